This design comes from an exercise in tuning for a short achievable clock period and few clock cycles on the open sky130 flow, not from production work. The RTL was checked by simulation tests, not by an equivalence proof against the original design. Runs are listed by start time; runs that overlapped did not see each other's results, and the first one shown may already differ from the original design. The series may have gaps, and a smaller design here may also do less where the tests do not look. No activity file was given, so power comes from the tool's default toggle rates.

File: design/flow/design.v
module imem_icache #(
  parameter int ADDR_WIDTH     = 32,
  parameter int INST_WIDTH     = 32,
  parameter int LINES          = 16,
  parameter int WORDS_PER_LINE = 4
) (
  input  logic                  clk,
  input  logic                  rst,
  input  logic [ADDR_WIDTH-1:0] cpu_addr,
  input  logic                  cpu_read,
  output logic [INST_WIDTH-1:0] cpu_rdata,
  output logic                  cpu_stall,
  input  logic                  inv,
  output logic                  mem_req,
  output logic [ADDR_WIDTH-1:0] mem_addr,
  input  logic                  mem_gnt,
  input  logic                  mem_rvalid,
  input  logic [INST_WIDTH-1:0] mem_rdata
);
  localparam int OFF   = $clog2(WORDS_PER_LINE);
  localparam int IDX   = $clog2(LINES);
  localparam int TAG_W = ADDR_WIDTH - 2 - OFF - IDX;
  localparam int NW    = LINES * WORDS_PER_LINE;
  localparam logic [INST_WIDTH-1:0] NOP = INST_WIDTH'(32'h0000_0013);
  typedef enum logic [1:0] {IDLE, REQ, WAIT, RESP} state_e;
  state_e                state_q, state_d;
  logic [LINES-1:0][TAG_W-1:0]   tag_q;
  logic [LINES-1:0][TAG_W-1:0]   tag_d;
  logic [NW-1:0][INST_WIDTH-1:0] data_q;
  logic [NW-1:0][INST_WIDTH-1:0] data_d;
  logic [LINES-1:0]      valid_q, valid_d;
  logic [TAG_W-1:0]      ltag_q, ltag_d;
  logic [IDX-1:0]        lidx_q, lidx_d;
  logic [OFF-1:0]        loff_q, loff_d;
  logic [OFF-1:0]        cnt_q, cnt_d;
  logic                  inv_pend_q, inv_pend_d;
  logic [INST_WIDTH-1:0] rdata_q, rdata_d;
  logic                  stall_q, stall_d;
  logic                  req_q, req_d;
  logic [ADDR_WIDTH-1:0] maddr_q, maddr_d;
  logic [OFF-1:0]   c_off;
  logic [IDX-1:0]   c_idx;
  logic [TAG_W-1:0] c_tag;
  logic             hit_s;
  logic [OFF-1:0]   cnt_inc_s;
  logic             unused_addr_bits;
  assign c_off            = cpu_addr[2 +: OFF];
  assign c_idx            = cpu_addr[2+OFF +: IDX];
  assign c_tag            = cpu_addr[ADDR_WIDTH-1 -: TAG_W];
  assign hit_s            = valid_q[c_idx] && (tag_q[c_idx] == c_tag);
  assign cnt_inc_s        = cnt_q + OFF'(1);
  assign unused_addr_bits = ^cpu_addr[1:0];
  always_comb begin
    state_d    = state_q;
    tag_d      = tag_q;
    data_d     = data_q;
    valid_d    = valid_q;
    ltag_d     = ltag_q;
    lidx_d     = lidx_q;
    loff_d     = loff_q;
    cnt_d      = cnt_q;
    inv_pend_d = inv_pend_q;
    rdata_d    = rdata_q;
    stall_d    = stall_q;
    req_d      = req_q;
    maddr_d    = maddr_q;
    case (state_q)
      IDLE, RESP: begin
        state_d    = IDLE;
        stall_d    = 1'b0;
        inv_pend_d = 1'b0;
        if (cpu_read) begin
          if (hit_s) begin
            rdata_d = data_q[{c_idx, c_off}];
          end else begin
            ltag_d  = c_tag;
            lidx_d  = c_idx;
            loff_d  = c_off;
            cnt_d   = '0;
            state_d = REQ;
            stall_d = 1'b1;
            req_d   = 1'b1;
            maddr_d = {c_tag, c_idx, {OFF{1'b0}}, 2'b00};
          end
        end else begin
          rdata_d = rdata_q;
        end
        if (inv) begin
          valid_d = '0;
        end else begin
          valid_d = valid_q;
        end
      end
      REQ: begin
        stall_d = 1'b1;
        if (inv) begin
          inv_pend_d = 1'b1;
        end else begin
          inv_pend_d = inv_pend_q;
        end
        if (mem_gnt) begin
          req_d   = 1'b0;
          state_d = WAIT;
        end else begin
          req_d   = 1'b1;
        end
      end
      WAIT: begin
        stall_d = 1'b1;
        if (inv) begin
          inv_pend_d = 1'b1;
        end else begin
          inv_pend_d = inv_pend_q;
        end
        if (mem_rvalid) begin
          data_d[{lidx_q, cnt_q}] = mem_rdata;
          if (&cnt_q) begin
            tag_d[lidx_q] = ltag_q;
            if (inv_pend_q || inv) begin
              valid_d = '0;
            end else begin
              valid_d[lidx_q] = 1'b1;
            end
            inv_pend_d = 1'b0;
            state_d    = RESP;
            stall_d    = 1'b0;
            rdata_d    = data_d[{lidx_q, loff_q}];
          end else begin
            cnt_d   = cnt_inc_s;
            state_d = REQ;
            req_d   = 1'b1;
            maddr_d = {ltag_q, lidx_q, cnt_inc_s, 2'b00};
          end
        end else begin
          state_d = WAIT;
        end
      end
      default: begin
        state_d = IDLE;
      end
    endcase
  end
  always_ff @(posedge clk) begin
    if (rst) begin
      state_q    <= IDLE;
      valid_q    <= '0;
      ltag_q     <= '0;
      lidx_q     <= '0;
      loff_q     <= '0;
      cnt_q      <= '0;
      inv_pend_q <= 1'b0;
      rdata_q    <= NOP;
      stall_q    <= 1'b0;
      req_q      <= 1'b0;
      maddr_q    <= '0;
    end else begin
      state_q    <= state_d;
      valid_q    <= valid_d;
      ltag_q     <= ltag_d;
      lidx_q     <= lidx_d;
      loff_q     <= loff_d;
      cnt_q      <= cnt_d;
      inv_pend_q <= inv_pend_d;
      rdata_q    <= rdata_d;
      stall_q    <= stall_d;
      req_q      <= req_d;
      maddr_q    <= maddr_d;
    end
  end
  always_ff @(posedge clk) begin
    tag_q  <= tag_d;
    data_q <= data_d;
  end
  assign cpu_rdata    = rdata_q;
  assign cpu_stall    = stall_q;
  assign mem_req  = req_q;
  assign mem_addr = maddr_q;
endmodule
File: design/flow/run.sh
#!/bin/bash
# synth_recipe.tcl (not shown) runs the flow's synth.tcl, then flattens the netlist and writes it again
# the make line also repeats each setting of config.mk as NAME=value (left out here)
make -C /OpenROAD-flow-scripts/flow DESIGN_CONFIG=/design/flow/config.mk WORK_HOME=/design/flow/orfs CLKGATE_MAP_FILE= SYNTH_SCRIPT=/design/flow/synth_recipe.tcl finish
File: design/flow/config.mk
export PLATFORM = sky130hd
export DESIGN_NAME = imem_icache
export DESIGN_NICKNAME = imem_icache
export VERILOG_FILES = /design/flow/design.v
export SDC_FILE = /design/flow/constraint.sdc
export NUM_CORES = 4
export LEC_CHECK = 0
export CAP_MARGIN = 20
export CORE_MARGIN = 2
export CORE_UTILIZATION = 40
export SLEW_MARGIN = 20
File: design/flow/constraint.sdc
create_clock -name core_clock -period 8.0 [get_ports {clk}]
set_input_delay 1.6000 -clock core_clock [delete_from_list [all_inputs] [get_ports {clk}]]
set_output_delay 1.6000 -clock core_clock [all_outputs]
set_load 0.01 [all_outputs]
==> results.toml, run 1 <==
[worst_setup_path]
cp_common_cell = "buf_4"
ff2ff_setup_slack_ns = 1.13
cp-end-kind = "flop"
critPathLaunchType = "flop"
crit_path_cell_trace = "buf_4, buf_4, and2_1, nand2b_1, a211oi_4, buf_4, buf_4, mux2i_1, a221o_1, nor3_1, a31oi_1, o22ai_1, nor2_1, a31o_2"
worstPathRequired_ns = 8.87
r2r-end = "rdata_q[3]"
worstPathMaxFanout = 32
slowest_stage = "a211oi_4"
r2r-start = "lidx_q[1]"
crit_type = "flop to flop"
rr_worst_depth = 14
max_stage_delay_ns = 1.12
worst_ep_arrival_time_ns = 7.73

[power_and_ir_drop]
netSwitchingPower_mw = 8.996
power_frac_clock_pct = 42.3
p_total_mw = 32.57
ir_drop_v = 0.0001579
comb_power_share_pct = 12.5
p_seq_share_pct = 45.2
leakage_nw = 51.83
power_density_nw_per_um2 = 199.6
p_sw_share_pct = 27.62
p_int_mw = 23.57

[clock_tree]
cts_setup_buffers = 0
htree_num_levels = 5
ctsResizeCount = 0
clock_latency_ns = 0.98
clock_sinks = 2545
holdBufCountCts = 0
cts_root_buf = "clkbuf_16"
cts-root-to-sink-buffers = 4
clk_pin_slew_ns = 0.06
cts_inserted_buffers = 298
cts_tree = "done"

[global_route]
grt_pass1_wl_mm = 884.5
globalRouteTotalUtil_pct = 34.59
grt_max_degree = 182
grt_antenna_before_repair = 74
grt-ovfl-total = 0
grt_pass1_vias = 105382

[hold_path]
hold_path.class = "flop to flop"
hold_path.startpoint = "valid_q[14]"
min_to = "valid_q[14]"
whs_path_depth = 2

[sta]
slew_violations = 0
max_freq_mhz = 145.7
worst_pin_slew_ns = 1.329
finalSetupTns_ns = 0
fin_crit_ns = 6.865
setup_violations = 0
finalHoldViolations = 0
timing.final.crit_share_pct = 85.81
slew_headroom_pct = 11.39
skew_ns = 0.06457
rsz0062_at_grt = "no"

[synthesis]
synth_warnings = 1
syn-instance-count = 10398
synth-edff-count = 2432
synth_top_cell_by_area = "edfxtp_1"
syn_avg_cell_area_um2 = 13.97
synth-seq-area-share_pct = 51.85
ys.flop_type = "edfxtp_1"
syn-cell-area_um2 = 145200
ys_ff_latch = 2545
synth_top_area_share_pct = 50.29
synth_area_leaders = "edfxtp_1 50%, mux2_2 15%, mux4_2 11%"
async_reset_ff_share_pct = 0
synth_cell_types = 113

[place]
dp_hpwl_mm = 413.7
place.gp.congestion = 0.9813
io_buffers = 131

[route]
drtAntennaViolNets = 0
routed_via_density = 7.201
postRouteWirelength_mm = 655.8
vias = 110951
firstDrtPassIters = 7
drt_iter0_drc = 19800
wl_per_cell_um = 42.57
drc = 0

[final_layout]
drive_gt1_share_pct = 36.76
synthToLayoutAreaGrowth_pct = 12.34
fill_cells = 31984
nNetsFinal = 10412

[floorplan]
dieArea_um2 = 367900
initial_core_util_pct = 40.12
io_pins = 136
coreArea_um2 = 362000
num_rows = 221
die_width_um = 606.5
die-height_um = 606.5

[run_status]
status = "finished clean"

[flow_run]
maxCapViolCount = 0
power groups by stage:
stage / Sequential, mW / Combinational [mW] / Clock, mW
finish: 14.7 / 4.08 / 13.8
global route: 14.7 / 4.09 / 14.3
CTS: 14.7 / 3.89 / 13.8
detailed placement: 15.0 / 3.88 / 0
global placement: 15.0 / 3.85 / 0
floorplan: 15.1 / 2.16 / 0
cells by family after synthesis:
| kind of cell | after synthesis | synth area share, % |
|---|---|---|
| other | 1 | 0.002582 |
| buffers and inverters | 1095 | 3.203 |
| XOR/XNOR | 39 | 0.2456 |
| AO/OA/AOI/OAI | 1908 | 9.715 |
| multiplexers | 3127 | 29.63 |
| flip-flops | 2545 | 51.85 |
| AND/OR/NAND/NOR | 1663 | 5.180 |
| adder cells (fa/ha/maj) | 20 | 0.1775 |
worst max-delay path, delay by kind of cell, from the launching register on:
family                 cells  cell delay (ns)
AOI/OAI and AO/OA          5             2.34
buffers and inverters      4             2.06
DFF                        1             0.36
muxes                      1             0.12
and+or+nand+nor            4             1.75
final cells by class:
type | instances | area [um^2] | share of cell area [%]
Clock buffer | 413 | 8378 | 5.135
Multi-Input combinational cell | 6759 | 66070 | 40.50
Tap cell | 4794 | 5998 | 3.677
Inverter | 74 | 297.8 | 0.1825
Clock inverter | 127 | 1116 | 0.6841
Antenna cell | 52 | 130.1 | 0.07976
Timing Repair Buffer | 644 | 5838 | 3.578
Sequential cell | 2545 | 75310 | 46.16
metal layers:
layer / vias to the layer above / wire length [um] / global-route usage, %
li1: 41706 / - / -
met1: 57162 / 230300 / 44.26
met2: 9765 / 275000 / 49.62
met3: 2264 / 97040 / 11.64
met4: 54 / 53090 / 23.19
met5: - / 429 / 0.06533
worst max-delay path by stage:
stage / depth (start not counted) / to / slack [ns] / startpoint
CTS: 14 / rdata_q[8] / 1.50 / lidx_q[1]
global placement: 13 / rdata_q[2] / 1.29 / cpu_addr[5]
finish: 14 / rdata_q[3] / 1.13 / lidx_q[1]
detailed placement: 13 / rdata_q[24] / 1.28 / cpu_addr[5]
global route: 13 / tag_q[153] / 1.35 / lidx_q[0]
floorplan: 8 / tag_q[0] / -37.35 / state_q[0]
per-stage QoR:
step / util (%) / area (um^2) / setup slack [ns] / cells / hold slack (ns)
6_report: 45.07 / 163100 / 1.135 / 15408 / 0.4703
2_1_floorplan: - / 145300 / -37.35 / 10399 / 0.4315
4_1_cts: 45.02 / 163000 / 1.501 / 15354 / 0.4745
5_1_grt: 45.05 / 163000 / 1.355 / 15368 / 0.4898
3_5_place_dp: 42.40 / 153500 / 1.285 / 14814 / 0.4590
3_3_place_gp: 42.37 / 153400 / 1.295 / 14808 / 0.4467
registers in the layout (all words and copies together) (netlist names):
signal,cells
ltag_q,24
tag_q,384
loff_q,2
stall_q,1
maddr_q,29
inv_pend_q,1
state_q,2
req_q,1
lidx_q,4
cnt_q,1
valid_q,16
rdata_q,32
data_q,2048
Yosys cell counts, types with 195 or more instances:
cell type     n
clkbuf_1    636
buf_2       195
edfxtp_1   2432
mux4_2      738
a22o_1      282
nor2_1      415
o21ai_0     350
mux2i_1     408
a21oi_1     207
mux2_2     1969
a22oi_1     197
nand2_1     774
placed cells by master, fill, tap and decap left out, drive strengths merged, types with 33 or more instances in the layout:
master | synthesis | final
inv | 73 | 85
a221o | 64 | 64
mux4 | 738 | 738
dfxtp | 113 | 113
o21a | 33 | 33
edfxtp | 2432 | 2432
nor3 | 71 | 71
nand4 | 35 | 35
o211ai | 73 | 73
o22ai | 88 | 88
nand3 | 103 | 103
a22oi | 197 | 197
diode | 0 | 52
o21ai | 358 | 358
a22o | 282 | 282
clkinv | 1 | 96
a21oi | 207 | 207
a211oi | 81 | 81
and2 | 65 | 65
a31oi | 57 | 57
buf | 385 | 552
a221oi | 94 | 94
mux2i | 408 | 408
nand2 | 774 | 774
mux2 | 1981 | 1981
nor2 | 416 | 416
clkdlybuf4s50 | 0 | 92
clkbuf | 636 | 413
Testbench counts, summed over its fixed seeds: cycles 37,213.
==> run 2, diff against run 1 <==
==> design/flow/design.v (replaced) <==
module imem_icache #(
  parameter int ADDR_WIDTH     = 32,
  parameter int INST_WIDTH     = 32,
  parameter int LINES          = 16,
  parameter int WORDS_PER_LINE = 4
) (
  input  logic                  clk,
  input  logic                  rst,
  input  logic [ADDR_WIDTH-1:0] cpu_addr,
  input  logic                  cpu_read,
  output logic [INST_WIDTH-1:0] cpu_rdata,
  output logic                  cpu_stall,
  input  logic                  inv,
  output logic                  mem_req,
  output logic [ADDR_WIDTH-1:0] mem_addr,
  input  logic                  mem_gnt,
  input  logic                  mem_rvalid,
  input  logic [INST_WIDTH-1:0] mem_rdata
);
  localparam int OFF   = $clog2(WORDS_PER_LINE);
  localparam int IDX   = $clog2(LINES);
  localparam int TAG_W = ADDR_WIDTH - 2 - OFF - IDX;
  localparam int WA    = IDX + OFF;             
  localparam int LA    = ADDR_WIDTH - 2 - OFF;  
  localparam int NW    = LINES * WORDS_PER_LINE;
  localparam int FD    = 4;                     
  localparam logic [INST_WIDTH-1:0] NOP = INST_WIDTH'(32'h0000_0013);
  logic [LINES-1:0][TAG_W-1:0]   tag_q;
  logic [LINES-1:0]              valid_q;
  logic [NW-1:0][INST_WIDTH-1:0] data_q;
  logic [NW-1:0]                 wv_q;
  logic                  stall_q;
  logic [INST_WIDTH-1:0] rdata_q;
  logic [ADDR_WIDTH-3:0] pr_addr_q;    
  logic                  missnew_q;    
  logic                  act_v_q;      
  logic [LA-1:0]         act_line_q;
  logic [OFF-1:0]        act_off_q;    
  logic [OFF-1:0]        act_cnt_q;    
  logic                  act_live_q;
  logic                  act_new_q;    
  logic                  que_v_q;
  logic [LA-1:0]         que_line_q;
  logic [OFF-1:0]        que_off_q;
  logic [FD-1:0][WA-1:0] ff_w_q;       
  logic [FD-1:0]         ff_live_q;
  logic [1:0]            ff_rd_q, ff_wr_q;
  logic                  rsp_live_q;
  logic [INST_WIDTH-1:0] rsp_d_q;
  assign cpu_stall = stall_q;
  assign cpu_rdata = rdata_q;
  assign mem_req   = act_v_q;
  assign mem_addr  = {act_line_q, act_off_q, 2'b00};
  logic [TAG_W-1:0] c_tag;
  logic [IDX-1:0]   c_idx;
  logic [OFF-1:0]   c_off;
  logic [WA-1:0]    c_w;
  assign c_tag = cpu_addr[ADDR_WIDTH-1 -: TAG_W];
  assign c_idx = cpu_addr[2+OFF +: IDX];
  assign c_off = cpu_addr[2 +: OFF];
  assign c_w   = cpu_addr[2 +: WA];
  logic [IDX-1:0] pr_idx;
  logic [WA-1:0]  pr_w;
  logic [LINES-1:0] pr_dec_q;          
  logic [NW-1:0]    rsp_dec_q;         
  assign pr_idx = pr_addr_q[OFF +: IDX];
  assign pr_w   = pr_addr_q[0 +: WA];
  logic [NW-1:0][INST_WIDTH-1:0] data_d;
  logic [NW-1:0]                 wv_d;
  always_comb begin
    for (int j = 0; j < NW; j++) begin
      data_d[j] = rsp_dec_q[j] ? rsp_d_q : data_q[j];
      wv_d[j]   = wv_q[j] | (rsp_dec_q[j] && rsp_live_q);
    end
  end
  logic [WA-1:0] head_w;
  logic          head_live;
  logic          arr_c, match_p;
  assign head_w    = ff_w_q[ff_rd_q];
  assign head_live = ff_live_q[ff_rd_q];
  assign arr_c     = mem_rvalid && head_live && head_w == c_w;
  assign match_p   = mem_rvalid && head_live && head_w == pr_w && !missnew_q;
  logic acc, hit, pres, newmiss;
  assign acc     = cpu_read && !stall_q;
  logic [LINES-1:0] c_dec, c_eqv;
  logic [NW-1:0]    c_wdec;
  logic [INST_WIDTH-1:0] c_data;
  always_comb begin
    for (int i = 0; i < LINES; i++) begin
      c_dec[i] = c_idx == IDX'(i);
      c_eqv[i] = valid_q[i] && tag_q[i] == c_tag;
    end
    c_data = '0;
    for (int j = 0; j < NW; j++) begin
      c_wdec[j] = c_w == WA'(j);
      c_data    = c_data | (c_wdec[j] ? data_d[j] : '0);
    end
  end
  assign hit     = |(c_dec & c_eqv);
  assign pres    = |(c_wdec & wv_d) || arr_c;
  assign newmiss = acc && !hit;
  logic           kill;
  logic [IDX-1:0] kill_idx;
  logic           act_old_kill;
  assign kill         = missnew_q;
  assign kill_idx     = pr_idx;
  assign act_old_kill = kill && !act_new_q && act_line_q[IDX-1:0] == kill_idx;
  logic push, last;
  assign push = act_v_q && mem_gnt;
  assign last = act_cnt_q == OFF'(WORDS_PER_LINE - 1);
  always_ff @(posedge clk) begin
    if (!stall_q) pr_addr_q <= cpu_addr[ADDR_WIDTH-1:2];
    for (int i = 0; i < LINES; i++)
      if (!stall_q) pr_dec_q[i] <= c_dec[i];
    for (int j = 0; j < NW; j++)
      rsp_dec_q[j] <= mem_rvalid && !rst && head_w == WA'(j);
    rdata_q <= (acc && !arr_c) ? c_data : mem_rdata;
    if (rst) begin
      stall_q   <= 1'b0;
      missnew_q <= 1'b0;
      rdata_q   <= NOP;
    end else begin
      stall_q   <= acc ? !(hit && pres) : (stall_q && !match_p);
      missnew_q <= newmiss;
    end
    for (int i = 0; i < LINES; i++)
      if (kill && pr_dec_q[i]) tag_q[i] <= pr_addr_q[ADDR_WIDTH-3 -: TAG_W];
    if (rst || inv) valid_q <= '0;
    else if (kill)  valid_q <= valid_q | pr_dec_q;
    for (int j = 0; j < NW; j++) begin
      if (rsp_dec_q[j]) data_q[j] <= rsp_d_q;
      wv_q[j] <= (kill && pr_dec_q[j / WORDS_PER_LINE]) ? 1'b0 : wv_d[j];
    end
    rsp_live_q <= head_live && !(kill && head_w[WA-1 -: IDX] == kill_idx);
    rsp_d_q    <= mem_rdata;
    for (int k = 0; k < FD; k++)
      if (kill && ff_w_q[k][WA-1 -: IDX] == kill_idx) ff_live_q[k] <= 1'b0;
    for (int k = 0; k < FD; k++)
      if (push && ff_wr_q == 2'(k)) begin
        ff_w_q[k]    <= {act_line_q[IDX-1:0], act_off_q};
        ff_live_q[k] <= act_live_q && !act_old_kill;
      end
    if (rst) begin
      ff_rd_q <= '0;
      ff_wr_q <= '0;
    end else begin
      if (push)       ff_wr_q <= ff_wr_q + 2'd1;
      if (mem_rvalid) ff_rd_q <= ff_rd_q + 2'd1;
    end
    if (!que_v_q) begin
      que_line_q <= cpu_addr[ADDR_WIDTH-1:2+OFF];
      que_off_q  <= c_off;
    end
    act_new_q <= 1'b0;
    if (act_old_kill) act_live_q <= 1'b0;
    if (rst) begin
      act_v_q    <= 1'b0;
      que_v_q    <= 1'b0;
      act_line_q <= '0;
      act_off_q  <= '0;
    end else if (!act_v_q || (push && last && !que_v_q)) begin
      act_v_q    <= newmiss;
      act_new_q  <= 1'b1;
      act_line_q <= cpu_addr[ADDR_WIDTH-1:2+OFF];
      act_off_q  <= c_off;
      act_cnt_q  <= '0;
      act_live_q <= 1'b1;
    end else if (push && last) begin
      act_line_q <= que_line_q;
      act_off_q  <= que_off_q;
      act_cnt_q  <= '0;
      act_live_q <= 1'b1;
      que_v_q    <= 1'b0;
    end else begin
      if (push) begin
        act_off_q <= act_off_q + OFF'(1);
        act_cnt_q <= act_cnt_q + OFF'(1);
      end
      if (newmiss) que_v_q <= 1'b1;
    end
  end
  logic unused;
  assign unused = ^cpu_addr[1:0];
endmodule
--- a/design/flow/config.mk
+++ b/design/flow/config.mk
@@ -6,6 +6,9 @@
 export NUM_CORES = 4
 export LEC_CHECK = 0
+export ABC_CLOCK_PERIOD_IN_PS = 1000
 export CAP_MARGIN = 20
 export CORE_MARGIN = 2
-export CORE_UTILIZATION = 40
+export CORE_UTILIZATION = 55
+export SETUP_SLACK_MARGIN = 5
 export SLEW_MARGIN = 20
+export TNS_END_PERCENT = 100
==> results.toml, run 2 <==
[run_status]
status = "finished clean"

[final_layout]
drive_gt1_share_pct = 42.26
final_common_cell = "dfxtp_1"
nNetsFinal = 8861
final_core_util_pct = 67.74
largest-register = "data_q"
multi_input_area_um2 = 43330
largest_register_ffs = 2048
synthToLayoutAreaGrowth_pct = 22.25
largest_registers = "data_q x2048, tag_q x384"
final_cell_mix = "2175 x dfxtp_1, 2048 x mux2_2, 876 x a22oi_1"
final-instance-count-excl-fill = 11528
fill_cells = 13805
seqCellArea_um2 = 61040

[synthesis]
synth_top_area_share_pct = 43.64
syn-cell-area_um2 = 105400
synth_cell_types = 63
syn_avg_cell_area_um2 = 12.63
synth_top_cell_by_area = "dfxtp_1"
ys.flop_type = "dfxtp_1"
ys_ff_latch = 2787
synth_area_leaders = "dfxtp_1 44%, mux2_2 22%, edfxtp_1 14%"
yosysMostFrequentCell = "dfxtp_1"
synth-seq-area-share_pct = 57.60
syn-instance-count = 8343
synth_warnings = 1
async_reset_ff_share_pct = 0
ys_top_cells_by_count = "2297 x dfxtp_1, 2048 x mux2_2, 950 x a22oi_1"
synth-edff-count = 490

[sta]
rsz0062_at_grt = "yes"
timing.final.crit_share_pct = 42.47
slew_violations = 0
finalWorstSetupSlack_ns = 4.603
worst_pin_slew_ns = 1.257
fin_crit_ns = 3.397
max_freq_mhz = 294.3
slew_headroom_pct = 16.21
skew_ns = 0.03332
finalHoldViolations = 0
holdWs_ns = 0.4503
finalSetupTns_ns = 0
setup_violations = 0

[global_route]
grt_max_degree = 65
grt-ovfl-total = 0
grt_pass1_vias = 74286
globalRouteTotalUtil_pct = 46.32
grt_pass1_wl_mm = 622.7
grt_antenna_before_repair = 43

[floorplan]
coreArea_um2 = 190200
dieArea_um2 = 195100
die-height_um = 441.7
die_width_um = 441.7
num_rows = 160
io_pins = 136
initial_core_util_pct = 55.41

[route]
drt_iter0_drc = 12103
routed_via_density = 6.903
firstDrtPassIters = 6
vias = 79579
drtAntennaViolNets = 0
postRouteWirelength_mm = 473.9
drc = 0
wl_per_cell_um = 41.11

[worst_setup_path]
worst_ep_arrival_time_ns = 4.23
worstPathRequired_ns = 8.83
cp-end-kind = "flop"
crit_type = "primary input to flop"
rr_worst_depth = 7
critPathLaunchType = "primary input"
r2r-start = "rsp_dec_q[6]"
ff2ff_setup_slack_ns = 4.64
r2r-end = "rdata_q[4]"
worstPathMaxFanout = 22

[clock_tree]
clock_sinks = 2787
cts_tree = "done"
htree_num_levels = 5
cts-root-to-sink-buffers = 4
holdBufCountCts = 0
cts_root_buf = "clkbuf_16"
cts_inserted_buffers = 301
clk_pin_slew_ns = 0.06
clock_latency_ns = 0.97

[power_and_ir_drop]
p_sw_share_pct = 23.88
power_density_nw_per_um2 = 265.3
ir_drop_v = 0.0003259
netSwitchingPower_mw = 8.163
power_frac_clock_pct = 40.0
comb_power_share_pct = 10.7
p_int_mw = 26.01
p_seq_share_pct = 49.3
leakage_nw = 50.09

[place]
place_ws_ns = 1.917
dp_hpwl_mm = 240.8
place.gp.congestion = 0.8527
io_buffers = 131
dp.cells = 10440

[flow_run]
maxCapViolCount = 0

[hold_path]
whs_path_depth = 2
min_to = "act_line_q[9]"
hold_path.class = "flop to flop"
hold_path.startpoint = "act_line_q[9]"
[run 2: cell count changes in the layout (fill, tap and decap cells not counted), moves of 234 or more]
| cell | delta |
|---|---|
| o21ai_0 | -347 |
| a22oi_1 | +681 |
| nand4_1 | +234 |
| dfxtp_1 | +2068 |
| a22o_1 | -274 |
| mux4_2 | -731 |
| mux2i_1 | -401 |
| edfxtp_1 | -1942 |
| nand2_1 | -579 |
[run 2: area by class of cell]
cell class              count  area share (%)
clock inverters            51          0.3477
flip-flops and latches   2787           47.38
inverters                  31          0.1059
diodes                     19         0.03691
clock buffers             464           7.030
multi-input cells        4712           33.64
repair buffers            953           9.024
well taps                2511           2.439
[run 2: cell families after synthesis]
family | after synthesis | synth area share (%)
fa+ha+maj | 5 | 0.05937
flops | 2787 | 57.60
other cells | 1 | 0.003559
buf+inv | 848 | 3.186
xor+xnor | 417 | 3.466
compound gates | 1205 | 8.588
mux | 2062 | 22.10
simple gates | 1018 | 4.996
[run 2: worst max-delay path, stage by stage]
cell and delay [ns]:
buf_6 0.10, buf_12 0.14, nor2b_4 0.13, buf_6 0.22
a32oi_2 0.34, nand4_1 0.12, or4_4 0.56, or4b_4 0.63
a211o_1 0.30
[run 2: power groups by stage]
| stage | sequential (mW) | clock, mW | combinational [mW] |
|---|---|---|---|
| final | 16.8 | 13.7 | 3.67 |
| after global routing | 17.0 | 14.2 | 3.88 |
| after CTS | 16.8 | 13.6 | 3.44 |
| after detailed placement | 17.1 | 0 | 3.19 |
| after global placement | 17.0 | 0 | 3.04 |
| after floorplan | 16.9 | 0 | 2.41 |
[run 2: metrics by stage]
step	area [um^2]	power, mW
2_1_floorplan	105800	19.27
6_report	128800	34.18
4_1_cts	125800	33.90
3_3_place_gp	109500	20.08
3_5_place_dp	109600	20.31
5_1_grt	128800	35.08
[run 2: worst max-delay path by stage]
stage                     slack [ns]     endpoint        start  cells after the start
final                           4.60   rdata_q[4]  cpu_addr[2]                      9
after global routing            4.68   rdata_q[4]  cpu_addr[2]                     12
after CTS                       4.66   rdata_q[4]  cpu_addr[2]                     12
after detailed placement        1.92  rdata_q[18]  cpu_addr[5]                      9
after global placement          1.97  rdata_q[18]  cpu_addr[5]                      9
after floorplan                 4.41   rdata_q[4]  cpu_addr[2]                      9
[run 2: layer usage]
layer	track usage, %	part of all wire (%)	vias up	routed length [um]
met5	0	0.044	-	207
met4	30.44	8.6	32	40680
met2	67.33	41	5844	194600
met3	14.06	13	1938	63650
met1	59.69	37	40233	174700
li1	-	-	31532	-
[run 2: what timing repair did]
item                       CTS  global route
gates cloned                30            15
setup endpoints to repair  106           119
gates resized for setup    895           317
setup buffers              383           125
pin swaps                  168           188
Testbench counts for the RTL of run 2, summed over its fixed seeds: cycles 26,851.
==> run 3, diff against run 2 <==
==> design/flow/flow/run.sh (new file) <==
#!/bin/bash
# Own layout flow: the standard layout (standard.sh, all steps up to finish), except that the
# port buffers are plain sky130_fd_sc_hd__buf_8 cells instead of the default delay-cell buffers.
# Make's output, with every tool's output, goes to make.log in the work folder.
set -euo pipefail
bash standard.sh "BUFFER_PORTS_ARGS=-buffer_cell sky130_fd_sc_hd__buf_8" finish > make.log 2>&1
==> design/flow/standard.sh (new file) <==
#!/bin/bash
# synth_recipe.tcl (not shown) runs the flow's synth.tcl, then flattens the netlist and writes it again
# the make line also repeats each setting of config.mk as NAME=value (left out here)
make -C /OpenROAD-flow-scripts/flow DESIGN_CONFIG=/design/flow/config.mk WORK_HOME=/design/flow/orfs CLKGATE_MAP_FILE= SYNTH_SCRIPT=/design/flow/synth_recipe.tcl "${@:-finish}"
removed: design/flow/run.sh
==> results.toml, run 3 <==
[worst_setup_path]
startpoint = "rsp_dec_q[53]"
worst_ep_arrival_time_ns = 4.12
cp-end-kind = "flop"
worstPathRequired_ns = 8.83
worstPathMaxFanout = 19
max_stage_delay_ns = 0.72
r2r-start = "rsp_dec_q[53]"
slowest_stage = "dfxtp_4"
critPathLaunchType = "flop"
cp_num_buf_inv = 1
critPathTopFamily = "simple AND/OR/NAND/NOR gates"
crit_path_cell_trace = "buf_8, mux2_2, a22oi_2, nand4_1, nor4b_4, nand4_1, a211o_1"
r2r-end = "rdata_q[0]"
ff2ff_setup_slack_ns = 4.70
cp_common_cell = "nand4_1"
crit_type = "flop to flop"
rr_worst_depth = 7

[final_layout]
largest-register = "data_q"
drive_gt1_share_pct = 39.96
nNetsFinal = 8613
final_common_cell = "dfxtp_1"
largest_register_ffs = 2048
final_cell_mix = "2165 x dfxtp_1, 2048 x mux2_2, 923 x a22oi_1"
largest_registers = "data_q x2048, tag_q x384"
synthToLayoutAreaGrowth_pct = 18.74

[place]
place.gp.congestion = 0.8598
io_buffers = 131
dp_hpwl_mm = 239.7

[global_route]
grt_antenna_before_repair = 30
grt_pass1_vias = 73031
globalRouteTotalUtil_pct = 45.27
grt_max_degree = 65
grt-ovfl-total = 0
grt_pass1_wl_mm = 610.3

[floorplan]
initial_core_util_pct = 55.41
die-height_um = 441.7
dieArea_um2 = 195100
io_pins = 136
num_rows = 160
die_width_um = 441.7
coreArea_um2 = 190200

[clock_tree]
htree_num_levels = 5
cts_root_buf = "clkbuf_16"
cts_inserted_buffers = 303
cts_tree = "done"
holdBufCountCts = 0
clk_pin_slew_ns = 0.06
clock_sinks = 2787
clock_latency_ns = 0.97
cts-root-to-sink-buffers = 4

[synthesis]
yosysMostFrequentCell = "dfxtp_1"
syn-cell-area_um2 = 105400
synth_warnings = 1
synth_area_leaders = "dfxtp_1 44%, mux2_2 22%, edfxtp_1 14%"
synth-edff-count = 490
ys.flop_type = "dfxtp_1"
ys_top_cells_by_count = "2297 x dfxtp_1, 2048 x mux2_2, 950 x a22oi_1"
synth-seq-area-share_pct = 57.60
syn_avg_cell_area_um2 = 12.63
syn-instance-count = 8343
synth_cell_types = 63
ys_ff_latch = 2787
synth_top_area_share_pct = 43.64
synth_top_cell_by_area = "dfxtp_1"
async_reset_ff_share_pct = 0

[power_and_ir_drop]
comb_power_share_pct = 10.3
power_density_nw_per_um2 = 270.8
ir_drop_v = 0.0002171
power_frac_clock_pct = 40.0
leakage_nw = 48.33
p_seq_share_pct = 49.7
p_sw_share_pct = 23.86
p_int_mw = 25.80
netSwitchingPower_mw = 8.085

[route]
drt_iter0_drc = 11810
drtAntennaViolNets = 0
vias = 78029
drc = 0
wl_per_cell_um = 40.68
routed_via_density = 6.925
postRouteWirelength_mm = 458.4
firstDrtPassIters = 6

[sta]
finalHoldViolations = 0
rsz0062_at_grt = "yes"
holdWs_ns = 0.4551
slew_headroom_pct = 12.37
max_freq_mhz = 303.4
worst_pin_slew_ns = 1.315
fin_crit_ns = 3.296
timing.final.crit_share_pct = 41.20
slew_violations = 0
skew_ns = 0.03831
finalSetupTns_ns = 0
setup_violations = 0

[hold_path]
hold_path.class = "flop to flop"
hold_path.startpoint = "wv_q[7]"
min_to = "wv_q[7]"
whs_path_depth = 2

[run_status]
status = "finished clean"

[flow_run]
maxCapViolCount = 0
## run 3: cell types whose count changed in the layout (fill, tap and decap cells not counted), sizes merged, moves of 3 or more
cell           previous run  this run
diode                    19        14
inv                      30        33
dlymetal6s2s              4         0
clkdlybuf4s15             3         0
bufbuf                   13         3
clkdlybuf4s50            35         0
clkinv                   39        51
clkbuf                  484       454
buf                     867       689
dlygate4sd2              11         0
## run 3: cell type report
cell class,count,area [um^2]
clock buffer,445,8875
tap,2511,3142
fill,14284,65050
multi-input combinational,4713,42680
clock inverter,65,508.0
inverter,31,152.6
sequential,2787,61050
antenna,14,35.03
timing repair inverter,1,8.758
timing repair buffer,701,8673
## run 3: tightest hold or removal path: cells and delay by family (launching register included)
kind | cells | cell delay [ns]
simple gates | 1 | 0.07
compound gates | 1 | 0.04
flops | 1 | 0.31
## run 3: kinds of logic (layout without fill, tap and decap cells)
| logic type | after synthesis | count (layout) | synth area share [%] |
|---|---|---|---|
| compound gates | 1205 | 1205 | 8.588 |
| xor+xnor | 417 | 417 | 3.466 |
| fa+ha+maj | 5 | 5 | 0.05937 |
| buf+inv | 848 | 1243 | 3.186 |
| flops | 2787 | 2787 | 57.60 |
| mux | 2062 | 2062 | 22.10 |
| other cells | 1 | 16 | 0.003559 |
| simple gates | 1018 | 1022 | 4.996 |
## run 3: metrics by stage
stage / total power [mW] / utilization, % / std cells / setup slack, ns / area, um^2
floorplan: 19.27 / - / 8344 / 4.414 / 105800
global placement: 20.12 / 57.74 / 10396 / 2.635 / 109800
detailed placement: 20.36 / 57.76 / 10398 / 2.617 / 109900
CTS: 33.73 / 65.01 / 11176 / 4.809 / 123600
global route: 34.82 / 65.78 / 11256 / 4.750 / 125100
finish: 33.89 / 65.79 / 11268 / 4.704 / 125100
## run 3: repair_timing
action / 4_1_cts / 5_1_grt
setup endpoints to repair: 99 / 96
pin swaps: 81 / 60
gates cloned: 15 / 8
setup buffers: 253 / 68
resized for setup: 408 / 134
## run 3: worst max path at each step
stage	cells after the start	end	slack [ns]
after detailed placement	9	rdata_q[4]	2.62
after global routing	11	rdata_q[4]	4.75
final	7	rdata_q[0]	4.70
after global placement	9	rdata_q[4]	2.64
after floorplan	9	rdata_q[4]	4.41
after CTS	11	rdata_q[4]	4.81
## run 3: layer usage
metal / GRT usage (%) / part of all wire, % / up-vias
met3: 11.72 / 13 / 1656
li1: - / - / 31045
met2: 66.44 / 42 / 5489
met5: 0 / 0.019 / -
met4: 28.30 / 7.5 / 14
met1: 59.65 / 38 / 39825
## run 3: power by group through the flow
stage	sequential (mW)	combinational, mW	clock (mW)
5_1_grt	17.0	3.69	14.1
4_1_cts	16.9	3.35	13.5
6_report	16.9	3.49	13.5
2_1_floorplan	16.9	2.41	0
3_3_place_gp	17.1	3.05	0
3_5_place_dp	17.2	3.19	0
==> run 4, diff against run 3 <==
==> design/flow/design.v (replaced) <==
module imem_icache #(
  parameter int ADDR_WIDTH     = 32,
  parameter int INST_WIDTH     = 32,
  parameter int LINES          = 16,
  parameter int WORDS_PER_LINE = 4
) (
  input  logic                  clk,
  input  logic                  rst,
  input  logic [ADDR_WIDTH-1:0] cpu_addr,
  input  logic                  cpu_read,
  output logic [INST_WIDTH-1:0] cpu_rdata,
  output logic                  cpu_stall,
  input  logic                  inv,
  output logic                  mem_req,
  output logic [ADDR_WIDTH-1:0] mem_addr,
  input  logic                  mem_gnt,
  input  logic                  mem_rvalid,
  input  logic [INST_WIDTH-1:0] mem_rdata
);
  localparam int OFF   = $clog2(WORDS_PER_LINE);
  localparam int IDX   = $clog2(LINES);
  localparam int TAG_W = ADDR_WIDTH - 2 - OFF - IDX;
  localparam int WA    = IDX + OFF;             
  localparam int LA    = ADDR_WIDTH - 2 - OFF;  
  localparam int NW    = LINES * WORDS_PER_LINE;
  localparam int FD    = 4;                     
  logic [LINES-1:0][TAG_W-1:0]   tag_q;
  logic [LINES-1:0]              valid_q;
  logic [NW-1:0][INST_WIDTH-1:0] data_q;       
  logic [NW-1:0]                 wv_q;
  logic                  stall_q;      
  logic                  free_q;       
  logic [INST_WIDTH-1:0] rdata_q;
  logic [ADDR_WIDTH-3:0] pr_addr_q;    
  logic [LINES-1:0]      pr_dec_q;     
  logic                  missnew_q;    
  logic                  act_v_q;      
  logic                  act_nv_q;     
  logic [ADDR_WIDTH-3:0] maddr_q;      
  logic [WA-1:0]         act_w_q;      
  logic [LINES-1:0]      act_dec_q;    
  logic [OFF-1:0]        act_cnt_q;    
  logic                  act_live_q;
  logic                  act_new_q;    
  logic                  que_v_q;
  logic [LA-1:0]         que_line_q;
  logic [OFF-1:0]        que_off_q;
  logic [LINES-1:0]      que_dec_q;
  logic [FD-1:0][WA-1:0]    ff_w_q;
  logic [FD-1:0][LINES-1:0] ff_dec_q;   
  logic [FD-1:0]            ff_live_q;
  logic [2:0]               ff_n_q;     
  assign cpu_stall = stall_q;
  assign cpu_rdata = rdata_q;
  assign mem_req   = act_v_q;
  assign mem_addr  = {maddr_q, 2'b00};
  logic [TAG_W-1:0] c_tag;
  logic [IDX-1:0]   c_idx;
  logic [OFF-1:0]   c_off;
  logic [WA-1:0]    c_w;
  assign c_tag = cpu_addr[ADDR_WIDTH-1 -: TAG_W];
  assign c_idx = cpu_addr[2+OFF +: IDX];
  assign c_off = cpu_addr[2 +: OFF];
  assign c_w   = cpu_addr[2 +: WA];
  logic [WA-1:0] pr_w;
  assign pr_w = pr_addr_q[0 +: WA];
  logic kill;
  assign kill = missnew_q;
  logic [WA-1:0]    head_w;
  logic [LINES-1:0] head_dec;
  logic             head_live, head_live_eff;
  logic             arr_c, match_p;
  assign head_w        = ff_w_q[0];
  assign head_dec      = ff_dec_q[0];
  assign head_live     = ff_live_q[0];
  assign head_live_eff = head_live && !(kill && |(pr_dec_q & head_dec));
  assign arr_c         = mem_rvalid && head_live && head_w == c_w;
  assign match_p       = mem_rvalid && head_live && head_w == pr_w && !missnew_q;
  logic acc, hit, pres, newmiss;
  logic [LINES-1:0] c_dec, c_eqv;
  logic [NW-1:0]    c_wdec;
  logic [INST_WIDTH-1:0] c_data;
  always_comb begin
    for (int i = 0; i < LINES; i++) begin
      c_dec[i] = c_idx == IDX'(i);
      c_eqv[i] = valid_q[i] && tag_q[i] == c_tag;
    end
    c_data = '0;
    for (int j = 0; j < NW; j++) begin
      c_wdec[j] = c_w == WA'(j);
      c_data    = c_data | (c_wdec[j] ? data_q[j] : '0);
    end
  end
  assign acc     = cpu_read && free_q;
  assign hit     = |(c_dec & c_eqv);
  assign pres    = |(c_wdec & wv_q) || arr_c;
  assign newmiss = acc && !hit;
  logic act_old_kill, push, last;
  assign act_old_kill = kill && !act_new_q && |(pr_dec_q & act_dec_q);
  assign push         = !act_nv_q && mem_gnt;
  assign last         = act_cnt_q == OFF'(WORDS_PER_LINE - 1);
  always_ff @(posedge clk) begin
    if (free_q) begin
      pr_addr_q <= cpu_addr[ADDR_WIDTH-1:2];
      pr_dec_q  <= c_dec;
    end
    rdata_q <= (acc && !arr_c) ? c_data : mem_rdata;
    if (rst) begin
      stall_q   <= 1'b0;
      free_q    <= 1'b1;
      missnew_q <= 1'b0;
    end else begin
      missnew_q <= newmiss;
      if (acc) begin
        stall_q <= !(hit && pres);
        free_q  <=   hit && pres;
      end else begin
        stall_q <= !free_q && !match_p;
        free_q  <=  free_q || match_p;
      end
    end
    for (int i = 0; i < LINES; i++)
      if (kill && pr_dec_q[i]) tag_q[i] <= pr_addr_q[ADDR_WIDTH-3 -: TAG_W];
    if (rst || inv) valid_q <= '0;
    else if (kill)  valid_q <= valid_q | pr_dec_q;
    for (int i = 0; i < LINES; i++)
      for (int w = 0; w < WORDS_PER_LINE; w++) begin
        logic hd;
        hd = mem_rvalid && head_dec[i] && head_w[OFF-1:0] == OFF'(w);
        if (hd) data_q[i*WORDS_PER_LINE+w] <= mem_rdata;
        if (kill && pr_dec_q[i])      wv_q[i*WORDS_PER_LINE+w] <= 1'b0;
        else if (hd && head_live_eff) wv_q[i*WORDS_PER_LINE+w] <= 1'b1;
      end
    for (int k = 0; k < FD; k++) begin
      logic [2:0] n;
      n = mem_rvalid ? ff_n_q - 3'd1 : ff_n_q;
      if (push && n == 3'(k)) begin
        ff_w_q[k]    <= act_w_q;
        ff_dec_q[k]  <= act_dec_q;
        ff_live_q[k] <= act_live_q && !act_old_kill;
      end else if (mem_rvalid) begin
        if (k < FD - 1) begin
          ff_w_q[k]    <= ff_w_q[k+1];
          ff_dec_q[k]  <= ff_dec_q[k+1];
          ff_live_q[k] <= ff_live_q[k+1] && !(kill && |(pr_dec_q & ff_dec_q[k+1]));
        end
      end else if (kill && |(pr_dec_q & ff_dec_q[k])) begin
        ff_live_q[k] <= 1'b0;
      end
    end
    if (rst) ff_n_q <= '0;
    else     ff_n_q <= ff_n_q + (push ? 3'd1 : 3'd0) - (mem_rvalid ? 3'd1 : 3'd0);
    if (!que_v_q) begin
      que_line_q <= cpu_addr[ADDR_WIDTH-1:2+OFF];
      que_off_q  <= c_off;
      que_dec_q  <= c_dec;
    end
    act_new_q <= 1'b0;
    if (act_old_kill) act_live_q <= 1'b0;
    if (rst) begin
      act_v_q  <= 1'b0;
      act_nv_q <= 1'b1;
      que_v_q  <= 1'b0;
      maddr_q  <= '0;
    end else if (act_nv_q || (push && last && !que_v_q)) begin
      act_v_q    <= newmiss;
      act_nv_q   <= !newmiss;
      act_new_q  <= 1'b1;
      maddr_q    <= cpu_addr[ADDR_WIDTH-1:2];
      act_w_q    <= c_w;
      act_dec_q  <= c_dec;
      act_cnt_q  <= '0;
      act_live_q <= 1'b1;
    end else if (push && last) begin
      maddr_q    <= {que_line_q, que_off_q};
      act_w_q    <= {que_line_q[IDX-1:0], que_off_q};
      act_dec_q  <= que_dec_q;
      act_cnt_q  <= '0;
      act_live_q <= 1'b1;
      que_v_q    <= 1'b0;
    end else begin
      if (push) begin
        maddr_q[OFF-1:0] <= maddr_q[OFF-1:0] + OFF'(1);
        act_w_q[OFF-1:0] <= act_w_q[OFF-1:0] + OFF'(1);
        act_cnt_q        <= act_cnt_q + OFF'(1);
      end
      if (newmiss) que_v_q <= 1'b1;
    end
  end
  logic unused;
  assign unused = ^cpu_addr[1:0];
endmodule
==> results.toml, run 4 <==
[worst_setup_path]
worst_ep_arrival_time_ns = 3.92
worstPathRequired_ns = 8.80
cp-end-kind = "flop"
critPathLaunchType = "primary input"
crit_type = "primary input to flop"
worstPathMaxFanout = 17

[synthesis]
synth_warnings = 1
synth_area_leaders = "edfxtp_1 77%, a22oi_1 6.7%, xnor2_1 3.0%"
syn-cell-area_um2 = 103100
ys_top_cells_by_count = "2640 x edfxtp_1, 923 x a22oi_1, 356 x xnor2_1"
synth_top_area_share_pct = 76.86
syn-instance-count = 5885
yosysMostFrequentCell = "edfxtp_1"
syn_avg_cell_area_um2 = 17.53
synth-seq-area-share_pct = 79.83
synth_cell_types = 63
async_reset_ff_share_pct = 0
synth_top_cell_by_area = "edfxtp_1"
synth-edff-count = 2640
ys_ff_latch = 2793
ys.flop_type = "edfxtp_1"

[global_route]
grt_pass1_vias = 60342
grt_pass1_wl_mm = 543.4
grt_antenna_before_repair = 20
grt_max_degree = 95
globalRouteTotalUtil_pct = 42.82
grt-ovfl-total = 0

[power_and_ir_drop]
ir_drop_v = 0.0001933
p_total_mw = 32.69
power_density_nw_per_um2 = 267.4
leakage_nw = 39.19

[sta]
slew_headroom_pct = 15.61
holdWs_ns = 0.4560
max_freq_mhz = 319.8
skew_ns = 0.04964
worst_pin_slew_ns = 1.266
rsz0062_at_grt = "yes"
slew_violations = 0
finalHoldViolations = 0
timing.final.crit_share_pct = 39.08
finalSetupTns_ns = 0
fin_crit_ns = 3.127
setup_violations = 0

[route]
drc = 0
drt_iter0_drc = 13625
firstDrtPassIters = 8
wl_per_cell_um = 45.82
routed_via_density = 7.387
drtAntennaViolNets = 0
postRouteWirelength_mm = 416.9
vias = 67211

[clock_tree]
holdBufCountCts = 0
htree_num_levels = 5
cts_tree = "done"
cts-root-to-sink-buffers = 4
cts_inserted_buffers = 299
cts_root_buf = "clkbuf_16"
clock_sinks = 2793
clock_latency_ns = 0.95
clk_pin_slew_ns = 0.06

[final_layout]
largest_registers = "data_q x2048, tag_q x384"
largest_register_ffs = 2048
nNetsFinal = 6466
final_core_util_pct = 65.79
largest-register = "data_q"
synthToLayoutAreaGrowth_pct = 18.54
finalInstanceArea_um2 = 122300
final_common_cell = "edfxtp_1"
fill_cells = 12797
drive_gt1_share_pct = 19.53
final_cell_mix = "2640 x edfxtp_1, 915 x a22oi_1, 356 x xnor2_1"

[floorplan]
die_width_um = 437.0
coreArea_um2 = 185800
dieArea_um2 = 191000
die-height_um = 437.0
io_pins = 136
num_rows = 158
initial_core_util_pct = 55.50

[flow_run]
maxCapViolCount = 0

[place]
placed_area_um2 = 109800
place.gp.congestion = 0.8534
io_buffers = 131
dp_hpwl_mm = 207.0

[hold_path]
hold_path.class = "flop to flop"

[run_status]
status = "finished clean"
run 4: critical path, stage by stage:
cell      delay (ns)
buf_16          0.12
nand4b_1        0.20
buf_6           0.18
nor2_4          0.47
buf_12          0.27
buf_8           0.32
a221oi_2        0.11
nand4_1         0.20
o41ai_4         0.15
a21o_1          0.20
run 4: routing by layer:
metal | global-route usage, % | up-vias | wire length, um
met3 | 14.55 | 1479 | 68990
met1 | 59.52 | 34292 | 145700
li1 | - | 24953 | -
met4 | 22.17 | 23 | 28110
met2 | 60.10 | 6464 | 173600
met5 | 0.6804 | - | 485
run 4: logic make-up (layout without fill, tap and decap cells):
group,count (synthesis),count (layout),synth area share [%]
AND/OR/NAND/NOR,945,945,4.701
AO/OA/AOI/OAI,1290,1290,9.483
buffers and inverters,364,1077,1.590
adder cells (fa/ha/maj),5,5,0.06794
flip-flops,2793,2793,79.83
other,1,22,0.003636
XOR/XNOR,398,398,3.380
multiplexers,89,89,0.9438
run 4: final cells by class:
| class | instances | area (um^2) | share of cell area (%) |
|---|---|---|---|
| flip-flops and latches | 2793 | 82450 | 67.44 |
| multi-input cells | 2729 | 21050 | 17.22 |
| clock buffers | 409 | 8298 | 6.787 |
| repair buffers | 538 | 6476 | 5.297 |
| well taps | 2480 | 3103 | 2.538 |
| clock inverters | 100 | 700.7 | 0.5731 |
| inverters | 30 | 130.1 | 0.1064 |
| diodes | 20 | 50.05 | 0.04094 |
run 4: worst paths after layout:
kind / startpoint / to / slack, ns / cells after the start
max: cpu_addr[7] / stall_q / 4.87 / 10
min: valid_q[13] / valid_q[13] / 0.46 / 1
max reg2reg: ff_w_q[1] / data_q[1947] / 4.90 / 3
min reg2reg: valid_q[13] / valid_q[13] / 0.46 / 1
run 4: timing repair:
action | in CTS | in global routing
setup buffers | 138 | 48
resized for setup | 225 | 97
setup endpoints to repair | 1025 | 246
pin swaps | 74 | 34
cloned | 4 | 11
hold endpoints to repair | 0 | 0
run 4: power breakdown:
part           internal [mW]  switching (mW)
sequential              16.8           0.531
clock                   7.53            5.56
combinational          0.689            1.54
run 4: through the flow:
stage / instances / worst slack, ns
5_1_grt: 9079 / 4.875
2_1_floorplan: 5886 / 4.616
3_5_place_dp: 8368 / 2.981
4_1_cts: 9019 / 4.847
3_3_place_gp: 8362 / 2.676
6_report: 9099 / 4.873
Testbench counts for the RTL of run 4, summed over its fixed seeds: cycles 26,851.
==> run 5, diff against run 4 <==
--- a/design/flow/config.mk
+++ b/design/flow/config.mk
@@ -9,5 +9,5 @@
 export CAP_MARGIN = 20
 export CORE_MARGIN = 2
-export CORE_UTILIZATION = 55
+export CORE_UTILIZATION = 70
 export SETUP_SLACK_MARGIN = 5
 export SLEW_MARGIN = 20
==> results.toml, run 5 <==
[run_status]
status = "finished clean"

[power_and_ir_drop]
ir_drop_v = 0.0002529
leakage_nw = 39.16
power_density_nw_per_um2 = 264.7

[synthesis]
yosysMostFrequentCell = "edfxtp_1"
synth-edff-count = 2640
synth_top_cell_by_area = "edfxtp_1"
async_reset_ff_share_pct = 0
synth_area_leaders = "edfxtp_1 77%, a22oi_1 6.7%, xnor2_1 3.0%"
synth_top_area_share_pct = 76.86
synth-seq-area-share_pct = 79.83
synth_cell_types = 63
ys.flop_type = "edfxtp_1"
ys_top_cells_by_count = "2640 x edfxtp_1, 923 x a22oi_1, 356 x xnor2_1"
syn-cell-area_um2 = 103100
syn-instance-count = 5885
synth_warnings = 1
syn_avg_cell_area_um2 = 17.53
ys_ff_latch = 2793

[place]
place.gp.congestion = 0.9062
dp_hpwl_mm = 190.6
dp.cells = 7784
io_buffers = 131

[sta]
timing.final.crit_share_pct = 40.92
finalHoldViolations = 0
skew_ns = 0.05594
holdWs_ns = 0.4670
fin_crit_ns = 3.274
slew_violations = 0
max_freq_mhz = 305.5
setup_violations = 0
finalSetupTns_ns = 0
worst_pin_slew_ns = 1.311
rsz0062_at_grt = "yes"
slew_headroom_pct = 12.61

[final_layout]
final_common_cell = "edfxtp_1"
nNetsFinal = 6466
largest_register_ffs = 2048
largest_registers = "data_q x2048, tag_q x384"
final_cell_mix = "2640 x edfxtp_1, 898 x a22oi_1, 356 x xnor2_1"
largest-register = "data_q"
final-instance-count-excl-fill = 8550
synthToLayoutAreaGrowth_pct = 17.96
final_core_util_pct = 83.38
drive_gt1_share_pct = 19.72

[route]
drtAntennaViolNets = 0
firstDrtPassIters = 14
vias = 70680
drt_iter0_drc = 16614
routed_via_density = 8.267
drc = 0
postRouteWirelength_mm = 403.6
wl_per_cell_um = 47.21

[global_route]
grt_pass1_wl_mm = 520.4
grt-ovfl-total = 0
grt_pass1_vias = 62909
globalRouteTotalUtil_pct = 52.11
grt_max_degree = 95
grt_antenna_before_repair = 27

[clock_tree]
htree_num_levels = 5
cts_root_buf = "clkbuf_16"
clock_sinks = 2793
clock_latency_ns = 0.94
holdBufCountCts = 0
cts_inserted_buffers = 284
cts-root-to-sink-buffers = 4
cts_tree = "done"
clk_pin_slew_ns = 0.06

[worst_setup_path]
worstPathMaxFanout = 33
worstPathRequired_ns = 8.74
critPathLaunchType = "primary input"
rr_worst_depth = 9
worst_ep_arrival_time_ns = 4.02
max_stage_delay_ns = 0.59
slowest_stage = "nor4_4"
cp-end-kind = "flop"
crit_path_cell_trace = "buf_12, nand4bb_4, buf_4, nor2_4, buf_8, a22oi_1, nand4_1, nor4_4, a21oi_2"
crit_type = "primary input to flop"

[floorplan]
initial_core_util_pct = 70.69
io_pins = 136
num_rows = 140
die_width_um = 387.9
coreArea_um2 = 145900
dieArea_um2 = 150400
die-height_um = 387.9

[hold_path]
hold_path.class = "flop to flop"
whs_path_depth = 1

[flow_run]
maxCapViolCount = 0
-- run 5: path summary, 6_finish.rpt --
path / startpoint / slack (ns) / to
worst min-delay path: valid_q[7] / 0.47 / valid_q[7]
worst max register to register: ff_w_q[1] / 4.90 / rdata_q[15]
worst min register to register: valid_q[7] / 0.47 / valid_q[7]
worst max-delay path: cpu_addr[7] / 4.73 / rdata_q[15]
-- run 5: cell families after synthesis --
kind of cell | Yosys count | synth area share, %
DFF | 2793 | 79.83
AOI/OAI and AO/OA | 1290 | 9.483
and+or+nand+nor | 945 | 4.701
xor gates and xnor gates | 398 | 3.380
buffers and inverters | 364 | 1.590
muxes | 89 | 0.9438
adders and majority gates | 5 | 0.06794
other | 1 | 0.003636
-- run 5: what timing repair did --
item / CTS / global route
resized for setup: 182 / 195
setup buffers: 156 / 66
endpoints found under the setup margin: 1163 / 276
gates cloned: 5 / 10
endpoints found under the hold margin: 0 / 0
pin swaps: 61 / 55
-- run 5: area by class of cell --
type	count	area, um^2
Inverter	30	112.6
Timing Repair Buffer	552	6833
Sequential cell	2793	82400
Clock inverter	102	760.7
Antenna cell	41	102.6
Clock buffer	385	7806
Fill cell	6669	24250
Tap cell	1917	2399
Multi-Input combinational cell	2730	21260
-- run 5: stage by stage --
stage	setup slack (ns)	power [mW]	instance area, um^2
floorplan	4.616	18.34	104900
global placement	2.701	19.47	108800
detailed placement	2.767	19.55	108900
CTS	4.649	31.76	119900
global route	4.820	32.61	121600
finish	4.726	32.20	121700
-- run 5: power breakdown --
group / switching (mW) / leakage [nW] / internal (mW) / total (mW)
combinational: 1.54 / 9.48 / 0.690 / 2.23
clock: 5.41 / 4.22 / 7.17 / 12.6
sequential: 0.554 / 25.5 / 16.8 / 17.4
total: 7.51 / 39.2 / 24.7 / 32.2
-- run 5: layer usage --
metal / GRT usage, % / vias up / share of wire [%]
met5: 2.329 / - / 0.40
met4: 34.53 / 43 / 9.9
met3: 27.43 / 2774 / 21
met2: 70.71 / 9290 / 40
met1: 65.08 / 33601 / 29
li1: - / 24972 / -
-- run 5: worst max-delay path: cells and delay by family --
kind | cells | cell delay, ns
AOI/OAI and AO/OA | 2 | 0.55
and+or+nand+nor | 4 | 1.12
buffers and inverters | 3 | 0.54
==> run 6, diff against run 5 <==
--- a/design/flow/design.v
+++ b/design/flow/design.v
@@ -77,22 +77,21 @@
   assign arr_c         = mem_rvalid && head_live && head_w == c_w;
   assign match_p       = mem_rvalid && head_live && head_w == pr_w && !missnew_q;
-  logic acc, hit, pres, newmiss;
-  logic [LINES-1:0] c_dec, c_eqv;
-  logic [NW-1:0]    c_wdec;
+  logic acc, hit, rdy, newmiss;
+  logic [LINES-1:0] c_dec, c_eqv, c_wv;
+  logic [LINES-1:0][INST_WIDTH-1:0] c_lw;
   logic [INST_WIDTH-1:0] c_data;
   always_comb begin
+    c_data = '0;
     for (int i = 0; i < LINES; i++) begin
       c_dec[i] = c_idx == IDX'(i);
       c_eqv[i] = valid_q[i] && tag_q[i] == c_tag;
-    end
-    c_data = '0;
-    for (int j = 0; j < NW; j++) begin
-      c_wdec[j] = c_w == WA'(j);
-      c_data    = c_data | (c_wdec[j] ? data_q[j] : '0);
+      c_wv[i]  = wv_q[i*WORDS_PER_LINE + c_off];
+      c_lw[i]  = data_q[i*WORDS_PER_LINE + c_off];
+      c_data   = c_data | (c_dec[i] ? c_lw[i] : '0);
     end
   end
   assign acc     = cpu_read && free_q;
   assign hit     = |(c_dec & c_eqv);
-  assign pres    = |(c_wdec & wv_q) || arr_c;
+  assign rdy     = |(c_dec & c_eqv & (c_wv | {LINES{arr_c}}));
   assign newmiss = acc && !hit;
   logic act_old_kill, push, last;
@@ -113,6 +112,6 @@
       missnew_q <= newmiss;
       if (acc) begin
-        stall_q <= !(hit && pres);
-        free_q  <=   hit && pres;
+        stall_q <= !rdy;
+        free_q  <=  rdy;
       end else begin
         stall_q <= !free_q && !match_p;
==> design/flow/flow/run.sh (replaced) <==
#!/bin/bash
# Own layout flow: the standard layout (standard.sh, all steps up to finish) with two changes
# to how the layout is made:
#  - the port buffers are plain sky130_fd_sc_hd__buf_8 cells instead of the default delay cells;
#  - after global placement, move_out_flops.tcl moves each flip-flop that drives an output port's
#    buffer next to that buffer (detailed placement then legalizes it).
# Make's output, with every tool's output, goes to make.log in the work folder; ORFS also keeps
# each step's log under orfs/logs.
set -euo pipefail
bash standard.sh "BUFFER_PORTS_ARGS=-buffer_cell sky130_fd_sc_hd__buf_8" \
  "POST_GLOBAL_PLACE_TCL=$PWD/flow/move_out_flops.tcl" finish > make.log 2>&1
==> design/flow/flow/move_out_flops.tcl (new file) <==
# After global placement: put each flip-flop that drives an output port's
# buffer next to that buffer, so that the flip-flop's output net (and not the
# logic in front of it) is the short one. Detailed placement legalizes later.
set block [ord::get_db_block]
set moved 0
foreach bterm [$block getBTerms] {
  if {[$bterm getIoType] ne "OUTPUT"} { continue }
  set net [$bterm getNet]
  if {$net eq "NULL"} { continue }
  set buf ""
  foreach it [$net getITerms] {
    if {[$it isOutputSignal]} { set buf [$it getInst] }
  }
  if {$buf eq ""} { continue }
  set innet ""
  foreach it [$buf getITerms] {
    if {[$it isInputSignal] && [$it getNet] ne "NULL"} { set innet [$it getNet] }
  }
  if {$innet eq ""} { continue }
  set drv ""
  foreach it [$innet getITerms] {
    if {[$it isOutputSignal]} { set drv [$it getInst] }
  }
  if {$drv eq "" || ![[$drv getMaster] isSequential]} { continue }
  # only flip-flops whose output feeds nothing but the port buffer
  if {[llength [$innet getITerms]] != 2} { continue }
  set loc [$buf getLocation]
  $drv setLocation [lindex $loc 0] [lindex $loc 1]
  incr moved
}
puts "move_out_flops: moved $moved flip-flops next to their output buffers"
--- a/design/flow/config.mk
+++ b/design/flow/config.mk
@@ -9,5 +9,6 @@
 export CAP_MARGIN = 20
 export CORE_MARGIN = 2
-export CORE_UTILIZATION = 70
+export CORE_UTILIZATION = 45
+export PLACE_DENSITY = 0.9
 export SETUP_SLACK_MARGIN = 5
 export SLEW_MARGIN = 20
==> results.toml, run 6 <==
[final_layout]
multi_input_area_um2 = 24260
synthToLayoutAreaGrowth_pct = 17.00
largest_register_ffs = 2048
final_core_util_pct = 53.07
drive_gt1_share_pct = 26.86
largest-register = "data_q"
fill_cells = 16684
seqCellArea_um2 = 82410
largest_registers = "data_q x2048, tag_q x384"
nNetsFinal = 5676
finalInstanceArea_um2 = 125000
final_common_cell = "edfxtp_1"
final_cell_mix = "2640 x edfxtp_1, 528 x mux4_2, 315 x clkbuf_16"

[synthesis]
synth_cell_types = 62
ys_ff_latch = 2793
synth-edff-count = 2640
syn-cell-area_um2 = 106900
ys_top_cells_by_count = "2640 x edfxtp_1, 528 x mux4_2, 296 x xnor2_1"
synth-seq-area-share_pct = 77.05
ys.flop_type = "edfxtp_1"
synth_top_cell_by_area = "edfxtp_1"
yosysMostFrequentCell = "edfxtp_1"
synth_warnings = 1
synth_top_area_share_pct = 74.18
syn-instance-count = 5253
async_reset_ff_share_pct = 0
synth_area_leaders = "edfxtp_1 74%, mux4_2 11%, dfxtp_1 2.9%"
syn_avg_cell_area_um2 = 20.34

[worst_setup_path]
cp-end-kind = "flop"
critPathLaunchType = "primary input"
ff2ff_setup_slack_ns = 4.90
worst_ep_arrival_time_ns = 4.06
worstPathMaxFanout = 13
rr_worst_depth = 3
crit_path_cell_trace = "buf_16, buf_16, buf_16, mux4_2, a22oi_1, nand4_1, nor2_2, a21oi_1"
crit_type = "primary input to flop"
r2r-start = "ff_w_q[1]"
worstPathRequired_ns = 8.82
cp_common_cell = "buf_16"
r2r-end = "data_q[447]"
max_stage_delay_ns = 0.70
slowest_stage = "mux4_2"

[sta]
finalSetupTns_ns = 0
worst_pin_slew_ns = 1.304
finalHoldViolations = 0
skew_ns = 0.1094
fin_crit_ns = 3.232
rsz0062_at_grt = "yes"
setup_violations = 0
max_freq_mhz = 309.4
timing.final.crit_share_pct = 40.41
slew_violations = 0
slew_headroom_pct = 13.08

[hold_path]
hold_path.startpoint = "valid_q[7]"
min_to = "valid_q[7]"
whs_path_depth = 1
hold_path.class = "flop to flop"

[flow_run]
maxCapViolCount = 0

[global_route]
grt_use_met1_pct = 34.61
met2_usage_pct = 46.20
met3_usage_pct = 14.03
grt-ovfl-total = 0
grt_pass1_wl_mm = 519.8
grt-busiest-layer = "met2"
grt_pass1_vias = 63579
grt_max_degree = 66
grt_antenna_before_repair = 41
globalRouteTotalUtil_pct = 31.40

[route]
drt_iter0_drc = 15901
wl_per_cell_um = 44.80
postRouteWirelength_mm = 402.3
drtAntennaViolNets = 0
routed_via_density = 7.351
firstDrtPassIters = 8
drc = 0
vias = 66009

[place]
dp_hpwl_mm = 167.0
io_buffers = 131
placed_area_um2 = 113400

[run_status]
status = "finished clean"

[power_and_ir_drop]
power_density_nw_per_um2 = 269.8
leakage_nw = 39.82
ir_drop_v = 0.0002553

[floorplan]
io_pins = 136
coreArea_um2 = 235600
die_width_um = 491.3
num_rows = 178
initial_core_util_pct = 45.35
die-height_um = 491.3
dieArea_um2 = 241400

[clock_tree]
htree_num_levels = 5
clk_pin_slew_ns = 0.06
cts_inserted_buffers = 289
cts_tree = "done"
clock_latency_ns = 1.01
cts_root_buf = "clkbuf_16"
clock_sinks = 2793
cts-root-to-sink-buffers = 4
-- run 6: cell count changes in the layout (fill, tap and decap cells not counted), sizes merged, moves of 23 or more --
cell / change
a211oi: -23
a221oi: -79
a22o: -79
a22oi: -643
buf: -217
mux4: +528
nand2: -76
nand4: -119
nor2: -34
nor3: -39
xnor2: -60
xor2: +63
-- run 6: cells by family after synthesis --
family / share of synthesized area, %
DFF: 77.05
and+or+nand+nor: 3.050
muxes: 11.93
AOI/OAI and AO/OA: 3.189
xor gates and xnor gates: 3.286
buffers and inverters: 1.425
adders and majority gates: 0.06557
other: 0.003509
-- run 6: layout make-up --
| cell class | instances | share of cell area (%) |
|---|---|---|
| Sequential cell | 2793 | 65.91 |
| Multi-Input combinational cell | 2123 | 19.40 |
| Clock buffer | 371 | 6.319 |
| Timing Repair Buffer | 356 | 4.161 |
| Tap cell | 3150 | 3.152 |
| Clock inverter | 120 | 0.8265 |
| Inverter | 38 | 0.1691 |
| Antenna cell | 29 | 0.05804 |
-- run 6: worst max-delay path by stage --
stage	slack [ns]	endpoint	from
2_1_floorplan	4.73	free_q	cpu_addr[2]
4_1_cts	4.85	rdata_q[6]	cpu_addr[6]
6_report	4.77	rdata_q[15]	cpu_addr[2]
5_1_grt	4.85	rdata_q[15]	cpu_addr[2]
3_3_place_gp	3.11	rdata_q[28]	cpu_addr[2]
3_5_place_dp	2.78	rdata_q[28]	cpu_addr[2]
-- run 6: layer usage --
layer | share of wire (%) | wire [um]
met4 | 11 | 45270
met1 | 26 | 106000
met5 | 0.11 | 449
met2 | 43 | 174000
met3 | 19 | 76520
-- run 6: worst max-delay path, delay by kind of cell --
kind | cells | cell delay [ns]
multiplexers | 1 | 0.70
AO/OA/AOI/OAI | 2 | 0.30
AND/OR/NAND/NOR | 2 | 0.64
buffers and inverters | 3 | 0.74
-- run 6: timing repair --
action                                  CTS  global route
endpoints found under the setup margin  468            92
gates cloned                             25            17
resized for setup                       145            97
pin swaps                                 7            22
hold buffers                              0             0
endpoints found under the hold margin     0             0
setup buffers                            13            40
-- run 6: report_power, final --
part	total, mW	switching, mW	leakage, nW	internal, mW
clock network	13.5	5.98	4.39	7.49
logic	2.86	1.84	9.97	1.02
registers	17.4	0.598	25.5	16.8
-- run 6: metrics by stage --
stage / instances / worst slack, ns / hold slack, ns / power [mW]
5_1_grt: 8954 / 4.854 / 0.4858 / 34.04
3_5_place_dp: 8364 / 2.784 / 0.4448 / 19.98
3_3_place_gp: 8364 / 3.106 / 0.4380 / 19.75
6_report: 8980 / 4.768 / 0.4617 / 33.74
4_1_cts: 8893 / 4.847 / 0.4590 / 33.11
2_1_floorplan: 5254 / 4.728 / 0.4315 / 18.74
Testbench counts for the RTL of run 6, summed over its fixed seeds: cycles 26,851.
==> run 7, diff against run 6 <==
--- a/design/flow/design.v
+++ b/design/flow/design.v
@@ -77,21 +77,22 @@
   assign arr_c         = mem_rvalid && head_live && head_w == c_w;
   assign match_p       = mem_rvalid && head_live && head_w == pr_w && !missnew_q;
-  logic acc, hit, rdy, newmiss;
-  logic [LINES-1:0] c_dec, c_eqv, c_wv;
-  logic [LINES-1:0][INST_WIDTH-1:0] c_lw;
+  logic acc, hit, pres, newmiss;
+  logic [LINES-1:0] c_dec, c_eqv;
+  logic [NW-1:0]    c_wdec;
   logic [INST_WIDTH-1:0] c_data;
   always_comb begin
-    c_data = '0;
     for (int i = 0; i < LINES; i++) begin
       c_dec[i] = c_idx == IDX'(i);
       c_eqv[i] = valid_q[i] && tag_q[i] == c_tag;
-      c_wv[i]  = wv_q[i*WORDS_PER_LINE + c_off];
-      c_lw[i]  = data_q[i*WORDS_PER_LINE + c_off];
-      c_data   = c_data | (c_dec[i] ? c_lw[i] : '0);
+    end
+    c_data = '0;
+    for (int j = 0; j < NW; j++) begin
+      c_wdec[j] = c_w == WA'(j);
+      c_data    = c_data | (c_wdec[j] ? data_q[j] : '0);
     end
   end
   assign acc     = cpu_read && free_q;
   assign hit     = |(c_dec & c_eqv);
-  assign rdy     = |(c_dec & c_eqv & (c_wv | {LINES{arr_c}}));
+  assign pres    = |(c_wdec & wv_q) || arr_c;
   assign newmiss = acc && !hit;
   logic act_old_kill, push, last;
@@ -112,6 +113,6 @@
       missnew_q <= newmiss;
       if (acc) begin
-        stall_q <= !rdy;
-        free_q  <=  rdy;
+        stall_q <= !(hit && pres);
+        free_q  <=   hit && pres;
       end else begin
         stall_q <= !free_q && !match_p;
--- a/design/flow/config.mk
+++ b/design/flow/config.mk
@@ -9,6 +9,5 @@
 export CAP_MARGIN = 20
 export CORE_MARGIN = 2
-export CORE_UTILIZATION = 45
-export PLACE_DENSITY = 0.9
+export CORE_UTILIZATION = 55
 export SETUP_SLACK_MARGIN = 5
 export SLEW_MARGIN = 20
==> results.toml, run 7 <==
[route]
routed.top_layer = "met5"
wl_met3_mm = 70.26
routed_via_density = 7.435
drc = 0
drtAntennaViolNets = 0
postRouteWirelength_mm = 424.3
dr_wl_met2_mm = 175.1
drt_iter0_drc = 13626
wl_per_cell_um = 46.06
vias = 68481
drt-met1-wl_mm = 147.7
firstDrtPassIters = 8

[worst_setup_path]
crit_type = "primary input to flop"
cp_common_cell = "buf_4"
r2r-end = "data_q[908]"
ff2ff_setup_slack_ns = 4.94
crit_path_cell_trace = "buf_16, buf_2, nand4b_1, buf_6, buf_4, nor2_4, buf_4, buf_4, a221oi_2, nand4_1, o41ai_4, a21oi_1"
worstPathMaxFanout = 7
slowest_stage = "o41ai_4"
max_stage_delay_ns = 0.54
worstPathRequired_ns = 8.80
worst_ep_arrival_time_ns = 4.00
critPathLaunchType = "primary input"
rr_worst_depth = 3
r2r-start = "ff_w_q[1]"
cp-end-kind = "flop"

[synthesis]
synth_cell_types = 63
ys_top_cells_by_count = "2640 x edfxtp_1, 923 x a22oi_1, 356 x xnor2_1"
syn-cell-area_um2 = 103100
ys.flop_type = "edfxtp_1"
synth_warnings = 1
syn-instance-count = 5885
yosysMostFrequentCell = "edfxtp_1"
synth_top_cell_by_area = "edfxtp_1"
async_reset_ff_share_pct = 0
syn_avg_cell_area_um2 = 17.53
synth_top_area_share_pct = 76.86
synth_area_leaders = "edfxtp_1 77%, a22oi_1 6.7%, xnor2_1 3.0%"
synth-edff-count = 2640
synth-seq-area-share_pct = 79.83
ys_ff_latch = 2793

[sta]
setup_violations = 0
skew_ns = 0.06199
finalHoldViolations = 0
max_freq_mhz = 312.8
slew_headroom_pct = 14.54
holdWs_ns = 0.4592
worst_pin_slew_ns = 1.282
timing.final.crit_share_pct = 39.97
rsz0062_at_grt = "yes"
finalSetupTns_ns = 0
slew_violations = 0
fin_crit_ns = 3.197

[final_layout]
fill_cells = 12579
final_common_cell = "edfxtp_1"
largest-register = "data_q"
drive_gt1_share_pct = 21.85
largest_registers = "data_q x2048, tag_q x384"
final_cell_mix = "2640 x edfxtp_1, 892 x a22oi_1, 356 x xnor2_1"
nNetsFinal = 6575
synthToLayoutAreaGrowth_pct = 20.44
largest_register_ffs = 2048

[clock_tree]
htree_num_levels = 5
clock_sinks = 2793
clock_latency_ns = 0.97
clk_pin_slew_ns = 0.06
cts_inserted_buffers = 299
cts_tree = "done"
cts-root-to-sink-buffers = 4
cts_root_buf = "clkbuf_16"

[floorplan]
die_width_um = 437.0
io_pins = 136
initial_core_util_pct = 55.50
coreArea_um2 = 185800
die-height_um = 437.0
dieArea_um2 = 191000
num_rows = 158

[power_and_ir_drop]
ir_drop_v = 0.0002083
power_density_nw_per_um2 = 265.4
leakage_nw = 40.12

[hold_path]
whs_path_depth = 1
hold_path.class = "flop to flop"
hold_path.startpoint = "valid_q[13]"
min_to = "valid_q[13]"

[global_route]
globalRouteTotalUtil_pct = 43.16
grt_pass1_wl_mm = 547.2
grt_antenna_before_repair = 20
grt-ovfl-total = 0
grt_pass1_vias = 60863
grt_max_degree = 96

[flow_run]
maxCapViolCount = 0

[place]
io_buffers = 131
dp_hpwl_mm = 207.1

[run_status]
status = "finished clean"
[run 7: cell type report]
cell class | count | area [um^2] | share of cell area (%)
Antenna cell | 18 | 45.04 | 0.03626
Clock buffer | 396 | 8199 | 6.600
Clock inverter | 118 | 953.4 | 0.7675
Inverter | 30 | 122.6 | 0.09871
Multi-Input combinational cell | 2730 | 21430 | 17.25
Sequential cell | 2793 | 82420 | 66.35
Tap cell | 2480 | 3103 | 2.498
Timing Repair Buffer | 646 | 7944 | 6.395
[run 7: routing by layer]
layer	vias to the layer above	track usage (%)
met5	-	0.4284
met4	28	22.99
met3	1583	14.54
met2	6725	60.37
met1	34954	60.03
li1	25191	-
[run 7: worst max-delay path, delay by kind of cell]
kind	cells	cell delay (ns)
AND/OR/NAND/NOR	3	0.42
buffers and inverters	6	0.97
AO/OA/AOI/OAI	3	0.99
[run 7: report_power, final]
part | internal (mW) | switching [mW]
Combinational | 0.727 | 1.60
Clock | 7.68 | 5.61
Sequential | 16.8 | 0.506
Total | 25.3 | 7.71
[run 7: cell families after synthesis]
logic type,count (synthesis),synth area share (%)
mux,89,0.9438
other cells,1,0.003636
xor+xnor,398,3.380
flops,2793,79.83
simple gates,945,4.701
compound gates,1290,9.483
fa+ha+maj,5,0.06794
buf+inv,364,1.590
[run 7: worst max-delay path by stage]
stage	startpoint	to	slack [ns]	cells past startpoint
2_1_floorplan	cpu_addr[4]	free_q	4.62	9
3_3_place_gp	cpu_addr[7]	stall_q	2.68	8
3_5_place_dp	cpu_addr[7]	rdata_q[1]	2.72	9
4_1_cts	cpu_addr[3]	free_q	4.85	13
5_1_grt	cpu_addr[7]	rdata_q[9]	4.82	13
6_report	cpu_addr[7]	free_q	4.80	12
[run 7: what timing repair did]
action,CTS,global route
pin swaps,100,76
hold buffers,0,0
gates resized for setup,314,146
setup buffers,214,71
endpoints found under the setup margin,1025,264
cloned,12,13
[run 7: through the flow]
stage	instance area [um^2]	cells	worst slack, ns	power (mW)	util [%]
2_1_floorplan	104900	5886	4.616	18.34	-
3_3_place_gp	109700	8362	2.676	19.58	59.03
3_5_place_dp	109800	8368	2.722	19.63	59.11
4_1_cts	122500	9108	4.852	32.74	65.95
5_1_grt	124200	9195	4.824	33.57	66.83
6_report	124200	9211	4.803	32.97	66.85
Testbench counts for the RTL of run 7, summed over its fixed seeds: cycles 26,851.
==> run 8, diff against run 7 <==
--- a/design/flow/design.v
+++ b/design/flow/design.v
@@ -77,22 +77,21 @@
   assign arr_c         = mem_rvalid && head_live && head_w == c_w;
   assign match_p       = mem_rvalid && head_live && head_w == pr_w && !missnew_q;
-  logic acc, hit, pres, newmiss;
-  logic [LINES-1:0] c_dec, c_eqv;
-  logic [NW-1:0]    c_wdec;
+  logic acc, hit, rdy, newmiss;
+  logic [LINES-1:0] c_dec, c_eqv, c_wv;
+  logic [LINES-1:0][INST_WIDTH-1:0] c_lw;
   logic [INST_WIDTH-1:0] c_data;
   always_comb begin
+    c_data = '0;
     for (int i = 0; i < LINES; i++) begin
       c_dec[i] = c_idx == IDX'(i);
       c_eqv[i] = valid_q[i] && tag_q[i] == c_tag;
-    end
-    c_data = '0;
-    for (int j = 0; j < NW; j++) begin
-      c_wdec[j] = c_w == WA'(j);
-      c_data    = c_data | (c_wdec[j] ? data_q[j] : '0);
+      c_wv[i]  = wv_q[i*WORDS_PER_LINE + c_off];
+      c_lw[i]  = data_q[i*WORDS_PER_LINE + c_off];
+      c_data   = c_data | (c_dec[i] ? c_lw[i] : '0);
     end
   end
   assign acc     = cpu_read && free_q;
   assign hit     = |(c_dec & c_eqv);
-  assign pres    = |(c_wdec & wv_q) || arr_c;
+  assign rdy     = |(c_dec & c_eqv & (c_wv | {LINES{arr_c}}));
   assign newmiss = acc && !hit;
   logic act_old_kill, push, last;
@@ -113,6 +112,6 @@
       missnew_q <= newmiss;
       if (acc) begin
-        stall_q <= !(hit && pres);
-        free_q  <=   hit && pres;
+        stall_q <= !rdy;
+        free_q  <=  rdy;
       end else begin
         stall_q <= !free_q && !match_p;
==> design/flow/flow/run.sh (replaced) <==
#!/bin/bash
# Own layout flow: the standard layout (standard.sh, all steps up to finish), except that the
# port buffers are plain sky130_fd_sc_hd__buf_8 cells instead of the default delay-cell buffers.
# Make's output, with every tool's output, goes to make.log in the work folder.
set -euo pipefail
bash standard.sh "BUFFER_PORTS_ARGS=-buffer_cell sky130_fd_sc_hd__buf_8" finish > make.log 2>&1
removed: design/flow/flow/move_out_flops.tcl
==> results.toml, run 8 <==
[power_and_ir_drop]
p_seq_share_pct = 52.3
netSwitchingPower_mw = 7.544
comb_power_share_pct = 7.9
power_frac_clock_pct = 39.7
p_sw_share_pct = 22.90
leakage_nw = 39.56
p_int_mw = 25.40
ir_drop_v = 0.0002330
power_density_nw_per_um2 = 266.7

[final_layout]
nNetsFinal = 5680
largest_registers = "data_q x2048, tag_q x384"
seqCellArea_um2 = 82440
finalInstanceArea_um2 = 123500
fill_cells = 13114
multi_input_area_um2 = 24140
final_core_util_pct = 64.09
drive_gt1_share_pct = 26.07
largest-register = "data_q"
final_common_cell = "edfxtp_1"
largest_register_ffs = 2048
synthToLayoutAreaGrowth_pct = 15.61
final_cell_mix = "2640 x edfxtp_1, 528 x mux4_2, 314 x clkbuf_16"

[route]
firstDrtPassIters = 6
vias = 57203
drtAntennaViolNets = 0
routed_via_density = 6.853
drt_iter0_drc = 9072
wl_per_cell_um = 39.66
postRouteWirelength_mm = 331.1
drc = 0

[clock_tree]
cts_tree = "done"
cts_inserted_buffers = 301
cts_root_buf = "clkbuf_16"
htree_num_levels = 5
clock_latency_ns = 0.95
clk_pin_slew_ns = 0.06
cts-root-to-sink-buffers = 4
clock_sinks = 2793

[sta]
slew_headroom_pct = 19.61
max_freq_mhz = 327.6
finalWorstSetupSlack_ns = 4.947
fin_crit_ns = 3.053
holdWs_ns = 0.4578
timing.final.crit_share_pct = 38.16
rsz0062_at_grt = "yes"
finalHoldViolations = 0
finalSetupTns_ns = 0
slew_violations = 0
worst_pin_slew_ns = 1.206
setup_violations = 0
skew_ns = 0.04408

[global_route]
grt_use_met1_pct = 47.76
met3_usage_pct = 5.769
grt-ovfl-total = 0
met2_usage_pct = 52.72
globalRouteTotalUtil_pct = 33.43
grt_antenna_before_repair = 10
grt-busiest-layer = "met2"
grt_pass1_wl_mm = 448.8
grt_pass1_vias = 54536
grt_max_degree = 70

[run_status]
status = "finished clean"

[worst_setup_path]
crit_path_cell_trace = "buf_8, and4b_4, buf_6, a22oi_1, nand4_1, nor2_1, a21oi_2"
cp-end-kind = "flop"
worst_ep_arrival_time_ns = 3.84
worstPathMaxFanout = 32
rr_worst_depth = 3
critPathLaunchType = "primary input"
crit_type = "primary input to flop"
max_stage_delay_ns = 0.61
slowest_stage = "buf_6"
worstPathRequired_ns = 8.78

[flow_run]
maxCapViolCount = 0

[hold_path]
whs_path_depth = 1
hold_path.class = "flop to flop"

[synthesis]
synth_top_cell_by_area = "edfxtp_1"
ys.flop_type = "edfxtp_1"
synth-seq-area-share_pct = 77.05
syn-instance-count = 5253
ys_top_cells_by_count = "2640 x edfxtp_1, 528 x mux4_2, 296 x xnor2_1"
syn-cell-area_um2 = 106900
synth_top_area_share_pct = 74.18
syn_avg_cell_area_um2 = 20.34
synth_warnings = 1
ys_ff_latch = 2793
async_reset_ff_share_pct = 0
synth_area_leaders = "edfxtp_1 74%, mux4_2 11%, dfxtp_1 2.9%"
synth_cell_types = 62
synth-edff-count = 2640
yosysMostFrequentCell = "edfxtp_1"

[floorplan]
die_width_um = 444.8
coreArea_um2 = 192800
num_rows = 161
die-height_um = 444.8
io_pins = 136
initial_core_util_pct = 55.44
dieArea_um2 = 197800

[place]
dp_hpwl_mm = 163.1
placed_area_um2 = 112900
place.gp.congestion = 0.8230
io_buffers = 131
place_ws_ns = 2.981
[run 8: changes by cell type in the layout (fill, tap and decap cells not counted), moves of 68 or more]
cell,change
nand2_1,-77
a22oi_1,-612
buf_4,-173
a22o_1,-79
nand4_1,-119
mux4_2,+528
buf_12,-68
[run 8: area by class of cell]
cell class / instances / share of cell area [%]
Antenna cell: 2 / 0.004051
Clock buffer: 409 / 6.691
Clock inverter: 108 / 0.6613
Inverter: 38 / 0.1428
Multi-Input combinational cell: 2126 / 19.54
Sequential cell: 2793 / 66.72
Tap cell: 2526 / 2.558
Timing Repair Buffer: 345 / 3.681
[run 8: worst max-delay path: cells and delay by family]
kind / cells / cell delay [ns]
simple gates: 3 / 0.66
buf+inv: 2 / 0.84
compound gates: 2 / 0.64
[run 8: worst paths after layout]
check	startpoint	end	slack, ns
worst max register to register	ff_w_q[0]	data_q[271]	5.04
worst min-delay path	valid_q[8]	valid_q[8]	0.46
worst max-delay path	cpu_addr[4]	rdata_q[28]	4.95
worst min register to register	valid_q[8]	valid_q[8]	0.46
[run 8: what timing repair did]
action	CTS	global route
pin swaps	29	10
gates resized for setup	161	36
setup buffers	38	6
gates cloned	15	6
endpoints found under the setup margin	1113	121
hold buffers	0	0
[run 8: cells by family after synthesis]
kind of cell / share of synthesized area [%]
flops: 77.05
simple gates: 3.050
mux: 11.93
compound gates: 3.189
xor+xnor: 3.286
buf+inv: 1.425
fa+ha+maj: 0.06557
other cells: 0.003509
[run 8: power by group through the flow]
stage	combinational (mW)	clock, mW	sequential (mW)
global route	2.73	13.8	17.3
CTS	2.58	13.2	17.2
global placement	2.44	0	17.5
floorplan	1.38	0	17.4
finish	2.61	13.1	17.2
detailed placement	2.49	0	17.5
[run 8: metrics by stage]
| stage | std cells | power, mW |
|---|---|---|
| 6_report | 8347 | 32.95 |
| 5_1_grt | 8346 | 33.80 |
| 4_1_cts | 8333 | 33.04 |
| 3_5_place_dp | 7763 | 20.01 |
| 3_3_place_gp | 7758 | 19.94 |
| 2_1_floorplan | 5254 | 18.74 |
[run 8: layer usage]
layer / routed length [um] / vias up
met5: 40 / -
met4: 12850 / 6
met3: 34110 / 687
met2: 158100 / 3453
met1: 126000 / 30772
li1: - / 22285
Testbench counts for the RTL of run 8, summed over its fixed seeds: cycles 26,851.
==> run 9, diff against run 8 <==
==> design/flow/flow/run.sh (replaced) <==
#!/bin/bash
# Own layout flow: the standard layout (standard.sh, all steps up to finish) with two changes
# to how the layout is made:
#  - the port buffers are plain sky130_fd_sc_hd__buf_8 cells instead of the default delay cells;
#  - after global placement, move_out_flops.tcl moves each flip-flop that drives an output port's
#    buffer next to that buffer (detailed placement then legalizes it).
# Make's output, with every tool's output, goes to make.log in the work folder; ORFS also keeps
# each step's log under orfs/logs.
set -euo pipefail
bash standard.sh "BUFFER_PORTS_ARGS=-buffer_cell sky130_fd_sc_hd__buf_8" \
  "POST_GLOBAL_PLACE_TCL=$PWD/flow/move_out_flops.tcl" finish > make.log 2>&1
==> design/flow/flow/move_out_flops.tcl (new file) <==
# After global placement: put each flip-flop that drives an output port's
# buffer next to that buffer, so that the flip-flop's output net (and not the
# logic in front of it) is the short one. Detailed placement legalizes later.
set block [ord::get_db_block]
set moved 0
foreach bterm [$block getBTerms] {
  if {[$bterm getIoType] ne "OUTPUT"} { continue }
  set net [$bterm getNet]
  if {$net eq "NULL"} { continue }
  set buf ""
  foreach it [$net getITerms] {
    if {[$it isOutputSignal]} { set buf [$it getInst] }
  }
  if {$buf eq ""} { continue }
  set innet ""
  foreach it [$buf getITerms] {
    if {[$it isInputSignal] && [$it getNet] ne "NULL"} { set innet [$it getNet] }
  }
  if {$innet eq ""} { continue }
  set drv ""
  foreach it [$innet getITerms] {
    if {[$it isOutputSignal]} { set drv [$it getInst] }
  }
  if {$drv eq "" || ![[$drv getMaster] isSequential]} { continue }
  # only flip-flops whose output feeds nothing but the port buffer
  if {[llength [$innet getITerms]] != 2} { continue }
  set loc [$buf getLocation]
  $drv setLocation [lindex $loc 0] [lindex $loc 1]
  incr moved
}
puts "move_out_flops: moved $moved flip-flops next to their output buffers"
==> results.toml, run 9 <==
[synthesis]
synth_cell_types = 62
yosysMostFrequentCell = "edfxtp_1"
synth_top_cell_by_area = "edfxtp_1"
synth-edff-count = 2640
synth-seq-area-share_pct = 77.05
synth_area_leaders = "edfxtp_1 74%, mux4_2 11%, dfxtp_1 2.9%"
syn_avg_cell_area_um2 = 20.34
synth_warnings = 1
synth_top_area_share_pct = 74.18
syn-instance-count = 5253
ys_ff_latch = 2793
ys_top_cells_by_count = "2640 x edfxtp_1, 528 x mux4_2, 296 x xnor2_1"
async_reset_ff_share_pct = 0
ys.flop_type = "edfxtp_1"
syn-cell-area_um2 = 106900

[worst_setup_path]
crit_type = "primary input to flop"
crit_path_cell_trace = "buf_8, nor2b_1, nand3_1, inv_2, buf_6, a22oi_1, nand4_1, nor2_1, a21oi_2"
max_stage_delay_ns = 0.39
cp_num_buf_inv = 3
critPathLaunchType = "primary input"
cp-end-kind = "flop"
critPathTopFamily = "simple AND/OR/NAND/NOR gates"
worstPathRequired_ns = 8.76
worstPathMaxFanout = 19
worst_ep_arrival_time_ns = 3.80
slowest_stage = "a21oi_2"

[hold_path]
hold_path.class = "flop to flop"

[sta]
finalWorstSetupSlack_ns = 4.962
slew_headroom_pct = 16.47
finalHoldViolations = 0
fin_crit_ns = 3.038
finalSetupTns_ns = 0
worst_pin_slew_ns = 1.253
setup_violations = 0
skew_ns = 0.04206
max_freq_mhz = 329.1
timing.final.crit_share_pct = 37.98
rsz0062_at_grt = "yes"
slew_violations = 0

[clock_tree]
clk_pin_slew_ns = 0.06
cts_root_buf = "clkbuf_16"
cts_tree = "done"
cts-root-to-sink-buffers = 4
holdBufCountCts = 0
clock_sinks = 2793
cts_inserted_buffers = 302
clock_latency_ns = 0.93
htree_num_levels = 5

[route]
drt_iter0_drc = 8792
postRouteWirelength_mm = 331.6
wl_per_cell_um = 39.45
routed_via_density = 6.832
vias = 57424
drc = 0
drtAntennaViolNets = 0
firstDrtPassIters = 8

[final_layout]
finalInstanceArea_um2 = 124300
largest_register_ffs = 2048
largest-register = "data_q"
nNetsFinal = 5728
final_cell_mix = "2640 x edfxtp_1, 528 x mux4_2, 313 x clkbuf_16"
synthToLayoutAreaGrowth_pct = 16.33
largest_registers = "data_q x2048, tag_q x384"
final_common_cell = "edfxtp_1"
drive_gt1_share_pct = 26.95

[place]
placed_area_um2 = 112900
place_ws_ns = 2.974
dp_hpwl_mm = 163.3
io_buffers = 131

[floorplan]
dieArea_um2 = 197800
die_width_um = 444.8
io_pins = 136
coreArea_um2 = 192800
num_rows = 161
initial_core_util_pct = 55.44
die-height_um = 444.8

[global_route]
globalRouteTotalUtil_pct = 33.50
grt_pass1_vias = 54791
grt_max_degree = 70
grt_pass1_wl_mm = 450.1
grt-ovfl-total = 0
grt_antenna_before_repair = 12

[power_and_ir_drop]
power_density_nw_per_um2 = 267.2
leakage_nw = 39.95
ir_drop_v = 0.0002423

[run_status]
status = "finished clean"

[flow_run]
maxCapViolCount = 0
run 9: report_power, final:
part           total (mW)  switching (mW)  internal (mW)
clock                13.3            5.49           7.84
combinational        2.66            1.66           1.00
sequential           17.2           0.423           16.8
total                33.2            7.57           25.7
run 9: repair_timing:
item,in CTS,in global routing
resized for setup,193,24
endpoints found under the hold margin,0,0
endpoints found under the setup margin,1129,81
cloned,15,4
setup buffers,68,25
pin swaps,40,13
run 9: final timing paths:
kind,from,end,slack (ns),depth (start not counted)
max,cpu_addr[4],rdata_q[28],4.96,9
min,valid_q[13],valid_q[13],0.46,1
min reg2reg,valid_q[13],valid_q[13],0.46,1
max reg2reg,ff_w_q[0],data_q[1098],5.00,3
run 9: kinds of logic after synthesis:
family	synth area share [%]
mux	11.93
other cells	0.003509
compound gates	3.189
buf+inv	1.425
flops	77.05
simple gates	3.050
xor+xnor	3.286
fa+ha+maj	0.06557
run 9: routing by layer:
metal | routed length [um] | part of all wire (%) | vias up | track usage (%)
li1 | - | - | 22403 | -
met1 | 126300 | 38 | 30984 | 47.76
met2 | 158500 | 48 | 3387 | 52.93
met3 | 34590 | 10 | 640 | 6.197
met4 | 12200 | 3.7 | 10 | 11.08
met5 | 64 | 0.019 | - | 0
run 9: area by class of cell:
| class | count | area [um^2] |
|---|---|---|
| Multi-Input combinational cell | 2126 | 24170 |
| Inverter | 38 | 176.4 |
| Antenna cell | 6 | 15.01 |
| Clock buffer | 421 | 8393 |
| Fill cell | 13053 | 68460 |
| Clock inverter | 103 | 912.1 |
| Timing Repair Buffer | 392 | 5077 |
| Tap cell | 2526 | 3161 |
| Sequential cell | 2793 | 82420 |
run 9: metrics by stage:
step                hold slack, ns  util, %  power (mW)  instances
floorplan                   0.4315        -       18.74       5254
detailed placement          0.4448    58.57       20.02       7763
global placement            0.4384    58.51       19.94       7758
finish                      0.4589    64.49       33.22       8405
CTS                         0.4581    64.28       33.32       8370
global route                0.4744    64.48       34.07       8401
==> run 10, diff against run 9 <==
==> design/flow/flow/run.sh (replaced) <==
#!/bin/bash
# Own layout flow: the standard layout (standard.sh, all steps up to finish), except that the
# port buffers are plain sky130_fd_sc_hd__buf_8 cells instead of the default delay-cell buffers.
# Make's output, with every tool's output, goes to make.log in the work folder.
set -euo pipefail
bash standard.sh "BUFFER_PORTS_ARGS=-buffer_cell sky130_fd_sc_hd__buf_8" finish > make.log 2>&1
--- a/design/flow/config.mk
+++ b/design/flow/config.mk
@@ -10,4 +10,5 @@
 export CORE_MARGIN = 2
 export CORE_UTILIZATION = 55
+export PLACE_DENSITY = 0.8
 export SETUP_SLACK_MARGIN = 5
 export SLEW_MARGIN = 20
removed: design/flow/flow/move_out_flops.tcl
==> results.toml, run 10 <==
[clock_tree]
clock_sinks = 2793
holdBufCountCts = 0
htree_num_levels = 5
cts_tree = "done"
cts_root_buf = "clkbuf_16"
cts_inserted_buffers = 282
clk_pin_slew_ns = 0.06
clock_latency_ns = 0.97
cts-root-to-sink-buffers = 4

[synthesis]
syn_avg_cell_area_um2 = 20.34
synth_top_area_share_pct = 74.18
ys_ff_latch = 2793
synth-seq-area-share_pct = 77.05
synth_warnings = 1
synth-edff-count = 2640
async_reset_ff_share_pct = 0
synth_top_cell_by_area = "edfxtp_1"
ys.flop_type = "edfxtp_1"
syn-cell-area_um2 = 106900
synth_cell_types = 62
synth_area_leaders = "edfxtp_1 74%, mux4_2 11%, dfxtp_1 2.9%"
ys_top_cells_by_count = "2640 x edfxtp_1, 528 x mux4_2, 296 x xnor2_1"
syn-instance-count = 5253
yosysMostFrequentCell = "edfxtp_1"

[hold_path]
hold_path.class = "flop to flop"

[floorplan]
die-height_um = 444.8
dieArea_um2 = 197800
num_rows = 161
coreArea_um2 = 192800
initial_core_util_pct = 55.44
io_pins = 136
die_width_um = 444.8

[route]
postRouteWirelength_mm = 360.5
firstDrtPassIters = 8
drt_iter0_drc = 13245
wl_per_cell_um = 43.40
drtAntennaViolNets = 0
routed_via_density = 7.395
drc = 0
vias = 61422

[final_layout]
largest_registers = "data_q x2048, tag_q x384"
largest_register_ffs = 2048
final_common_cell = "edfxtp_1"
nNetsFinal = 5646
largest-register = "data_q"
final_cell_mix = "2640 x edfxtp_1, 528 x mux4_2, 298 x clkbuf_16"
synthToLayoutAreaGrowth_pct = 15.44
drive_gt1_share_pct = 25.64

[worst_setup_path]
worstPathMaxFanout = 72
crit_type = "primary input to flop"
worstPathRequired_ns = 8.78
critPathLaunchType = "primary input"
cp-end-kind = "flop"
worst_ep_arrival_time_ns = 3.95

[power_and_ir_drop]
leakage_nw = 39.33
ir_drop_v = 0.0002274
power_density_nw_per_um2 = 267.3
p_total_mw = 32.98

[sta]
setup_violations = 0
skew_ns = 0.08731
slew_violations = 0
slew_headroom_pct = 15.27
rsz0062_at_grt = "yes"
max_freq_mhz = 314.9
timing.final.crit_share_pct = 39.69
finalWorstSetupSlack_ns = 4.825
finalHoldViolations = 0
holdWs_ns = 0.4585
finalSetupTns_ns = 0
worst_pin_slew_ns = 1.271
fin_crit_ns = 3.175

[global_route]
grt_max_degree = 78
grt_pass1_vias = 60790
grt-ovfl-total = 0
globalRouteTotalUtil_pct = 35.68
grt_pass1_wl_mm = 482.2
grt_antenna_before_repair = 17

[place]
place.gp.congestion = 0.8591
io_buffers = 131
place_ws_ns = 3.231
dp_hpwl_mm = 144.5

[run_status]
status = "finished clean"

[flow_run]
maxCapViolCount = 0
-- run 10: cell counts after synthesis --
Identical to the previous run, type by type.
-- run 10: area by class of cell --
class	instances	area, um^2
inverters	38	217.7
flip-flops and latches	2793	82430
clock buffers	365	7566
fillers	11751	69410
clock inverters	116	1054
repair inverters	1	8.758
repair buffers	328	4757
diodes	12	30.03
well taps	2526	3161
multi-input cells	2127	24150
-- run 10: path summary, 6_finish.rpt --
check | start | endpoint | slack, ns | cells past startpoint
worst min register to register | valid_q[0] | valid_q[0] | 0.46 | 1
worst max-delay path | cpu_addr[3] | rdata_q[10] | 4.82 | 7
worst max register to register | ff_w_q[0] | data_q[461] | 5.01 | 3
worst min-delay path | valid_q[0] | valid_q[0] | 0.46 | 1
-- run 10: what timing repair did --
action	CTS	global route
pin swaps	12	12
endpoints found under the setup margin	2018	738
setup buffers	26	9
gates cloned	21	13
gates resized for setup	168	59
-- run 10: logic make-up after synthesis --
logic type                 share of synthesized area, %
xor gates and xnor gates                          3.286
adders and majority gates                       0.06557
DFF                                               77.05
and+or+nand+nor                                   3.050
buffers and inverters                             1.425
AOI/OAI and AO/OA                                 3.189
muxes                                             11.93
other                                          0.003509
-- run 10: routing by layer --
| metal | vias to the layer above | global-route usage, % | share of wire [%] | routed length [um] |
|---|---|---|---|---|
| met2 | 6908 | 54.36 | 45 | 163800 |
| met1 | 30466 | 42.61 | 29 | 103600 |
| met5 | - | 0 | 0.030 | 107 |
| met3 | 1839 | 12.48 | 17 | 60800 |
| met4 | 16 | 25.46 | 8.9 | 32240 |
| li1 | 22193 | - | - | - |
-- run 10: where the power goes --
group	switching (mW)	internal (mW)	total (mW)
Sequential	0.533	16.8	17.3
Clock	5.69	7.28	13.0
Combinational	1.68	0.987	2.67
-- run 10: critical path: stages --
cell,delay (ns)
buf_16,0.35
buf_16,0.35
mux4_2,0.47
a22oi_1,0.29
nand4_1,0.15
nor2_1,0.29
a21oi_2,0.16
-- run 10: stage by stage --
step / util (%) / instances / cell area, um^2
CTS: 63.67 / 8271 / 122700
global route: 63.98 / 8295 / 123300
floorplan: - / 5254 / 108400
finish: 64.00 / 8306 / 123400
global placement: 58.44 / 7741 / 112700
detailed placement: 58.46 / 7743 / 112700
==> run 11, diff against run 10 <==
--- a/design/flow/config.mk
+++ b/design/flow/config.mk
@@ -9,6 +9,6 @@
 export CAP_MARGIN = 20
 export CORE_MARGIN = 2
-export CORE_UTILIZATION = 55
-export PLACE_DENSITY = 0.8
+export CORE_UTILIZATION = 60
+export GPL_ROUTABILITY_DRIVEN = 0
 export SETUP_SLACK_MARGIN = 5
 export SLEW_MARGIN = 20
==> results.toml, run 11 <==
[sta]
finalSetupTns_ns = 0
slew_violations = 0
fin_crit_ns = 3.085
skew_ns = 0.03993
timing.final.crit_share_pct = 38.56
finalHoldViolations = 0
slew_headroom_pct = 20.26
max_freq_mhz = 324.2
rsz0062_at_grt = "yes"
setup_violations = 0
worst_pin_slew_ns = 1.196
finalWorstSetupSlack_ns = 4.915

[final_layout]
fill_cells = 11065
seqCellArea_um2 = 82440
largest-register = "data_q"
final_core_util_pct = 69.79
final_cell_mix = "2640 x edfxtp_1, 528 x mux4_2, 311 x clkbuf_16"
multi_input_area_um2 = 24170
final_common_cell = "edfxtp_1"
synthToLayoutAreaGrowth_pct = 15.26
largest_register_ffs = 2048
drive_gt1_share_pct = 26.05
nNetsFinal = 5676
final-instance-count-excl-fill = 8155
largest_registers = "data_q x2048, tag_q x384"

[global_route]
grt-ovfl-total = 0
grt_pass1_vias = 54251
globalRouteTotalUtil_pct = 35.99
grt_pass1_wl_mm = 440.3
grt_antenna_before_repair = 5
grt_max_degree = 128

[clock_tree]
holdBufCountCts = 0
clock_latency_ns = 0.94
clk_pin_slew_ns = 0.06
clock_sinks = 2793
cts_tree = "done"
cts-root-to-sink-buffers = 4
cts_root_buf = "clkbuf_16"
htree_num_levels = 5
cts_inserted_buffers = 298

[worst_setup_path]
max_stage_delay_ns = 0.54
critPathTopFamily = "buffers and inverters"
r2r-start = "ff_w_q[1]"
worst_ep_arrival_time_ns = 3.89
rr_worst_depth = 3
r2r-end = "data_q[814]"
crit_path_cell_trace = "buf_8, nor4_4, buf_4, buf_6, a22oi_1, nand4_1, nor2_1, a21oi_4"
ff2ff_setup_slack_ns = 5.04
critPathLaunchType = "primary input"
worstPathMaxFanout = 23
crit_type = "primary input to flop"
cp_num_buf_inv = 3
slowest_stage = "buf_6"
worstPathRequired_ns = 8.81
cp-end-kind = "flop"

[route]
drtAntennaViolNets = 0
routed_via_density = 7.015
vias = 57207
postRouteWirelength_mm = 325.5
wl_per_cell_um = 39.91
firstDrtPassIters = 6
drc = 0
drt_iter0_drc = 8731

[hold_path]
hold_path.startpoint = "valid_q[2]"
hold_path.class = "flop to flop"
whs_path_depth = 1
min_to = "valid_q[2]"

[power_and_ir_drop]
power_density_nw_per_um2 = 266.6
leakage_nw = 39.47
ir_drop_v = 0.0002843
p_total_mw = 32.84

[synthesis]
synth_cell_types = 62
syn-instance-count = 5253
ys_ff_latch = 2793
ys_top_cells_by_count = "2640 x edfxtp_1, 528 x mux4_2, 296 x xnor2_1"
synth_warnings = 1
synth-seq-area-share_pct = 77.05
yosysMostFrequentCell = "edfxtp_1"
syn_avg_cell_area_um2 = 20.34
ys.flop_type = "edfxtp_1"
syn-cell-area_um2 = 106900
synth_area_leaders = "edfxtp_1 74%, mux4_2 11%, dfxtp_1 2.9%"
synth_top_area_share_pct = 74.18
synth_top_cell_by_area = "edfxtp_1"
async_reset_ff_share_pct = 0
synth-edff-count = 2640

[floorplan]
io_pins = 136
die_width_um = 426.0
dieArea_um2 = 181500
coreArea_um2 = 176500
initial_core_util_pct = 60.55
die-height_um = 426.0
num_rows = 154

[place]
dp_hpwl_mm = 154.9
dp.cells = 7571
place_ws_ns = 3.111
io_buffers = 131

[run_status]
status = "finished clean"

[flow_run]
maxCapViolCount = 0
run 11: cell counts after synthesis:
Identical to the previous run, type by type.
run 11: worst register-to-register path: stages (launching register included):
cell	delay [ns]
edfxtp_1	0.56
nand2b_2	0.74
nor2_4	0.39
buf_4	0.86
run 11: worst max-delay path by stage:
stage	slack (ns)	to	start	cells after the start
finish	4.92	rdata_q[1]	cpu_addr[7]	8
global route	4.95	cpu_rdata[18]	rdata_q[18]	1
CTS	4.92	cpu_rdata[10]	rdata_q[10]	1
detailed placement	3.11	rdata_q[5]	cpu_addr[3]	8
global placement	3.13	rdata_q[2]	cpu_addr[3]	8
floorplan	4.73	free_q	cpu_addr[2]	8
run 11: metrics by stage:
| step | hold slack (ns) | cell area [um^2] |
|---|---|---|
| final | 0.4567 | 123200 |
| after global routing | 0.4764 | 123200 |
| after CTS | 0.4578 | 122700 |
| after detailed placement | 0.4448 | 112600 |
| after global placement | 0.4370 | 112500 |
| after floorplan | 0.4315 | 108400 |
run 11: layer usage:
metal | up-vias | GRT usage [%] | wire length (um)
met3 | 720 | 6.920 | 36000
met2 | 3822 | 57.10 | 155800
met1 | 30393 | 49.93 | 118400
met4 | 2 | 14.64 | 15240
met5 | - | 0 | 33
li1 | 22270 | - | -
run 11: layout make-up:
cell class                      count  share of cell area, %
Timing Repair Buffer              344                  3.625
Tap cell                         2340                  2.377
Antenna cell                        2               0.004063
Multi-Input combinational cell   2126                  19.62
Inverter                           38                 0.1422
Clock buffer                      390                  6.512
Clock inverter                    122                 0.7913
Sequential cell                  2793                  66.93
run 11: logic make-up after synthesis:
group | synth area share [%]
mux | 11.93
buf+inv | 1.425
xor+xnor | 3.286
simple gates | 3.050
compound gates | 3.189
flops | 77.05
fa+ha+maj | 0.06557
other cells | 0.003509
run 11: timing repair:
action | in CTS | in global routing
pin swaps | 20 | 14
cloned | 15 | 6
gates resized for setup | 140 | 37
endpoints found under the setup margin | 802 | 130
setup buffers | 35 | 14
run 11: power breakdown:
| group | switching, mW | internal, mW |
|---|---|---|
| Sequential | 0.439 | 16.8 |
| Clock | 5.45 | 7.54 |
| Combinational | 1.61 | 0.975 |
| Total | 7.50 | 25.3 |

[separate check: timing with driven ports]
The flow's constraints put no driver on any port. The routed layouts listed below were extracted and timed again, unchanged, in two steps.
Step 1: set_driving_cell puts a clkbuf_16 on clk and a buf_2 on each other input, an assumption about the parent block.
Step 2 adds t to the input delays and takes it off the output delays; t is the mean of the earliest and latest rising clock arrival at the registers after step 1. Input paths then give back, and output paths get back, about the clock's delay inside the block.
Slacks: ideal / step 1 / step 2; pairs: ideal / step 1.
| run | t (ns) | setup WS [ns] | worst data-port slew with drivers (ns) |
|---|---|---|---|
| run 1 | 1.056 | 1.135 / 1.135 / 1.006 | 0.24 |
| run 2 | 1.052 | 4.603 / 4.561 / 3.509 | 0.18 |
| run 3 | 1.041 | 4.704 / 4.571 / 3.530 | 0.31 |
| run 4 | 1.024 | 4.873 / 4.781 / 3.807 | 0.25 |
| run 5 | 1.003 | 4.726 / 4.692 / 3.688 | 0.32 |
| run 6 | 1.045 | 4.768 / 4.456 / 3.411 | 0.46 |
| run 7 | 1.033 | 4.803 / 4.715 / 3.682 | 0.27 |
| run 8 | 1.016 | 4.947 / 4.819 / 3.803 | 0.31 |
| run 9 | 1.011 | 4.962 / 4.847 / 3.836 | 0.33 |
| run 10 | 1.012 | 4.825 / 4.688 / 3.676 | 0.33 |
| run 11 | 1.010 | 4.915 / 4.789 / 3.779 | 0.38 |
After both steps every run listed still meets setup and hold. The setup slack of run 6, which loses most, moves by -0.312 ns with the drivers and by -1.357 ns with both steps.
